Source: an optimization exercise on an open RTL-to-GDS flow (aim: small area). Production flows keep margins and buffers that such runs may drop. Only simulation tests tie the RTL to the original design; equivalence was not proved. Order is by start time. A run may have started before the one above it ended, and the first run may already hold edits. The series may have gaps, and a smaller design here may also do less where the tests do not look. Power figures rest on the tool's default switching activity, not on a simulated workload.

$ cat design.v
`default_nettype none
package rvc_pkg;
  typedef logic [31:0] xlen_t;
  typedef logic [31:0] inst_t;
  typedef logic [4:0]  reg_idx_t;
  typedef logic [15:0] count_t;
  localparam int unsigned NUM_REGS   = 32;
  localparam int unsigned INST_BYTES = 4;
  localparam logic [6:0] OPC_OP_IMM = 7'b0010011;
  localparam logic [6:0] OPC_AUIPC  = 7'b0010111;
  localparam logic [6:0] OPC_JAL    = 7'b1101111;
  localparam logic [6:0] OPC_JALR   = 7'b1100111;
  localparam logic [6:0] OPC_BRANCH = 7'b1100011;
  localparam logic [6:0] OPC_LOAD   = 7'b0000011;
  localparam logic [2:0] F3_ANDI = 3'b111;
  localparam logic [2:0] F3_BGE  = 3'b101;
  localparam logic [2:0] F3_LBU  = 3'b100;
  typedef enum logic [1:0] {
    ERR_FLOW,
    ERR_DEST,
    ERR_VALUE
  } err_kind_e;
  typedef enum logic [1:0] {
    RPT_IDLE,
    RPT_REQ,
    RPT_DRAIN
  } report_state_e;
  typedef struct packed {
    logic     valid;
    xlen_t    pc;
    inst_t    inst;
    logic     we;
    reg_idx_t rd;
    xlen_t    value;
    xlen_t    load_word;
  } commit_t;
  typedef struct packed {
    logic      hit;
    err_kind_e kind;
    xlen_t     pc;
  } mismatch_t;
  typedef struct packed {
    err_kind_e kind;
    xlen_t     pc;
    count_t    index;
    logic      lost;
  } err_rec_t;
  typedef struct packed {
    count_t retired;
    count_t checked;
  } stats_t;
endpackage
`default_nettype wire
`default_nettype none
module shadow_regfile (
  input  wire              clk,
  input  wire              rst_n,
  input  rvc_pkg::commit_t  commit_i,
  input  rvc_pkg::reg_idx_t rs1_idx_i,
  input  rvc_pkg::reg_idx_t rs2_idx_i,
  output rvc_pkg::xlen_t    rs1_val_o,
  output rvc_pkg::xlen_t    rs2_val_o
);
  rvc_pkg::xlen_t regs_q [rvc_pkg::NUM_REGS];
  logic           wr_en;
  assign wr_en = commit_i.valid && commit_i.we && (commit_i.rd != '0);
  always_ff @(posedge clk or negedge rst_n) begin
    if (!rst_n) begin
      for (int i = 0; i < rvc_pkg::NUM_REGS; i++) begin
        regs_q[i] <= '0;
      end
    end else if (wr_en) begin
      regs_q[commit_i.rd] <= commit_i.value;
    end
  end
  assign rs1_val_o = (rs1_idx_i == '0) ? '0 : regs_q[rs1_idx_i];
  assign rs2_val_o = (rs2_idx_i == '0) ? '0 : regs_q[rs2_idx_i];
endmodule
`default_nettype wire
`default_nettype none
module commit_golden (
  input  wire                clk,
  input  wire                rst_n,
  input  rvc_pkg::commit_t   commit_i,
  input  rvc_pkg::xlen_t     rs1_val_i,
  input  rvc_pkg::xlen_t     rs2_val_i,
  output rvc_pkg::reg_idx_t  rs1_idx_o,
  output rvc_pkg::reg_idx_t  rs2_idx_o,
  output logic               checked_o,
  output rvc_pkg::mismatch_t mismatch_o
);
  logic [6:0]        opcode;
  logic [2:0]        funct3;
  rvc_pkg::reg_idx_t rd_field;
  rvc_pkg::xlen_t    imm_i;
  rvc_pkg::xlen_t    imm_u;
  rvc_pkg::xlen_t    imm_j;
  rvc_pkg::xlen_t    imm_b;
  rvc_pkg::xlen_t    pc_step;
  assign opcode    = commit_i.inst[6:0];
  assign funct3    = commit_i.inst[14:12];
  assign rd_field  = commit_i.inst[11:7];
  assign rs1_idx_o = commit_i.inst[19:15];
  assign rs2_idx_o = commit_i.inst[24:20];
  assign imm_i = {{20{commit_i.inst[31]}}, commit_i.inst[31:20]};
  assign imm_u = {commit_i.inst[31:12], 12'b0};
  assign imm_j = {{12{commit_i.inst[31]}}, commit_i.inst[19:12], commit_i.inst[20],
                  commit_i.inst[30:21], 1'b0};
  assign imm_b = {{20{commit_i.inst[31]}}, commit_i.inst[7], commit_i.inst[30:25],
                  commit_i.inst[11:8], 1'b0};
  assign pc_step = commit_i.pc + rvc_pkg::xlen_t'(rvc_pkg::INST_BYTES);
  logic is_andi;
  logic is_auipc;
  logic is_jal;
  logic is_bge;
  logic is_lbu;
  logic is_checked;
  assign is_andi    = (opcode == rvc_pkg::OPC_OP_IMM) && (funct3 == rvc_pkg::F3_ANDI);
  assign is_auipc   = (opcode == rvc_pkg::OPC_AUIPC);
  assign is_jal     = (opcode == rvc_pkg::OPC_JAL);
  assign is_bge     = (opcode == rvc_pkg::OPC_BRANCH) && (funct3 == rvc_pkg::F3_BGE);
  assign is_lbu     = (opcode == rvc_pkg::OPC_LOAD) && (funct3 == rvc_pkg::F3_LBU);
  assign is_checked = is_andi || is_auipc || is_jal || is_bge || is_lbu;
  assign checked_o = commit_i.valid && is_checked;
  rvc_pkg::xlen_t load_addr;
  rvc_pkg::xlen_t lbu_value;
  rvc_pkg::xlen_t exp_value;
  logic           exp_we;
  assign load_addr = rs1_val_i + imm_i;
  always_comb begin
    case (load_addr[1:0])
      2'b00:   lbu_value = {24'b0, commit_i.load_word[7:0]};
      2'b01:   lbu_value = {24'b0, commit_i.load_word[15:8]};
      2'b10:   lbu_value = {24'b0, commit_i.load_word[23:16]};
      default: lbu_value = {24'b0, commit_i.load_word[31:24]};
    endcase
  end
  always_comb begin
    exp_value = '0;
    if (is_andi) begin
      exp_value = rs1_val_i & imm_i;
    end else if (is_auipc) begin
      exp_value = commit_i.pc + imm_u;
    end else if (is_jal) begin
      exp_value = pc_step;
    end else if (is_lbu) begin
      exp_value = lbu_value;
    end
  end
  assign exp_we = !is_bge && (rd_field != '0);
  rvc_pkg::xlen_t exp_pc_q;
  logic           exp_pc_known_q;
  rvc_pkg::xlen_t next_pc;
  logic           next_pc_known;
  rvc_pkg::xlen_t jal_target;
  logic           bge_taken;
  assign jal_target = commit_i.pc + imm_j;
  assign bge_taken  = $signed(rs1_val_i) >= $signed(rs2_val_i);
  always_comb begin
    next_pc       = pc_step;
    next_pc_known = 1'b1;
    if (is_jal) begin
      next_pc = {jal_target[31:2], 2'b00};
    end else if (is_bge) begin
      next_pc = bge_taken ? (commit_i.pc + imm_b) : pc_step;
    end else if ((opcode == rvc_pkg::OPC_JALR) || (opcode == rvc_pkg::OPC_BRANCH)) begin
      next_pc_known = 1'b0;
    end
  end
  always_ff @(posedge clk or negedge rst_n) begin
    if (!rst_n) begin
      exp_pc_known_q <= 1'b0;
    end else if (commit_i.valid) begin
      exp_pc_known_q <= next_pc_known;
    end
  end
  always_ff @(posedge clk) begin
    if (commit_i.valid) begin
      exp_pc_q <= next_pc;
    end
  end
  logic flow_err;
  logic dest_err;
  logic value_err;
  assign flow_err  = exp_pc_known_q && (commit_i.pc != exp_pc_q);
  assign dest_err  = is_checked &&
                     ((commit_i.we != exp_we) || (exp_we && (commit_i.rd != rd_field)));
  assign value_err = is_checked && exp_we && (commit_i.value != exp_value);
  always_comb begin
    mismatch_o.hit  = commit_i.valid && (flow_err || dest_err || value_err);
    mismatch_o.pc   = commit_i.pc;
    mismatch_o.kind = rvc_pkg::ERR_VALUE;
    if (flow_err) begin
      mismatch_o.kind = rvc_pkg::ERR_FLOW;
    end else if (dest_err) begin
      mismatch_o.kind = rvc_pkg::ERR_DEST;
    end
  end
endmodule
`default_nettype wire
`default_nettype none
module retire_counter (
  input  wire             clk,
  input  wire             rst_n,
  input  wire             commit_valid_i,
  input  wire             checked_i,
  output rvc_pkg::stats_t stats_o
);
  rvc_pkg::count_t retired_q;
  rvc_pkg::count_t checked_q;
  always_ff @(posedge clk or negedge rst_n) begin
    if (!rst_n) begin
      retired_q <= '0;
      checked_q <= '0;
    end else begin
      if (commit_valid_i) begin
        retired_q <= retired_q + rvc_pkg::count_t'(1);
      end
      if (checked_i) begin
        checked_q <= checked_q + rvc_pkg::count_t'(1);
      end
    end
  end
  assign stats_o.retired = retired_q;
  assign stats_o.checked = checked_q;
endmodule
`default_nettype wire
`default_nettype none
module report_fsm (
  input  wire                clk,
  input  wire                rst_n,
  input  rvc_pkg::mismatch_t mismatch_i,
  input  rvc_pkg::count_t    index_i,
  input  wire                err_ack_i,
  output logic               err_req_o,
  output rvc_pkg::err_rec_t  err_o
);
  rvc_pkg::report_state_e state_q;
  rvc_pkg::report_state_e state_d;
  rvc_pkg::err_rec_t      rec_q;
  logic                   lost_q;
  logic                   capture;
  assign capture = (state_q == rvc_pkg::RPT_IDLE) && mismatch_i.hit;
  always_comb begin
    state_d = state_q;
    case (state_q)
      rvc_pkg::RPT_IDLE:  if (mismatch_i.hit) state_d = rvc_pkg::RPT_REQ;
      rvc_pkg::RPT_REQ:   if (err_ack_i) state_d = rvc_pkg::RPT_DRAIN;
      rvc_pkg::RPT_DRAIN: if (!err_ack_i) state_d = rvc_pkg::RPT_IDLE;
      default:            state_d = rvc_pkg::RPT_IDLE;
    endcase
  end
  always_ff @(posedge clk or negedge rst_n) begin
    if (!rst_n) begin
      state_q <= rvc_pkg::RPT_IDLE;
      lost_q  <= 1'b0;
    end else begin
      state_q <= state_d;
      if (capture) begin
        lost_q <= 1'b0;
      end else if (mismatch_i.hit) begin
        lost_q <= 1'b1;
      end
    end
  end
  always_ff @(posedge clk) begin
    if (capture) begin
      rec_q.kind  <= mismatch_i.kind;
      rec_q.pc    <= mismatch_i.pc;
      rec_q.index <= index_i;
      rec_q.lost  <= lost_q;
    end
  end
  assign err_req_o = (state_q == rvc_pkg::RPT_REQ);
  assign err_o     = rec_q;
endmodule
`default_nettype wire
`default_nettype none
module commit_checker_top (
  input  wire               clk,
  input  wire               rst_n,
  input  rvc_pkg::commit_t  commit_i,
  input  wire               err_ack_i,
  output logic              err_req_o,
  output rvc_pkg::err_rec_t err_o,
  output rvc_pkg::stats_t   stats_o
);
  rvc_pkg::reg_idx_t  rs1_idx;
  rvc_pkg::reg_idx_t  rs2_idx;
  rvc_pkg::xlen_t     rs1_val;
  rvc_pkg::xlen_t     rs2_val;
  logic               checked;
  rvc_pkg::mismatch_t mismatch;
  shadow_regfile u_regfile (
    .clk       (clk),
    .rst_n     (rst_n),
    .commit_i  (commit_i),
    .rs1_idx_i (rs1_idx),
    .rs2_idx_i (rs2_idx),
    .rs1_val_o (rs1_val),
    .rs2_val_o (rs2_val)
  );
  commit_golden u_golden (
    .clk        (clk),
    .rst_n      (rst_n),
    .commit_i   (commit_i),
    .rs1_val_i  (rs1_val),
    .rs2_val_i  (rs2_val),
    .rs1_idx_o  (rs1_idx),
    .rs2_idx_o  (rs2_idx),
    .checked_o  (checked),
    .mismatch_o (mismatch)
  );
  retire_counter u_counter (
    .clk            (clk),
    .rst_n          (rst_n),
    .commit_valid_i (commit_i.valid),
    .checked_i      (checked),
    .stats_o        (stats_o)
  );
  report_fsm u_report (
    .clk        (clk),
    .rst_n      (rst_n),
    .mismatch_i (mismatch),
    .index_i    (stats_o.retired),
    .err_ack_i  (err_ack_i),
    .err_req_o  (err_req_o),
    .err_o      (err_o)
  );
endmodule
`default_nettype wire
`default_nettype none
module commit_checker (
  input  wire        clk,
  input  wire        rst_n,
  input  wire        commit_valid_i,
  input  wire [31:0] commit_pc_i,
  input  wire [31:0] commit_inst_i,
  input  wire        commit_we_i,
  input  wire [4:0]  commit_rd_i,
  input  wire [31:0] commit_value_i,
  input  wire [31:0] commit_load_word_i,
  input  wire        err_ack_i,
  output wire        err_req_o,
  output wire [1:0]  err_kind_o,
  output wire [31:0] err_pc_o,
  output wire [15:0] err_index_o,
  output wire        err_lost_o,
  output wire [15:0] stats_retired_o,
  output wire [15:0] stats_checked_o
);
  rvc_pkg::commit_t  commit;
  rvc_pkg::err_rec_t err;
  rvc_pkg::stats_t   stats;
  assign commit.valid     = commit_valid_i;
  assign commit.pc        = commit_pc_i;
  assign commit.inst      = commit_inst_i;
  assign commit.we        = commit_we_i;
  assign commit.rd        = commit_rd_i;
  assign commit.value     = commit_value_i;
  assign commit.load_word = commit_load_word_i;
  commit_checker_top u_top (
    .clk       (clk),
    .rst_n     (rst_n),
    .commit_i  (commit),
    .err_ack_i (err_ack_i),
    .err_req_o (err_req_o),
    .err_o     (err),
    .stats_o   (stats)
  );
  assign err_kind_o      = err.kind;
  assign err_pc_o        = err.pc;
  assign err_index_o     = err.index;
  assign err_lost_o      = err.lost;
  assign stats_retired_o = stats.retired;
  assign stats_checked_o = stats.checked;
endmodule
`default_nettype wire
$ cat run.sh
#!/bin/bash
# synth_recipe.tcl (not shown) runs the flow's synth.tcl, then flattens the netlist and writes it again
# the make line also repeats each setting of config.mk as NAME=value (left out here)
make -C /OpenROAD-flow-scripts/flow DESIGN_CONFIG=/design/flow/config.mk WORK_HOME=/design/flow/orfs CLKGATE_MAP_FILE= SYNTH_SCRIPT=/design/flow/synth_recipe.tcl finish
$ cat config.mk
export PLATFORM = sky130hd
export DESIGN_NAME = commit_checker
export DESIGN_NICKNAME = commit_checker
export VERILOG_FILES = /design/flow/design.v
export SDC_FILE = /design/flow/constraint.sdc
export NUM_CORES = 4
export LEC_CHECK = 0
export CAP_MARGIN = 20
export CELL_PAD_IN_SITES_DETAIL_PLACEMENT = 2
export CELL_PAD_IN_SITES_GLOBAL_PLACEMENT = 2
export CORE_MARGIN = 2
export CORE_UTILIZATION = 30
export SLEW_MARGIN = 20
$ cat constraint.sdc
create_clock -name core_clock -period 12.0 [get_ports {clk}]
set_input_delay 2.4000 -clock core_clock [delete_from_list [all_inputs] [get_ports {clk}]]
set_output_delay 2.4000 -clock core_clock [all_outputs]
set_load 0.01 [all_outputs]
==> key figures, run 1 <==
Yosys
  – Largest cells by area after synthesis: dfrtp_1 42%, mux2_2 18%, edfxtp_1 4.1%
  – Yosys warns: 5
  – Flops & latches, synth: 1111
  – Ys flop type: dfrtp_1
  – Share of synthesized registers carrying an async set or reset: 92.53%
  – Mapped Area: 61370 um2
  – EDFF count, synth: 83
  – Avg Cell Area, Syn: 11.04 um2
  – Area leader, netlist: dfrtp_1
  – Sequential share of the synthesized area: 45.98%
  – Share of the synthesized area in the top cell type: 41.92%
  – Syn Inst Count: 5557
  – Yosys cell types: 96

Floorplan
  – Chip Height: 456.3 um
  – Initial Utilization: 30.09%
  – Rows: 166
  – Die width: 456.3 um
  – Floorplan Core Area: 204000 um2
  – Die area: 208200 um2
  – IO Count: 222

Timing
  – Worst Tran Pin Value: 1.298 ns
  – Final setup viols: 0
  – Min Clock Period, post-route: 9.671 ns
  – Hold Vio Cnt, Final: 0
  – Clock skew: 0.04087 ns
  – Fin. max-slew vios: 0
  – Setup TNS: 0 ns
  – Max transition margin: 12.98%
  – Highest Clock Rate: 0.1034 GHz
  – Tcrit/Tclk final: 80.59%
  – Unrepaired setup endpoints after global routing: false

Power
  – Register share of total power: 44.0%
  – Total power draw: 0.01112 W
  – PwrDens: 153.3 nW/um2
  – Sw frac: 31.44%
  – Worst VDD drop: 0.0001373 V
  – Psw: 0.003496 W
  – Int Pwr: 0.007623 W
  – Lkg Pwr: 31.65 nW
  – Clock share of power: 39.8%
  – Combinational Power Share: 16.2%

Worst setup path
  – CP arrival: 10.15 ns
  – R2r worst-path depth: 19
  – CP Capture Point: u_top.u_report.rec_q[10]$_DFFE_PP_
  – Crit. Startpoint: commit_inst_i[18]
  – Critical Path Fanout Max: 53
  – Worst R2R Setup Slack: 5.39 ns
  – RR Endpoint: u_top.u_report.rec_q[10]$_DFFE_PP_
  – CP startpoint kind: primary input
  – Critical path capture point type: flip-flop
  – Crit-path most repeated cell: buf_4
  – Reg2Reg Launch Point: u_top.u_regfile.regs_q[27][1]$_DFFE_PN0P_
  – Crit path required time: 12.48 ns
  – Slowest cell delay on critical path: 1.04 ns
  – CP cell instances: buf_2 > buf_4 > nand3b_4 > nor2_4 > a22oi_1 > nand2_1 > nor3_1 > a21oi_1 > ha_1 > xnor2_2 > buf_4 > mux4_2 > a222oi_1 > nor2_1 > nor4_1 > nand4b_1 > or4_1 > nor4_1 > nand4_1 > nor4_2 > a2111oi_4 > buf_4
  – Crit Path Class: in -> reg
  – Critical-path top delay cell: nor2_4

Run status
  – Outcome: no timing/DRC/antenna violations

CTS
  – Post-CTS Setup Bufs: 0
  – CTS resizes: 0
  – Clk root buf: clkbuf_16
  – Hold buffer count at CTS: 0
  – Clock sink count: 1111
  – H-Tree Level Count: 4
  – Clock latency on the worst-skew pair: 0.86 ns
  – Total CTS buffers: 136
  – Max Buffers Root-to-Sink: 3
  – CTS tree: done
  – Clock transition at path regs: 0.06 ns

Global routing
  – Largest net degree at the start of global routing: 154
  – Initial antenna violation count: 34
  – GRT overflow: 0
  – Number of global-route vias before repair: 57985
  – First-pass GRT wire length: 512.3 mm
  – GRT Util Overall: 35.32%

Layout
  – Nets: 5867
  – Commonest cells after routing, fill and taps aside: 1028 x dfrtp_1, 977 x mux2_2, 330 x and3_1
  – Storage element area: 28220 um2
  – Design Area, Final: 72530 um2
  – Footprint of the multi-input gates: 31800 um2
  – Commonest non-fill, non-tap cell in the layout: dfrtp_1
  – Fraction of layout cells with a size suffix above 1: 27.61%
  – Area grow syn2layout: 18.18%
  – Fillers: 21307

Drt
  – Routed vias/inst: 6.766
  – Antenna Nets Post-Route: 0
  – Remaining DRCs: 0
  – Routed WL: 377.5 mm
  – First-pass iteration count of the detailed router: 6
  – 1st-iter DRT viols: 8175
  – Vias: 57143
  – Routed WL per cell: 44.70 um

Run
  – Maxcap violations: 0

Place
  – Buffers on Ports: 221
  – Post-DP HPWL: 244.5 mm
  – DP Area: 67750 um2
  – GPL Wtd Cong: 0.9492

Worst hold path
  – Hold crit path type: reg -> reg
  – Hold path startpoint: u_top.u_report.lost_q$_DFFE_PN0P_
-- sequential cells by signal, indices dropped and copies added (netlist names) --
signal,flops
u_top.u_golden.exp_pc_known_q,1
u_top.u_report.state_q,2
u_top.u_counter.checked_q,16
u_top.u_report.lost_q,1
u_top.u_counter.retired_q,16
u_top.u_golden.exp_pc_q,32
u_top.u_report.rec_q,51
u_top.u_regfile.regs_q,992
-- cell usage after synthesis (19+ instances only) --
library cell,number
a2111oi_0,74
a21o_1,39
a21oi_1,142
a221oi_1,164
a222oi_1,38
a22o_1,151
a22oi_1,321
and3_1,331
buf_1,19
buf_2,19
clkbuf_1,463
dfrtp_1,1028
edfxtp_1,83
ha_1,90
inv_1,38
mux2_2,977
mux2i_1,22
nand2_1,215
nand2b_1,34
nand3_1,200
nand4_1,172
nor2_1,201
nor2b_1,20
nor3_1,41
nor4_1,47
o21a_1,19
o21ai_0,110
o31ai_1,36
xnor2_1,94
xor2_1,54
-- how the worst min path moves through the flow --
| stage | endpoint | slack [ns] | cells past startpoint |
|---|---|---|---|
| floorplan | u_top.u_report.rec_q[0]$_DFFE_PP_ | 0.43 | 0 |
| global placement | u_top.u_counter.checked_q[15]$_DFFE_PN0P_ | 0.47 | 1 |
| detailed placement | u_top.u_report.rec_q[0]$_DFFE_PP_ | 0.47 | 0 |
| CTS | u_top.u_counter.checked_q[15]$_DFFE_PN0P_ | 0.48 | 1 |
| global route | u_top.u_report.rec_q[0]$_DFFE_PP_ | 0.50 | 0 |
| finish | u_top.u_report.rec_q[0]$_DFFE_PP_ | 0.48 | 0 |
-- power groups by stage --
stage | Sequential, W | Clock, W | Combinational [W]
finish | 0.00489 | 0.00443 | 0.00180
global route | 0.00492 | 0.00461 | 0.00188
CTS | 0.00485 | 0.00447 | 0.00177
detailed placement | 0.00491 | 0 | 0.00176
global placement | 0.00490 | 0 | 0.00171
floorplan | 0.00466 | 0 | 0.000941
-- critical path, delay by kind of cell --
kind | cells | cell delay [ns]
compound gates | 4 | 1.45
buf+inv | 4 | 1.59
mux | 1 | 0.52
simple gates | 11 | 3.41
fa+ha+maj | 1 | 0.38
xor+xnor | 1 | 0.21
-- cell families after synthesis --
kind of cell / share of synthesized area (%)
AOI/OAI and AO/OA: 15.70
xor gates and xnor gates: 2.139
and+or+nand+nor: 12.22
buffers and inverters: 3.445
muxes: 18.58
DFF: 45.98
adders and majority gates: 1.933
-- final cells by class --
type / count / area share [%]
well taps: 2688 / 4.637
clock inverters: 55 / 1.052
flip-flops and latches: 1111 / 38.91
diodes: 14 / 0.04830
multi-input cells: 3900 / 43.85
clock buffers: 191 / 5.381
repair buffers: 449 / 5.933
inverters: 38 / 0.1967
-- through the flow --
step | cells | setup WS [ns] | utilization, % | hold WS, ns
after floorplan | 5557 | 1.785 | - | 0.4259
after global placement | 8178 | 1.867 | 33.16 | 0.4652
after detailed placement | 8183 | 1.783 | 33.22 | 0.4684
after CTS | 8429 | 2.614 | 35.50 | 0.4825
after global routing | 8432 | 2.203 | 35.54 | 0.5024
final | 8446 | 2.329 | 35.56 | 0.4751
-- metal layers --
layer	part of all wire [%]	GRT usage, %	vias to the layer above	routed length (um)
met5	0.037	0	-	138
met3	10	9.592	1315	38700
met2	42	52.04	3962	159700
met4	8.3	24.70	18	31510
li1	-	-	21605	-
met1	39	44.79	30243	147500
==> run 2, diff against run 1 <==
--- a/design.v
+++ b/design.v
@@ -53,4 +53,67 @@
 `default_nettype wire
 `default_nettype none
+module rvc_cla_add #(
+  parameter int W = 32
+) (
+  input  wire [W-1:0] a_i,
+  input  wire [W-1:0] b_i,
+  output wire [W-1:0] sum_o
+);
+  localparam int NB = (W + 3) / 4;
+  wire [4*NB-1:0] g = {{(4*NB-W){1'b0}}, a_i & b_i};
+  wire [4*NB-1:0] p = {{(4*NB-W){1'b0}}, a_i ^ b_i};
+  wire [4*NB:0]   c;
+  wire [NB:0]     cb;
+  assign cb[0] = 1'b0;
+  for (genvar k = 0; k < NB; k++) begin : g_blk
+    wire blk_g = g[4*k+3] | (p[4*k+3] & (g[4*k+2] | (p[4*k+2] & (g[4*k+1] | (p[4*k+1] & g[4*k])))));
+    wire blk_p = &p[4*k+3:4*k];
+    assign c[4*k] = cb[k];
+    for (genvar i = 4*k; i < 4*k+3; i++) begin : g_bit
+      assign c[i+1] = g[i] | (p[i] & c[i]);
+    end
+    assign cb[k+1] = blk_g | (blk_p & cb[k]);
+  end
+  assign c[4*NB] = cb[NB];
+  assign sum_o   = p[W-1:0] ^ c[W-1:0];
+endmodule
+`default_nettype none
+module rvc_cla_inc #(
+  parameter int W = 30
+) (
+  input  wire [W-1:0] a_i,
+  input  wire         cin_i,
+  output wire [W-1:0] sum_o
+);
+  wire [W:0] c;
+  assign c[0] = cin_i;
+  for (genvar i = 0; i < W; i++) begin : g_bit
+    assign sum_o[i] = a_i[i] ^ c[i];
+    assign c[i+1]   = a_i[i] & c[i];
+  end
+endmodule
+`default_nettype none
+module rvc_cla_carry #(
+  parameter int W = 32
+) (
+  input  wire [W-1:0] a_i,
+  input  wire [W-1:0] b_i,
+  input  wire         cin_i,
+  output wire         cout_o
+);
+  localparam int NB = (W + 3) / 4;
+  wire [4*NB-1:0] g = {{(4*NB-W){1'b0}}, a_i & b_i};
+  wire [4*NB-1:0] p = {{(4*NB-W){1'b0}}, a_i | b_i};
+  wire [NB:0]     cb;
+  assign cb[0] = cin_i;
+  for (genvar k = 0; k < NB; k++) begin : g_blk
+    wire blk_g = g[4*k+3] | (p[4*k+3] & (g[4*k+2] | (p[4*k+2] & (g[4*k+1] | (p[4*k+1] & g[4*k])))));
+    wire blk_p = &p[4*k+3:4*k];
+    assign cb[k+1] = blk_g | (blk_p & cb[k]);
+  end
+  assign cout_o = cb[NB];
+endmodule
+`default_nettype wire
+`default_nettype none
 module shadow_regfile (
   input  wire              clk,
@@ -62,18 +125,62 @@
   output rvc_pkg::xlen_t    rs2_val_o
 );
-  rvc_pkg::xlen_t regs_q [rvc_pkg::NUM_REGS];
-  logic           wr_en;
-  assign wr_en = commit_i.valid && commit_i.we && (commit_i.rd != '0);
+  logic [rvc_pkg::NUM_REGS-1:1][31:0] regs_q;
+  logic [rvc_pkg::NUM_REGS-1:1]    written_q;
+  logic [rvc_pkg::NUM_REGS-1:1]    wr_sel;
+  logic [rvc_pkg::NUM_REGS-1:1]    rs1_sel;
+  logic [rvc_pkg::NUM_REGS-1:1]    rs2_sel;
+  always_comb begin
+    for (int i = 1; i < rvc_pkg::NUM_REGS; i++) begin
+      wr_sel[i]  = commit_i.valid && commit_i.we && (commit_i.rd == rvc_pkg::reg_idx_t'(i));
+      rs1_sel[i] = written_q[i] && (rs1_idx_i == rvc_pkg::reg_idx_t'(i));
+      rs2_sel[i] = written_q[i] && (rs2_idx_i == rvc_pkg::reg_idx_t'(i));
+    end
+  end
   always_ff @(posedge clk or negedge rst_n) begin
     if (!rst_n) begin
-      for (int i = 0; i < rvc_pkg::NUM_REGS; i++) begin
-        regs_q[i] <= '0;
+      written_q <= '0;
+    end else begin
+      written_q <= written_q | wr_sel;
+    end
+  end
+  for (genvar g = 1; g < rvc_pkg::NUM_REGS; g++) begin : g_reg
+    always_ff @(posedge clk) begin
+      if (wr_sel[g]) begin
+        regs_q[g] <= commit_i.value;
       end
-    end else if (wr_en) begin
-      regs_q[commit_i.rd] <= commit_i.value;
     end
   end
-  assign rs1_val_o = (rs1_idx_i == '0) ? '0 : regs_q[rs1_idx_i];
-  assign rs2_val_o = (rs2_idx_i == '0) ? '0 : regs_q[rs2_idx_i];
+  shadow_rdport u_rd1 (.regs_i(regs_q), .sel_i(rs1_sel), .val_o(rs1_val_o));
+  shadow_rdport u_rd2 (.regs_i(regs_q), .sel_i(rs2_sel), .val_o(rs2_val_o));
+endmodule
+module shadow_rdport (
+  input  wire [rvc_pkg::NUM_REGS-1:1][31:0] regs_i,
+  input  wire [rvc_pkg::NUM_REGS-1:1]       sel_i,
+  output wire [31:0]                        val_o
+);
+  for (genvar b = 0; b < 32; b++) begin : g_bit
+    wire [10:0] grp_n;
+    for (genvar k = 0; k < 10; k++) begin : g_grp
+      shadow_aoi222 u_aoi (
+        .a0 (regs_i[3*k+1][b]), .s0 (sel_i[3*k+1]),
+        .a1 (regs_i[3*k+2][b]), .s1 (sel_i[3*k+2]),
+        .a2 (regs_i[3*k+3][b]), .s2 (sel_i[3*k+3]),
+        .y  (grp_n[k])
+      );
+    end
+    assign grp_n[10] = ~(regs_i[31][b] & sel_i[31]);
+    assign val_o[b]  = ~(&grp_n);
+  end
+endmodule
+module shadow_aoi222 (
+  input  wire a0,
+  input  wire s0,
+  input  wire a1,
+  input  wire s1,
+  input  wire a2,
+  input  wire s2,
+  output wire y
+);
+  assign y = ~((a0 & s0) | (a1 & s1) | (a2 & s2));
 endmodule
 `default_nettype wire
@@ -109,5 +216,10 @@
   assign imm_b = {{20{commit_i.inst[31]}}, commit_i.inst[7], commit_i.inst[30:25],
                   commit_i.inst[11:8], 1'b0};
-  assign pc_step = commit_i.pc + rvc_pkg::xlen_t'(rvc_pkg::INST_BYTES);
+  rvc_cla_inc #(.W(30)) u_step (
+    .a_i   (commit_i.pc[31:2]),
+    .cin_i (1'b1),
+    .sum_o (pc_step[31:2])
+  );
+  assign pc_step[1:0] = commit_i.pc[1:0];
   logic is_andi;
   logic is_auipc;
@@ -123,15 +235,39 @@
   assign is_checked = is_andi || is_auipc || is_jal || is_bge || is_lbu;
   assign checked_o = commit_i.valid && is_checked;
-  rvc_pkg::xlen_t load_addr;
-  rvc_pkg::xlen_t lbu_value;
+  rvc_pkg::xlen_t pc_addend;
+  rvc_pkg::xlen_t pc_sum;
+  logic           bge_taken;
+  rvc_cla_carry #(.W(32)) u_ge (
+    .a_i    ({~rs1_val_i[31], rs1_val_i[30:0]}),
+    .b_i    ({rs2_val_i[31], ~rs2_val_i[30:0]}),
+    .cin_i  (1'b1),
+    .cout_o (bge_taken)
+  );
+  always_comb begin
+    if (is_auipc) begin
+      pc_addend = imm_u;
+    end else if (is_jal) begin
+      pc_addend = imm_j;
+    end else begin
+      pc_addend = imm_b;
+    end
+  end
+  rvc_cla_add #(.W(31)) u_sum (
+    .a_i    (commit_i.pc[31:1]),
+    .b_i    (pc_addend[31:1]),
+    .sum_o  (pc_sum[31:1])
+  );
+  assign pc_sum[0]  = commit_i.pc[0];
+  logic [1:0]     load_off;
+  logic [7:0]     lbu_byte;
   rvc_pkg::xlen_t exp_value;
   logic           exp_we;
-  assign load_addr = rs1_val_i + imm_i;
+  assign load_off = rs1_val_i[1:0] + imm_i[1:0];
   always_comb begin
-    case (load_addr[1:0])
-      2'b00:   lbu_value = {24'b0, commit_i.load_word[7:0]};
-      2'b01:   lbu_value = {24'b0, commit_i.load_word[15:8]};
-      2'b10:   lbu_value = {24'b0, commit_i.load_word[23:16]};
-      default: lbu_value = {24'b0, commit_i.load_word[31:24]};
+    case (load_off)
+      2'b00:   lbu_byte = commit_i.load_word[7:0];
+      2'b01:   lbu_byte = commit_i.load_word[15:8];
+      2'b10:   lbu_byte = commit_i.load_word[23:16];
+      default: lbu_byte = commit_i.load_word[31:24];
     endcase
   end
@@ -141,31 +277,22 @@
       exp_value = rs1_val_i & imm_i;
     end else if (is_auipc) begin
-      exp_value = commit_i.pc + imm_u;
+      exp_value = pc_sum;
     end else if (is_jal) begin
       exp_value = pc_step;
     end else if (is_lbu) begin
-      exp_value = lbu_value;
+      exp_value = {24'b0, lbu_byte};
     end
   end
   assign exp_we = !is_bge && (rd_field != '0);
   rvc_pkg::xlen_t exp_pc_q;
+  rvc_pkg::xlen_t exp_pc_d;
   logic           exp_pc_known_q;
-  rvc_pkg::xlen_t next_pc;
   logic           next_pc_known;
-  rvc_pkg::xlen_t jal_target;
-  logic           bge_taken;
-  assign jal_target = commit_i.pc + imm_j;
-  assign bge_taken  = $signed(rs1_val_i) >= $signed(rs2_val_i);
-  always_comb begin
-    next_pc       = pc_step;
-    next_pc_known = 1'b1;
-    if (is_jal) begin
-      next_pc = {jal_target[31:2], 2'b00};
-    end else if (is_bge) begin
-      next_pc = bge_taken ? (commit_i.pc + imm_b) : pc_step;
-    end else if ((opcode == rvc_pkg::OPC_JALR) || (opcode == rvc_pkg::OPC_BRANCH)) begin
-      next_pc_known = 1'b0;
-    end
-  end
+  logic           take_sum;
+  rvc_pkg::xlen_t sum_pc;
+  assign take_sum      = is_jal || (is_bge && bge_taken);
+  assign sum_pc        = {pc_sum[31:2], is_jal ? 2'b00 : pc_sum[1:0]};
+  assign next_pc_known = is_jal || is_bge ||
+                         !((opcode == rvc_pkg::OPC_JALR) || (opcode == rvc_pkg::OPC_BRANCH));
   always_ff @(posedge clk or negedge rst_n) begin
     if (!rst_n) begin
@@ -175,8 +302,15 @@
     end
   end
+  rvc_pc_sel u_pc_sel (
+    .hold_i (!commit_i.valid),
+    .sum_i  (commit_i.valid && take_sum),
+    .step_i (commit_i.valid && !take_sum),
+    .q_i    (exp_pc_q),
+    .sum_pc_i  (sum_pc),
+    .step_pc_i (pc_step),
+    .d_o    (exp_pc_d)
+  );
   always_ff @(posedge clk) begin
-    if (commit_i.valid) begin
-      exp_pc_q <= next_pc;
-    end
+    exp_pc_q <= exp_pc_d;
   end
   logic flow_err;
@@ -198,4 +332,15 @@
   end
 endmodule
+module rvc_pc_sel (
+  input  wire                 hold_i,
+  input  wire                 sum_i,
+  input  wire                 step_i,
+  input  rvc_pkg::xlen_t      q_i,
+  input  rvc_pkg::xlen_t      sum_pc_i,
+  input  rvc_pkg::xlen_t      step_pc_i,
+  output rvc_pkg::xlen_t      d_o
+);
+  assign d_o = ({32{hold_i}} & q_i) | ({32{sum_i}} & sum_pc_i) | ({32{step_i}} & step_pc_i);
+endmodule
 `default_nettype wire
 `default_nettype none
@@ -209,4 +354,16 @@
   rvc_pkg::count_t retired_q;
   rvc_pkg::count_t checked_q;
+  rvc_pkg::count_t retired_d;
+  rvc_pkg::count_t checked_d;
+  logic [16:0]     retired_c;
+  logic [16:0]     checked_c;
+  assign retired_c[0] = commit_valid_i;
+  assign checked_c[0] = checked_i;
+  for (genvar i = 0; i < 16; i++) begin : g_inc
+    assign retired_d[i]   = retired_q[i] ^ retired_c[i];
+    assign retired_c[i+1] = retired_q[i] & retired_c[i];
+    assign checked_d[i]   = checked_q[i] ^ checked_c[i];
+    assign checked_c[i+1] = checked_q[i] & checked_c[i];
+  end
   always_ff @(posedge clk or negedge rst_n) begin
     if (!rst_n) begin
@@ -214,10 +371,6 @@
       checked_q <= '0;
     end else begin
-      if (commit_valid_i) begin
-        retired_q <= retired_q + rvc_pkg::count_t'(1);
-      end
-      if (checked_i) begin
-        checked_q <= checked_q + rvc_pkg::count_t'(1);
-      end
+      retired_q <= retired_d;
+      checked_q <= checked_d;
     end
   end
==> flow/run.sh (new file) <==
#!/bin/bash
set -euo pipefail
bash standard.sh \
  BUFFER_PORTS_ARGS="-buffer_cell sky130_fd_sc_hd__buf_1" \
  CTS_ARGS="-sink_clustering_enable -repair_clock_nets -dont_use_dummy_load -sink_clustering_size 20 -sink_clustering_max_diameter 50" \
  finish > flow_make.log 2>&1
==> standard.sh (new file) <==
#!/bin/bash
# synth_recipe.tcl (not shown) runs the flow's synth.tcl, then flattens the netlist and writes it again
# the make line also repeats each setting of config.mk as NAME=value (left out here)
make -C /OpenROAD-flow-scripts/flow DESIGN_CONFIG=/design/flow/config.mk WORK_HOME=/design/flow/orfs CLKGATE_MAP_FILE= SYNTH_SCRIPT=/design/flow/synth_recipe.tcl "${@:-finish}"
--- a/config.mk
+++ b/config.mk
@@ -7,7 +7,8 @@
 export LEC_CHECK = 0
 export CAP_MARGIN = 20
-export CELL_PAD_IN_SITES_DETAIL_PLACEMENT = 2
+export CELL_PAD_IN_SITES_DETAIL_PLACEMENT = 1
 export CELL_PAD_IN_SITES_GLOBAL_PLACEMENT = 2
 export CORE_MARGIN = 2
-export CORE_UTILIZATION = 30
+export CORE_UTILIZATION = 35
 export SLEW_MARGIN = 20
+export SYNTH_HIERARCHICAL = 1
removed: run.sh
==> run 2 against run 1 <==
  * Register-to-register slack improved by 0.12 ns
  * Still clean on timing, DRC and antenna
  * Area after synthesis decreased by 21%
  * Setup slack got worse by 0.50 ns
  * Largest cell class is now registers
  * Count of clock-buffer cells in the layout decreased by 56
  * Global-route usage decreased by 5.6 points
  * Sequential share of layout area increased by 21 points
  * Final cell count decreased by 39%
  * Clock power decreased by 22%
  * Via count decreased by 36%
==> key figures, run 2 <==
Timing
  – Fin. max-slew vios: 0 (unchanged)
  – Worst Tran Pin Value: 1.127 ns (-0.1709 ns)
  – Highest Clock Rate: 0.09830 GHz (-4.9%)
  – Setup TNS: 0 ns (unchanged)
  – Hold Vio Cnt, Final: 0 (unchanged)
  – Unrepaired setup endpoints after global routing: false
  – Clock skew: 0.08942 ns (+0.04855 ns)
  – Final setup viols: 0 (unchanged)
  – Tcrit/Tclk final: 84.77% (+4.2 points)
  – Min Clock Period, post-route: 10.17 ns (+0.5015 ns)
  – Max transition margin: 24.89% (+12 points)

Drt
  – Routed WL per cell: 42.09 um (-5.8%)
  – First-pass iteration count of the detailed router: 12 (+6)
  – Antenna Nets Post-Route: 0 (unchanged)
  – Metal2 WL: 97.43 mm (-39%)
  – 1st-iter DRT viols: 8118 (-0.70%)
  – Routed WL: 215.5 mm (-43%)
  – Remaining DRCs: 0 (unchanged)
  – Routed vias/inst: 7.147 (+5.6%)
  – Top sig layer: met5
  – Vias: 36602 (-36%)
  – DR WL met3: 22.92 mm (-41%)
  – Wire length on met1: 80.22 mm (-46%)

CTS
  – Clock transition at path regs: 0.05 ns (about the same)
  – Clock latency on the worst-skew pair: 0.82 ns (-0.04 ns)
  – Max Buffers Root-to-Sink: 3 (unchanged)
  – CTS resizes: 0 (unchanged)
  – Total CTS buffers: 135 (-0.74%)
  – H-Tree Level Count: 4 (unchanged)
  – Clk root buf: clkbuf_16
  – Post-CTS Setup Bufs: 0 (unchanged)
  – CTS tree: done
  – Clock sink count: 1142 (+2.8%)
  – Hold buffer count at CTS: 0 (unchanged)

Layout
  – Fraction of layout cells with a size suffix above 1: 11.25% (-16 points)
  – Largest register by flop count: u_top.u_regfile.regs_q
  – Commonest cells after routing, fill and taps aside: 1043 x edfxtp_1, 676 x a222oi_1, 201 x buf_1
  – Nets: 3574 (-39%)
  – Fillers: 13640 (-36%)
  – Footprint of the multi-input gates: 14480 um2 (-54%)
  – Biggest regs: u_top.u_regfile.regs_q: 992 flops, u_top.u_report.rec_q: 51 flops, u_top.u_golden.exp_pc_q: 32 flops
  – Area grow syn2layout: 14.64%
  – Max reg flops: 992 (unchanged)
  – Storage element area: 33640 um2 (+19%)
  – Commonest non-fill, non-tap cell in the layout: edfxtp_1
  – Post-Layout Cell Count: 5121 (-39%)

Global routing
  – GRT Util Overall: 29.72% (-5.6 points)
  – GRT overflow: 0 (unchanged)
  – Number of global-route vias before repair: 37614 (-35%)
  – First-pass GRT wire length: 294.5 mm (-43%)
  – Initial antenna violation count: 6 (-82%)
  – Largest net degree at the start of global routing: 68 (-56%)

Floorplan
  – Rows: 136 (-18%)
  – Die area: 142300 um2 (-32%)
  – IO Count: 222 (unchanged)
  – Die width: 377.2 um (-17%)
  – Floorplan Core Area: 137800 um2 (-32%)
  – Chip Height: 377.2 um (-17%)
  – Initial Utilization: 35.36% (+5.3 points)

Yosys
  – Share of synthesized registers carrying an async set or reset: 5.867% (-87 points)
  – Yosys warns: 10 (+5)
  – EDFF count, synth: 1043 (+1200%)
  – Sequential share of the synthesized area: 69.01% (+23 points)
  – Most frequent cell after synthesis: edfxtp_1
  – Avg Cell Area, Syn: 16.65 um2 (+51%)
  – Flops & latches, synth: 1142 (+2.8%)
  – Largest cells by area after synthesis: edfxtp_1 64%, a222oi_1 14%, dfrtp_1 3.4%
  – Yosys cell types: 91 (-5.2%)
  – Area leader, netlist: edfxtp_1
  – Syn Inst Count: 2928 (-47%)
  – Mapped Area: 48740 um2 (-21%)
  – Share of the synthesized area in the top cell type: 64.26% (+22 points)
  – List of most frequent post-synthesis cells: 1043 x edfxtp_1, 676 x a222oi_1, 138 x nand4_1, 90 x nand2_1, 86 x ha_1
  – Ys flop type: edfxtp_1

Place
  – Placed Instances: 4984 (-39%)
  – GPL Wtd Cong: 0.8892 (-6.3%)
  – Post-DP HPWL: 126.4 mm (-48%)
  – Buffers on Ports: 221 (unchanged)

Worst setup path
  – Worst R2R Setup Slack: 5.51 ns (+0.12 ns)
  – CP startpoint kind: primary input
  – Slowest cell delay on critical path: 0.55 ns (-0.49 ns)
  – Critical path capture point type: flip-flop
  – Critical Path Fanout Max: 52 (-1.9%)
  – R2r worst-path depth: 15 (-4)
  – Crit Path Class: in -> reg
  – Critical-path top delay cell: o41a_1
  – Crit path required time: 12.40 ns (-0.08 ns)
  – Crit-path most repeated cell: ha_1
  – CP arrival: 10.57 ns (+0.42 ns)

Worst hold path
  – Hold crit path type: reg -> reg
  – Hold Crit Depth: 1 (+1)

Power
  – Lkg Pwr: 19.05 nW (-40%)
  – PwrDens: 157.0 nW/um2 (+2.4%)
  – Worst VDD drop: 0.0001715 V (+25%)

Run status
  – Outcome: no timing/DRC/antenna violations

Run
  – Maxcap violations: 0 (unchanged)
[run 2: worst max-delay path: cells and delay by family]
kind,cells,cell delay (ns)
AO/OA/AOI/OAI,3,0.96
AND/OR/NAND/NOR,3,0.81
XOR/XNOR,2,0.35
buffers and inverters,2,0.48
adder cells (fa/ha/maj),29,5.52
[run 2: Yosys stat by module, one instance, submodules excluded, a selection]
module	area, um2	flip-flops and latches
commit_golden	3435	33
retire_counter	1194	32
rvc_pc_sel	504.2	0
shadow_rdport	914.6	0
shadow_regfile	31750	1023
report_fsm	1668	54
[run 2: path summary, 6_finish.rpt]
kind | end | start
max | u_top.u_report.rec_q[29]$_DFFE_PP_ | commit_pc_i[2]
min | u_top.u_counter.checked_q[15]$_DFF_PN0_ | u_top.u_counter.checked_q[15]$_DFF_PN0_
max reg2reg | u_top.u_report.rec_q[29]$_DFFE_PP_ | u_top.u_regfile.written_q[22]$_DFF_PN0_
min reg2reg | u_top.u_counter.checked_q[15]$_DFF_PN0_ | u_top.u_counter.checked_q[15]$_DFF_PN0_
max in group asynchronous | u_top.u_counter.checked_q[13]$_DFF_PN0_ | rst_n
min in group asynchronous | u_top.u_regfile.written_q[27]$_DFF_PN0_ | rst_n
[run 2: final cells by class]
cell class                      instances  share of cell area, %
Inverter                               75                 0.5038
Timing Repair Buffer                  354                  3.321
Clock buffer                          135                  6.046
Tap cell                             1794                  4.017
Antenna cell                            2               0.008957
Sequential cell                      1142                  60.20
Multi-Input combinational cell       1619                  25.91
[run 2: report_power, final]
group / internal [W] / leakage, nW / switching (W)
Clock: 0.00196 / 1.66 / 0.00149
Sequential: 0.00447 / 10.5 / 0.0000634
Combinational: 0.000232 / 6.85 / 0.000557
Total: 0.00666 / 19.1 / 0.00211
[run 2: cell families (layout without fill, tap and decap cells)]
kind of cell | Yosys count | after routing | share of synthesized area (%)
simple gates | 458 | 458 | 5.398
compound gates | 958 | 958 | 18.53
buf+inv | 168 | 564 | 1.900
flops | 1142 | 1142 | 69.01
xor+xnor | 74 | 74 | 1.384
mux | 10 | 10 | 0.4415
fa+ha+maj | 117 | 117 | 3.327
other cells | 1 | 4 | 0.007694
[run 2: routing by layer]
layer / vias to the layer above / track usage, %
met5: - / 0
li1: 14378 / -
met4: 6 / 19.31
met3: 543 / 6.427
met1: 19033 / 37.49
met2: 2642 / 46.24
[run 2: metrics by stage]
stage               setup WS, ns  util, %  hold slack [ns]  total power, W  area [um2]
floorplan                  1.100        -           0.4259        0.004967       48750
global placement          0.9977    38.09           0.4617        0.005362       52500
detailed placement         1.080    38.09           0.4685        0.005384       52500
CTS                        1.801    40.54           0.4774        0.008814       55870
global route               1.401    40.54           0.4930        0.009006       55870
finish                     1.827    40.54           0.4720        0.008772       55880
==> run 3, diff against run 2 <==
==> flow/run.sh (replaced) <==
#!/bin/bash
set -euo pipefail
bash standard.sh \
  BUFFER_PORTS_ARGS="-buffer_cell sky130_fd_sc_hd__buf_1" \
  CTS_ARGS="-sink_clustering_enable -repair_clock_nets -dont_use_dummy_load -sink_clustering_size 25 -sink_clustering_max_diameter 90" \
  finish > flow_make.log 2>&1
--- a/config.mk
+++ b/config.mk
@@ -7,8 +7,8 @@
 export LEC_CHECK = 0
 export CAP_MARGIN = 20
-export CELL_PAD_IN_SITES_DETAIL_PLACEMENT = 1
-export CELL_PAD_IN_SITES_GLOBAL_PLACEMENT = 2
+export CELL_PAD_IN_SITES_DETAIL_PLACEMENT = 0
+export CELL_PAD_IN_SITES_GLOBAL_PLACEMENT = 1
 export CORE_MARGIN = 2
-export CORE_UTILIZATION = 35
+export CORE_UTILIZATION = 55
 export SLEW_MARGIN = 20
 export SYNTH_HIERARCHICAL = 1
==> run 3 against run 2 <==
  * Non-clock buffer count grew 5
  * Highest routed layer unchanged
  * Total power down 17%
  * Critical path depth stayed put
  * Worst hold slack gained 0.00066 ns
  * Still clean on timing, DRC and antenna
  * Routed wire length decreased by 14%
  * Register-to-register slack got worse by 0.12 ns
  * Setup slack lost 0.28 ns
  * Via count decreased by 0.49%
==> key figures, run 3 <==
Drt
  – Routed vias/inst: 8.252 (+15%)
  – Vias: 36423 (-0.49%)
  – Top sig layer: met5
  – Routed WL per cell: 42.19 um (+0.24%)
  – 1st-iter DRT viols: 10162 (+25%)
  – Antenna Nets Post-Route: 0 (unchanged)
  – Routed WL: 186.2 mm (-14%)
  – Metal2 WL: 81.25 mm (-17%)
  – First-pass iteration count of the detailed router: 15 (+3)
  – Wire length on met1: 62.64 mm (-22%)
  – DR WL met3: 29.50 mm (+29%)
  – Remaining DRCs: 0 (unchanged)

Timing
  – Fin. max-slew vios: 0 (unchanged)
  – Hold Vio Cnt, Final: 0 (unchanged)
  – Setup TNS: 0 ns (unchanged)
  – Min Clock Period, post-route: 10.45 ns (+0.2784 ns)
  – Highest Clock Rate: 0.09569 GHz (-2.7%)
  – Max transition margin: 18.69% (-6.2 points)
  – Worst Tran Pin Value: 1.220 ns (+0.09303 ns)
  – Final setup viols: 0 (unchanged)
  – Min Hold Slack: 0.4727 ns (+0.0006610 ns)
  – Clock skew: 0.1171 ns (+0.02763 ns)
  – Unrepaired setup endpoints after global routing: false
  – Tcrit/Tclk final: 87.09% (+2.3 points)

Floorplan
  – Die area: 91020 um2 (-36%)
  – Chip Height: 301.7 um (-20%)
  – Rows: 109 (-20%)
  – Die width: 301.7 um (-20%)
  – Initial Utilization: 55.32% (+20 points)
  – Floorplan Core Area: 88100 um2 (-36%)
  – IO Count: 222 (unchanged)

CTS
  – Hold buffer count at CTS: 0 (unchanged)
  – CTS tree: done
  – Clock latency on the worst-skew pair: 0.69 ns (-0.13 ns)
  – CTS resizes: 0 (unchanged)
  – Clk root buf: clkbuf_16
  – Total CTS buffers: 53 (-61%)
  – Max Buffers Root-to-Sink: 3 (unchanged)
  – H-Tree Level Count: 2 (-2)
  – Post-CTS Setup Bufs: 0 (unchanged)
  – Clock sink count: 1142 (unchanged)
  – Clock transition at path regs: 0.09 ns (+0.04 ns)

Place
  – Post-DP HPWL: 106.8 mm (-15%)
  – GPL Wtd Cong: 0.9217 (+3.7%)
  – Buffers on Ports: 221 (unchanged)

Layout
  – Commonest non-fill, non-tap cell in the layout: edfxtp_1
  – Area grow syn2layout: 8.787%
  – Footprint of the multi-input gates: 14450 um2 (-0.20%)
  – Largest register by flop count: u_top.u_regfile.regs_q
  – Commonest cells after routing, fill and taps aside: 1043 x edfxtp_1, 676 x a222oi_1, 216 x buf_1
  – Fraction of layout cells with a size suffix above 1: 7.974% (-3.3 points)
  – Max reg flops: 992 (unchanged)
  – Nets: 3497 (-2.2%)
  – Biggest regs: u_top.u_regfile.regs_q: 992 flops, u_top.u_report.rec_q: 51 flops, u_top.u_golden.exp_pc_q: 32 flops
  – Storage element area: 33640 um2 (unchanged)
  – Fillers: 6716 (-51%)

Worst setup path
  – CP startpoint kind: primary input
  – Critical path capture point type: flip-flop
  – RR Endpoint: u_top.u_report.rec_q[49]$_DFFE_PP_
  – Reg2Reg Launch Point: u_top.u_regfile.written_q[13]$_DFF_PN0_
  – Crit path required time: 12.23 ns (-0.17 ns)
  – Crit-path most repeated cell: ha_1
  – CP Capture Point: u_top.u_report.rec_q[49]$_DFFE_PP_
  – Worst R2R Setup Slack: 5.39 ns (-0.12 ns)
  – Critical Path Fanout Max: 34 (-35%)
  – Crit Path Class: in -> reg
  – Critical-path top delay cell: nor3b_4
  – Slowest cell delay on critical path: 0.79 ns (+0.24 ns)
  – CP arrival: 10.68 ns (+0.11 ns)
  – Crit. Startpoint: commit_pc_i[2]
  – R2r worst-path depth: 16 (+1)

Power
  – Register share of total power: 62.3% (+11 points)
  – Clock share of power: 27.3% (-12 points)
  – Lkg Pwr: 18.03 nW (-5.3%)
  – Psw: 0.001766 W (-16%)
  – Sw frac: 24.39% (+0.28 points)
  – Combinational Power Share: 10.4% (+1.4 points)
  – Int Pwr: 0.005474 W (-18%)
  – Worst VDD drop: 0.0001465 V (-15%)
  – PwrDens: 136.5 nW/um2 (-13%)

Yosys
  – Share of the synthesized area in the top cell type: 64.26% (unchanged)
  – Flops & latches, synth: 1142 (unchanged)
  – Ys flop type: edfxtp_1
  – Avg Cell Area, Syn: 16.65 um2 (unchanged)
  – Most frequent cell after synthesis: edfxtp_1
  – Share of synthesized registers carrying an async set or reset: 5.867% (unchanged)
  – Yosys warns: 10 (unchanged)
  – List of most frequent post-synthesis cells: 1043 x edfxtp_1, 676 x a222oi_1, 138 x nand4_1, 90 x nand2_1, 86 x ha_1
  – Area leader, netlist: edfxtp_1
  – Syn Inst Count: 2928 (unchanged)
  – EDFF count, synth: 1043 (unchanged)
  – Sequential share of the synthesized area: 69.01% (unchanged)
  – Mapped Area: 48740 um2 (unchanged)
  – Yosys cell types: 91 (unchanged)
  – Largest cells by area after synthesis: edfxtp_1 64%, a222oi_1 14%, dfrtp_1 3.4%

Worst hold path
  – Hold path startpoint: u_top.u_counter.checked_q[15]$_DFF_PN0_
  – Hold crit path type: reg -> reg

Global routing
  – Initial antenna violation count: 6 (unchanged)
  – GRT overflow: 0 (unchanged)
  – First-pass GRT wire length: 253.9 mm (-14%)
  – Number of global-route vias before repair: 34950 (-7.1%)
  – Largest net degree at the start of global routing: 68 (unchanged)
  – GRT Util Overall: 39.75% (+10 points)

Run status
  – Outcome: no timing/DRC/antenna violations

Run
  – Maxcap violations: 0 (unchanged)
## run 3: Yosys stat by module, one instance, submodules excluded, a selection
module          cells  flops+latches  area (um2)  times used
shadow_regfile   1209           1023       31750           1
report_fsm         63             54        1668           1
rvc_pc_sel         73              0       504.2           1
shadow_aoi222       1              0       10.01         640
shadow_rdport     131              0       914.6           2
commit_golden     414             33        3435           1
retire_counter     64             32        1194           1
## run 3: power by group through the flow
stage | clock network [W] | logic (W) | registers [W]
after floorplan | 0 | 0.000350 | 0.00462
after global routing | 0.00212 | 0.000782 | 0.00452
final | 0.00198 | 0.000750 | 0.00451
after detailed placement | 0 | 0.000722 | 0.00460
after global placement | 0 | 0.000711 | 0.00460
after CTS | 0.00198 | 0.000724 | 0.00451
## run 3: cell families (layout without fill, tap and decap cells)
| kind of cell | Yosys count | in the layout | share of synthesized area [%] |
|---|---|---|---|
| flops | 1142 | 1142 | 69.01 |
| compound gates | 958 | 958 | 18.53 |
| simple gates | 458 | 458 | 5.398 |
| buf+inv | 168 | 487 | 1.900 |
| fa+ha+maj | 117 | 117 | 3.327 |
| xor+xnor | 74 | 74 | 1.384 |
| mux | 10 | 10 | 0.4415 |
| other cells | 1 | 3 | 0.007694 |
## run 3: how the worst min path moves through the flow
stage	endpoint	slack, ns	cells after the start
floorplan	u_top.u_report.rec_q[0]$_DFFE_PP_	0.43	0
global placement	u_top.u_report.rec_q[0]$_DFFE_PP_	0.45	0
detailed placement	u_top.u_report.rec_q[0]$_DFFE_PP_	0.46	0
CTS	u_top.u_counter.checked_q[15]$_DFF_PN0_	0.48	1
global route	u_top.u_counter.checked_q[15]$_DFF_PN0_	0.49	1
finish	u_top.u_counter.checked_q[15]$_DFF_PN0_	0.47	1
## run 3: cell type report
| type | instances | share of cell area, % |
|---|---|---|
| Sequential cell | 1142 | 63.44 |
| Multi-Input combinational cell | 1619 | 27.25 |
| Timing Repair Buffer | 359 | 3.530 |
| Tap cell | 1165 | 2.749 |
| Clock buffer | 53 | 2.501 |
| Inverter | 75 | 0.5309 |
| Antenna cell | 1 | 0.004719 |
## run 3: metal layers
metal,vias to the layer above,track usage [%]
met5,-,0.2646
met2,3544,58.75
met4,4,24.00
met1,18096,52.33
li1,14189,-
met3,590,11.45
## run 3: through the flow
step	setup WS, ns	cells	total power (W)	area (um2)	utilization, %
final	1.549	4414	0.007240	53020	60.19
after global routing	1.107	4413	0.007426	53020	60.18
after CTS	1.526	4413	0.007216	53020	60.18
after detailed placement	0.9800	4360	0.005323	51700	58.68
after global placement	0.9864	4360	0.005307	51700	58.68
after floorplan	1.100	2929	0.004967	48750	-
## run 3: critical path, delay by kind of cell
family,cells,cell delay [ns]
fa+ha+maj,29,5.50
simple gates,3,1.02
compound gates,3,0.76
buf+inv,2,0.71
xor+xnor,2,0.26
==> run 4, diff against run 3 <==
==> flow/run.sh (replaced) <==
#!/bin/bash
set -euo pipefail
bash standard.sh \
  BUFFER_PORTS_ARGS="-buffer_cell sky130_fd_sc_hd__buf_1" \
  CTS_ARGS="-sink_clustering_enable -repair_clock_nets -dont_use_dummy_load -sink_clustering_size 28 -sink_clustering_max_diameter 90" \
  finish > flow_make.log 2>&1
==> run 4 against run 3 <==
  * Still clean on timing, DRC and antenna
  * Fmax decreased by 0.25%
  * Final cell count about the same
  * Global-route usage about the same
  * Clock power decreased by 4%
  * Sequential power about the same
  * Count of clock-buffer cells in the layout decreased by 4
  * Sequential share of layout area increased by 0.11 points
  * Critical endpoint unchanged
  * Largest power group unchanged
==> key figures, run 4 <==
Worst hold path
  – Hold crit path type: reg -> reg
  – Hold path startpoint: u_top.u_counter.checked_q[15]$_DFF_PN0_
  – Hold Crit Depth: 1 (unchanged)
  – Hold endpoint: u_top.u_counter.checked_q[15]$_DFF_PN0_

Worst setup path
  – CP arrival: 10.71 ns (+0.03 ns)
  – Critical-path top delay cell: nor3b_4
  – Slowest cell delay on critical path: 0.80 ns (about the same)
  – Crit Path Class: in -> reg
  – R2r worst-path depth: 16 (unchanged)
  – Critical Path Fanout Max: 34 (unchanged)
  – Crit path required time: 12.23 ns (about the same)
  – Worst R2R Setup Slack: 5.41 ns (+0.02 ns)
  – Crit path buf inv count: 2 (unchanged)
  – Crit path max-delay family: adder cells
  – Crit-path most repeated cell: ha_1
  – CP startpoint kind: primary input
  – Critical path capture point type: flip-flop
  – RR Endpoint: u_top.u_report.rec_q[49]$_DFFE_PP_
  – Reg2Reg Launch Point: u_top.u_regfile.written_q[22]$_DFF_PN0_

Yosys
  – Syn Inst Count: 2928 (unchanged)
  – Area leader, netlist: edfxtp_1
  – Avg Cell Area, Syn: 16.65 um2 (unchanged)
  – Ys flop type: edfxtp_1
  – Share of the synthesized area in the top cell type: 64.26% (unchanged)
  – List of most frequent post-synthesis cells: 1043 x edfxtp_1, 676 x a222oi_1, 138 x nand4_1, 90 x nand2_1, 86 x ha_1
  – Yosys warns: 10 (unchanged)
  – Most frequent cell after synthesis: edfxtp_1
  – EDFF count, synth: 1043 (unchanged)
  – Sequential share of the synthesized area: 69.01% (unchanged)
  – Yosys cell types: 91 (unchanged)
  – Largest cells by area after synthesis: edfxtp_1 64%, a222oi_1 14%, dfrtp_1 3.4%
  – Share of synthesized registers carrying an async set or reset: 5.867% (unchanged)
  – Flops & latches, synth: 1142 (unchanged)
  – Mapped Area: 48740 um2 (unchanged)

Power
  – Register share of total power: 62.9% (+0.6 points)
  – Sw frac: 24.43% (+0.037 points)
  – Combinational Power Share: 10.5% (about the same)
  – PwrDens: 135.5 nW/um2 (-0.78%)
  – Lkg Pwr: 17.99 nW (-0.27%)
  – Psw: 0.001752 W (-0.80%)
  – Int Pwr: 0.005419 W (-1.0%)
  – Clock share of power: 26.6% (-0.7 points)
  – Worst VDD drop: 0.0001527 V (+4.3%)

Floorplan
  – Floorplan Core Area: 88100 um2 (unchanged)
  – Rows: 109 (unchanged)
  – IO Count: 222 (unchanged)
  – Initial Utilization: 55.32% (unchanged)
  – Die area: 91020 um2 (unchanged)
  – Chip Height: 301.7 um (unchanged)
  – Die width: 301.7 um (unchanged)

CTS
  – Hold buffer count at CTS: 0 (unchanged)
  – Clock transition at path regs: 0.10 ns (about the same)
  – Post-CTS Setup Bufs: 0 (unchanged)
  – H-Tree Level Count: 2 (unchanged)
  – CTS resizes: 0 (unchanged)
  – CTS tree: done
  – Clk root buf: clkbuf_16
  – Total CTS buffers: 49 (-7.5%)
  – Max Buffers Root-to-Sink: 3 (unchanged)
  – Clock latency on the worst-skew pair: 0.68 ns (about the same)
  – Clock sink count: 1142 (unchanged)

Drt
  – Remaining DRCs: 0 (unchanged)
  – Routed WL per cell: 42.22 um (about the same)
  – Vias: 36403 (-0.055%)
  – First-pass iteration count of the detailed router: 14 (-1)
  – Antenna Nets Post-Route: 0 (unchanged)
  – Routed vias/inst: 8.249 (about the same)
  – 1st-iter DRT viols: 10183 (+0.21%)
  – Routed WL: 186.3 mm (about the same)

Layout
  – Biggest regs: u_top.u_regfile.regs_q: 992 flops, u_top.u_report.rec_q: 51 flops, u_top.u_golden.exp_pc_q: 32 flops
  – Design Area, Final: 52930 um2 (-0.17%)
  – Max reg flops: 992 (unchanged)
  – Fraction of layout cells with a size suffix above 1: 7.861% (-0.11 points)
  – Nets: 3493 (-0.11%)
  – Commonest cells after routing, fill and taps aside: 1043 x edfxtp_1, 676 x a222oi_1, 216 x buf_1
  – Area grow syn2layout: 8.597%
  – Final core occ: 60.08% (-0.11 points)
  – Largest register by flop count: u_top.u_regfile.regs_q
  – Fillers: 6732 (+0.24%)
  – Commonest non-fill, non-tap cell in the layout: edfxtp_1

Run status
  – Outcome: no timing/DRC/antenna violations

Place
  – DP Area: 51700 um2 (unchanged)
  – Buffers on Ports: 221 (unchanged)
  – GPL Wtd Cong: 0.9217 (unchanged)
  – Post-DP HPWL: 106.8 mm (unchanged)

Timing
  – Unrepaired setup endpoints after global routing: false
  – Min Clock Period, post-route: 10.48 ns (+0.02583 ns)
  – Hold Vio Cnt, Final: 0 (unchanged)
  – Final setup viols: 0 (unchanged)
  – Clock skew: 0.1016 ns (-0.01550 ns)
  – Tcrit/Tclk final: 87.31% (+0.22 points)
  – Highest Clock Rate: 0.09545 GHz (-0.25%)
  – Fin. max-slew vios: 0 (unchanged)
  – Max transition margin: 20.19% (+1.5 points)
  – Setup TNS: 0 ns (unchanged)
  – Worst Tran Pin Value: 1.197 ns (-0.02254 ns)

Global routing
  – First-pass GRT wire length: 254.3 mm (+0.17%)
  – GRT overflow: 0 (unchanged)
  – Largest net degree at the start of global routing: 68 (unchanged)
  – Number of global-route vias before repair: 34937 (-0.037%)
  – GRT Util Overall: 39.79% (+0.047 points)
  – Initial antenna violation count: 6 (unchanged)

Run
  – Maxcap violations: 0 (unchanged)
run 4: cell counts after synthesis:
Identical to the previous run, type by type.
run 4: power groups by stage:
stage	Combinational [W]	Clock, W	Sequential (W)
2_1_floorplan	0.000350	0	0.00462
3_3_place_gp	0.000711	0	0.00460
3_5_place_dp	0.000722	0	0.00460
4_1_cts	0.000724	0.00191	0.00451
5_1_grt	0.000783	0.00204	0.00453
6_report	0.000753	0.00191	0.00451
run 4: final cells by class:
| type | count | area (um2) | share of cell area [%] |
|---|---|---|---|
| Timing Repair Buffer | 359 | 1872 | 3.536 |
| Clock buffer | 49 | 1226 | 2.317 |
| Sequential cell | 1142 | 33640 | 63.55 |
| Tap cell | 1165 | 1458 | 2.754 |
| Multi-Input combinational cell | 1619 | 14450 | 27.29 |
| Antenna cell | 4 | 10.01 | 0.01891 |
| Inverter | 75 | 281.5 | 0.5319 |
run 4: worst reg2reg max path, delay by kind of cell, from the launching register on:
kind / cells / cell delay (ns)
AO/OA/AOI/OAI: 6 / 1.78
buffers and inverters: 2 / 0.84
adder cells (fa/ha/maj): 1 / 0.37
XOR/XNOR: 1 / 0.40
flip-flops: 1 / 0.41
AND/OR/NAND/NOR: 5 / 1.62
multiplexers: 1 / 0.75
run 4: logic make-up after synthesis:
family | share of synthesized area [%]
flip-flops | 69.01
AND/OR/NAND/NOR | 5.398
multiplexers | 0.4415
XOR/XNOR | 1.384
adder cells (fa/ha/maj) | 3.327
other | 0.007694
AO/OA/AOI/OAI | 18.53
buffers and inverters | 1.900
run 4: worst max-delay path by stage:
stage	start	to	slack, ns	cells after the start
final	commit_pc_i[2]	u_top.u_report.rec_q[49]$_DFFE_PP_	1.52	39
after detailed placement	commit_pc_i[2]	u_top.u_report.rec_q[43]$_DFFE_PP_	0.98	39
after CTS	commit_pc_i[2]	u_top.u_report.rec_q[49]$_DFFE_PP_	1.53	39
after global routing	commit_pc_i[2]	u_top.u_report.rec_q[49]$_DFFE_PP_	1.09	39
after floorplan	commit_inst_i[5]	u_top.u_report.rec_q[0]$_DFFE_PP_	1.10	26
after global placement	commit_pc_i[2]	u_top.u_report.rec_q[44]$_DFFE_PP_	0.99	39
run 4: modules after synthesis, one instance, submodules excluded, excerpt:
module          flip-flops and latches  cells inside  times used
shadow_regfile                    1023          1209           1
commit_golden                       33           414           1
report_fsm                          54            63           1
retire_counter                      32            64           1
shadow_rdport                        0           131           2
rvc_pc_sel                           0            73           1
shadow_aoi222                        0             1         640
run 4: per-layer routing:
layer  vias to the layer above  global-route usage, %  wire, um
li1                      14182                      -         -
met1                     18056                  52.16     63290
met2                      3552                  58.87     81350
met3                       611                  11.99     28940
met4                         2                  23.62     12730
met5                         -                 0.2646        13
run 4: per-stage QoR:
step	hold WS [ns]	worst slack (ns)	total power (W)	std cells
floorplan	0.4259	1.100	0.004967	2929
global placement	0.4475	0.9864	0.005307	4360
detailed placement	0.4616	0.9800	0.005323	4360
CTS	0.4794	1.532	0.007146	4409
global route	0.4863	1.094	0.007353	4409
finish	0.4728	1.523	0.007171	4413
==> run 5, diff against run 4 <==
==> flow/run.sh (replaced) <==
#!/bin/bash
set -euo pipefail
bash standard.sh \
  BUFFER_PORTS_ARGS="-buffer_cell sky130_fd_sc_hd__buf_1" \
  CTS_ARGS="-sink_clustering_enable -repair_clock_nets -dont_use_dummy_load -sink_clustering_size 28 -sink_clustering_max_diameter 70" \
  finish > flow_make.log 2>&1
--- a/config.mk
+++ b/config.mk
@@ -8,7 +8,7 @@
 export CAP_MARGIN = 20
 export CELL_PAD_IN_SITES_DETAIL_PLACEMENT = 0
-export CELL_PAD_IN_SITES_GLOBAL_PLACEMENT = 1
+export CELL_PAD_IN_SITES_GLOBAL_PLACEMENT = 0
 export CORE_MARGIN = 2
-export CORE_UTILIZATION = 55
+export CORE_UTILIZATION = 65
 export SLEW_MARGIN = 20
 export SYNTH_HIERARCHICAL = 1
==> run 5 against run 4 <==
  * Area after synthesis unchanged
  * Non-clock buffer count is 1 higher
  * Clock power grew 4%
  * Sequential share of layout area grew 0.14 points
  * First-iteration DRC count increased by 18%
  * Utilization increased by 11 points
  * Sequential cell count did not move
  * Setup slack improved by 0.073 ns
  * Final area shrank 0.22%
  * Clock skew barely moved
  * Final cell count is 4.3% lower
==> key figures, run 5 <==
CTS
  – Max Buffers Root-to-Sink: 3 (unchanged)
  – Clock latency on the worst-skew pair: 0.71 ns (+0.03 ns)
  – CTS resizes: 0 (unchanged)
  – Clock transition at path regs: 0.10 ns (about the same)
  – Clk root buf: clkbuf_16
  – Hold buffer count at CTS: 0 (unchanged)
  – CTS tree: done
  – H-Tree Level Count: 2 (unchanged)
  – Post-CTS Setup Bufs: 0 (unchanged)
  – Clock sink count: 1142 (unchanged)
  – Total CTS buffers: 54 (+10%)

Yosys
  – Yosys cell types: 91 (unchanged)
  – EDFF count, synth: 1043 (unchanged)
  – Avg Cell Area, Syn: 16.65 um2 (unchanged)
  – Syn Inst Count: 2928 (unchanged)
  – Mapped Area: 48740 um2 (unchanged)
  – Share of the synthesized area in the top cell type: 64.26% (unchanged)
  – Xor/xnor share of the synthesized area: 1.384% (unchanged)
  – Largest family of logic cells by synthesized area: compound AO/OA/AOI/OAI gates
  – Ys flop type: edfxtp_1
  – Area leader, netlist: edfxtp_1
  – Flops & latches, synth: 1142 (unchanged)
  – Largest cells by area after synthesis: edfxtp_1 64%, a222oi_1 14%, dfrtp_1 3.4%
  – Adder-cell share of the synthesized area: 3.327% (unchanged)
  – Share of synthesized registers carrying an async set or reset: 5.867% (unchanged)
  – Most frequent cell after synthesis: edfxtp_1
  – Compound-Gate Fraction of Synth Area: 18.53% (unchanged)
  – Yosys warns: 10 (unchanged)
  – Mux contribution to synthesized area: 0.4415% (unchanged)
  – Simple-Gate Fraction of Synth Area: 5.398% (unchanged)
  – Sequential share of the synthesized area: 69.01% (unchanged)
  – List of most frequent post-synthesis cells: 1043 x edfxtp_1, 676 x a222oi_1, 138 x nand4_1, 90 x nand2_1, 86 x ha_1

Worst setup path
  – Slowest cell delay on critical path: 0.82 ns (+0.02 ns)
  – Crit path required time: 12.27 ns (+0.04 ns)
  – Crit-path most repeated cell: ha_1
  – Critical path capture point type: flip-flop
  – CP startpoint kind: primary input
  – Crit path buf inv count: 2 (unchanged)
  – CP arrival: 10.67 ns (-0.04 ns)
  – Critical-path top delay cell: nor3b_4
  – Crit Path Class: in -> reg
  – Crit path max-delay family: adder cells
  – Critical Path Fanout Max: 34 (unchanged)

Run
  – Maxcap violations: 0 (unchanged)

Layout
  – Commonest non-fill, non-tap cell in the layout: edfxtp_1
  – Nets: 3499 (+0.17%)
  – Commonest cells after routing, fill and taps aside: 1043 x edfxtp_1, 676 x a222oi_1, 220 x buf_1
  – Fraction of layout cells with a size suffix above 1: 7.908% (+0.047 points)
  – Design Area, Final: 52810 um2 (-0.22%)
  – Max reg flops: 992 (unchanged)
  – Largest register by flop count: u_top.u_regfile.regs_q
  – Biggest regs: u_top.u_regfile.regs_q: 992 flops, u_top.u_report.rec_q: 51 flops, u_top.u_golden.exp_pc_q: 32 flops
  – Post-Layout Cell Count: 4223 (-4.3%)
  – Area grow syn2layout: 8.356%

Drt
  – Routed WL: 180.5 mm (-3.2%)
  – Vias: 37344 (+2.6%)
  – 1st-iter DRT viols: 12063 (+18%)
  – Routed vias/inst: 8.843 (+7.2%)
  – First-pass iteration count of the detailed router: 14 (unchanged)
  – Remaining DRCs: 0 (unchanged)
  – Antenna Nets Post-Route: 0 (unchanged)
  – Routed WL per cell: 42.73 um (+1.2%)

Floorplan
  – Floorplan Core Area: 74320 um2 (-16%)
  – Initial Utilization: 65.58% (+10 points)
  – IO Count: 222 (unchanged)
  – Die width: 277.8 um (-7.9%)
  – Die area: 77200 um2 (-15%)
  – Chip Height: 277.8 um (-7.9%)
  – Rows: 100 (-8.3%)

Power
  – PwrDens: 137.4 nW/um2 (+1.4%)
  – Register share of total power: 62.2% (-0.7 points)
  – Lkg Pwr: 18.04 nW (+0.29%)
  – Int Pwr: 0.005489 W (+1.3%)
  – Sw frac: 24.33% (-0.10 points)
  – Combinational Power Share: 10.3% (-0.2 points)
  – Clock share of power: 27.5% (+0.9 points)
  – Worst VDD drop: 0.0001635 V (+7.1%)
  – Psw: 0.001765 W (+0.74%)

Place
  – Buffers on Ports: 221 (unchanged)
  – Placed Instances: 4165 (-4.5%)
  – GPL Wtd Cong: 0.9668 (+4.9%)
  – Post-DP HPWL: 101.9 mm (-4.6%)
  – DP Area: 51450 um2 (-0.47%)

Timing
  – Clock skew: 0.1012 ns (-0.0003450 ns)
  – Fin. max-slew vios: 0 (unchanged)
  – Max transition margin: 20.94% (+0.74 points)
  – Highest Clock Rate: 0.09612 GHz (+0.71%)
  – Tcrit/Tclk final: 86.69% (-0.61 points)
  – Hold Vio Cnt, Final: 0 (unchanged)
  – Setup TNS: 0 ns (unchanged)
  – Final setup viols: 0 (unchanged)
  – Worst Tran Pin Value: 1.186 ns (-0.01115 ns)
  – Min Clock Period, post-route: 10.40 ns (-0.07349 ns)
  – Unrepaired setup endpoints after global routing: false

Worst hold path
  – Hold crit path type: reg -> reg

Global routing
  – Largest net degree at the start of global routing: 68 (unchanged)
  – Initial antenna violation count: 6 (unchanged)
  – GRT overflow: 0 (unchanged)
  – GRT Util Overall: 45.92% (+6.1 points)
  – Number of global-route vias before repair: 36668 (+5.0%)
  – First-pass GRT wire length: 252.6 mm (-0.68%)

Run status
  – Outcome: no timing/DRC/antenna violations
run 5: cell families (layout without fill, tap and decap cells):
family / after synthesis / after routing
AOI/OAI and AO/OA: 958 / 958
xor gates and xnor gates: 74 / 74
adders and majority gates: 117 / 117
buffers and inverters: 168 / 489
DFF: 1142 / 1142
muxes: 10 / 10
other: 1 / 6
and+or+nand+nor: 458 / 458
run 5: power by group through the flow:
stage          combinational, W  clock (W)  sequential, W
2_1_floorplan          0.000350          0        0.00462
3_3_place_gp           0.000691          0        0.00459
3_5_place_dp           0.000708          0        0.00460
4_1_cts                0.000710    0.00197        0.00451
5_1_grt                0.000771    0.00210        0.00453
6_report               0.000747    0.00199        0.00451
run 5: worst paths after layout:
path | end | startpoint | slack [ns] | cells past startpoint
max | u_top.u_report.rec_q[26]$_DFFE_PP_ | commit_pc_i[2] | 1.60 | 39
min | u_top.u_report.rec_q[0]$_DFFE_PP_ | u_top.u_report.lost_q$_DFFE_PN0P_ | 0.47 | 0
max reg2reg | u_top.u_report.rec_q[26]$_DFFE_PP_ | u_top.u_regfile.written_q[19]$_DFF_PN0_ | 5.47 | 16
min reg2reg | u_top.u_report.rec_q[0]$_DFFE_PP_ | u_top.u_report.lost_q$_DFFE_PN0P_ | 0.47 | 0
max in group asynchronous | u_top.u_regfile.written_q[26]$_DFF_PN0_ | rst_n | 9.45 | 2
min in group asynchronous | u_top.u_counter.checked_q[3]$_DFF_PN0_ | rst_n | 1.92 | 2
run 5: metal layers:
metal / routed length (um) / part of all wire (%) / GRT usage (%) / up-vias
li1: - / - / - / 14209
met3: 33220 / 18 / 18.13 / 850
met5: 75 / 0.042 / 0 / -
met4: 14420 / 8.0 / 29.90 / 6
met1: 56090 / 31 / 58.53 / 17987
met2: 76640 / 42 / 65.74 / 4292
run 5: per-module statistics from Yosys, one instance, submodules excluded, a selection:
| module | copies in the design | cells |
|---|---|---|
| commit_golden | 1 | 414 |
| rvc_pc_sel | 1 | 73 |
| shadow_rdport | 2 | 131 |
| shadow_aoi222 | 640 | 1 |
| shadow_regfile | 1 | 1209 |
| retire_counter | 1 | 64 |
| report_fsm | 1 | 63 |
run 5: per-stage QoR:
stage | power [W] | util, % | hold WS [ns] | worst slack (ns)
after floorplan | 0.004967 | - | 0.4259 | 1.100
after global placement | 0.005286 | 69.23 | 0.4439 | 1.107
after detailed placement | 0.005310 | 69.23 | 0.4409 | 1.013
after CTS | 0.007194 | 71.05 | 0.4661 | 1.597
after global routing | 0.007399 | 71.05 | 0.4912 | 1.130
final | 0.007254 | 71.06 | 0.4671 | 1.597
run 5: final cells by class:
class,instances,area [um2]
Sequential cell,1142,33640
Fill cell,4793,21510
Multi-Input combinational cell,1619,14450
Timing Repair Buffer,360,1874
Clock buffer,54,1351
Tap cell,969,1212
Inverter,75,281.5
Antenna cell,4,10.01

[afterwards: timing with drivers on the ports]
In the flow no input, the clock included, has a driving cell. The finished layouts below were timed again as built, in two steps. Step 1 (the two cells are an assumption about what drives the block):
set clk [get_ports {clk}]
set_driving_cell -lib_cell sky130_fd_sc_hd__clkbuf_16 $clk
set_driving_cell -lib_cell sky130_fd_sc_hd__buf_2 [delete_from_list [all_inputs] $clk]
Step 2, shift: input delay + t, output delay - t, t = (earliest + latest rising clock arrival at the registers) / 2. This alone moves slack from input paths to output paths. Slacks: ideal ports / drivers / drivers and shift; pairs: ideal ports / drivers.
run	t, ns	setup WS [ns]	hold WS [ns]
run 1	0.931	2.329 / 2.392 / 1.461	0.475 / 0.475 / 0.475
run 2	0.852	1.827 / 1.872 / 1.021	0.472 / 0.472 / 0.472
run 3	0.703	1.549 / 1.594 / 0.891	0.473 / 0.473 / 0.473
run 4	0.703	1.523 / 1.568 / 0.865	0.473 / 0.473 / 0.473
run 5	0.730	1.597 / 1.646 / 0.916	0.467 / 0.467 / 0.467
After both steps setup and hold are still met in every run listed. The setup slack of run 1, which loses most, moves by +0.063 ns with the drivers and by -0.868 ns with both steps.
